Background: an optimization exercise with open tools, aiming at small area. Do not read the settings as production practice. Only simulation tests tie the RTL to the original design; equivalence was not proved. The runs stand in the order in which they began. Some may have run side by side, so a run need not build on the results above it, and the first need not be the original design. Some runs may be left out. An edit can pass the tests and still lose a function that they never use. Power figures rest on the tool's default switching activity, not on a simulated workload.

[run.sh]
#!/bin/bash
# synth_recipe.tcl (not shown) runs the flow's synth.tcl, then flattens the netlist and writes it again
# the make line also repeats each setting of config.mk as NAME=value (left out here)
make -C /OpenROAD-flow-scripts/flow DESIGN_CONFIG=/design/flow/config.mk WORK_HOME=/design/flow/orfs CLKGATE_MAP_FILE= SYNTH_SCRIPT=/design/flow/synth_recipe.tcl finish
[config.mk]
export PLATFORM = sky130hd
export DESIGN_NAME = npc_bpred
export DESIGN_NICKNAME = npc_bpred
export VERILOG_FILES = /design/flow/design.v
export SDC_FILE = /design/flow/constraint.sdc
export NUM_CORES = 4
export LEC_CHECK = 0
export CAP_MARGIN = 20
export CORE_MARGIN = 2
export CORE_UTILIZATION = 40
export SLEW_MARGIN = 20
[constraint.sdc]
create_clock -name core_clock -period 7.0 [get_ports {clk}]
set_input_delay 1.4000 -clock core_clock [delete_from_list [all_inputs] [get_ports {clk}]]
set_output_delay 1.4000 -clock core_clock [all_outputs]
set_load 0.01 [all_outputs]
[design.v]
package npc_pkg;
   localparam logic [1:0] CTR_SNT = 2'b00;
   localparam logic [1:0] CTR_WNT = 2'b01;
   localparam logic [1:0] CTR_WT  = 2'b10;
   localparam logic [1:0] CTR_ST  = 2'b11;
   function automatic logic [1:0] ctr_next(input logic [1:0] ctr, input logic taken);
      if (taken) begin
         ctr_next = (ctr == CTR_ST) ? CTR_ST : ctr + 2'd1;
      end else begin
         ctr_next = (ctr == CTR_SNT) ? CTR_SNT : ctr - 2'd1;
      end
   endfunction
   function automatic int unsigned idx_w(input int unsigned depth);
      idx_w = $clog2(depth);
   endfunction
   function automatic int unsigned tag_w(input int unsigned pc_w, input int unsigned depth);
      tag_w = pc_w - idx_w(depth) - 2;
   endfunction
endpackage
module btb_bank
#(
   parameter int unsigned PC_W  = 32,
   parameter int unsigned DEPTH = 16
) (
   input  logic            clk,
   input  logic            reset,
   input  logic [PC_W-1:0] lk_pc_i,
   output logic            lk_taken_o,
   output logic [PC_W-1:0] lk_target_o,
   input  logic            upd_valid_i,
   input  logic [PC_W-1:0] upd_pc_i,
   input  logic            upd_taken_i,
   input  logic [PC_W-1:0] upd_target_i
);
   localparam int unsigned IDX_W = npc_pkg::idx_w(DEPTH);
   localparam int unsigned TAG_W = npc_pkg::tag_w(PC_W, DEPTH);
   logic [DEPTH-1:0]            valid_q;
   logic [DEPTH-1:0][TAG_W-1:0] tag_q;
   logic [DEPTH-1:0][PC_W-3:0]  target_q;
   logic [DEPTH-1:0][1:0]       ctr_q;
   logic [IDX_W-1:0] lk_idx;
   logic [TAG_W-1:0] lk_tag;
   logic [IDX_W-1:0] upd_idx;
   logic [TAG_W-1:0] upd_tag;
   logic             upd_hit;
   logic             unused_lsbs;
   assign lk_idx  = lk_pc_i[IDX_W+1:2];
   assign lk_tag  = lk_pc_i[PC_W-1:IDX_W+2];
   assign upd_idx = upd_pc_i[IDX_W+1:2];
   assign upd_tag = upd_pc_i[PC_W-1:IDX_W+2];
   assign unused_lsbs = ^{lk_pc_i[1:0], upd_pc_i[1:0], upd_target_i[1:0]};
   assign lk_taken_o  = valid_q[lk_idx] && (tag_q[lk_idx] == lk_tag) && ctr_q[lk_idx][1];
   assign lk_target_o = {target_q[lk_idx], 2'b00};
   assign upd_hit = valid_q[upd_idx] && (tag_q[upd_idx] == upd_tag);
   for (genvar i = 0; i < DEPTH; i++) begin : g_entry
      logic             valid_d;
      logic [TAG_W-1:0] tag_d;
      logic [PC_W-3:0]  target_d;
      logic [1:0]       ctr_d;
      always_comb begin
         valid_d  = valid_q[i];
         tag_d    = tag_q[i];
         target_d = target_q[i];
         ctr_d    = ctr_q[i];
         if (upd_valid_i && (upd_idx == IDX_W'(i))) begin
            if (upd_hit) begin
               ctr_d = npc_pkg::ctr_next(ctr_q[i], upd_taken_i);
               if (upd_taken_i) begin
                  target_d = upd_target_i[PC_W-1:2];
               end
            end else if (upd_taken_i) begin
               valid_d  = 1'b1;
               tag_d    = upd_tag;
               target_d = upd_target_i[PC_W-1:2];
               ctr_d    = npc_pkg::CTR_WT;
            end
         end
      end
      always_ff @(posedge clk or posedge reset) begin
         if (reset) begin
            valid_q[i]  <= 1'b0;
            tag_q[i]    <= '0;
            target_q[i] <= '0;
            ctr_q[i]    <= npc_pkg::CTR_WNT;
         end else begin
            valid_q[i]  <= valid_d;
            tag_q[i]    <= tag_d;
            target_q[i] <= target_d;
            ctr_q[i]    <= ctr_d;
         end
      end
   end
endmodule
module npc_bpred
#(
   parameter int unsigned     PC_W      = 32,
   parameter int unsigned     BTB_DEPTH = 16,
   parameter logic [PC_W-1:0] RESET_PC  = 32'h0000_3000
) (
   input  logic            clk,
   input  logic            reset,
   input  logic            stall_i,
   input  logic            redirect_i,
   input  logic [PC_W-1:0] redirect_pc_i,
   input  logic            upd_valid_i,
   input  logic [PC_W-1:0] upd_pc_i,
   input  logic            upd_taken_i,
   input  logic [PC_W-1:0] upd_target_i,
   output logic [PC_W-1:0] pc_o,
   output logic [PC_W-1:0] pc_plus4_o,
   output logic            pred_taken_o,
   output logic [PC_W-1:0] pred_target_o
);
   logic [PC_W-1:0] pc_q;
   logic [PC_W-1:0] pc_d;
   logic [PC_W-1:0] btb_target;
   logic            btb_taken;
   logic            unused_redir_lsbs;
   btb_bank #(
      .PC_W  (PC_W),
      .DEPTH (BTB_DEPTH)
   ) u_btb (
      .clk          (clk),
      .reset        (reset),
      .lk_pc_i      (pc_q),
      .lk_taken_o   (btb_taken),
      .lk_target_o  (btb_target),
      .upd_valid_i  (upd_valid_i),
      .upd_pc_i     (upd_pc_i),
      .upd_taken_i  (upd_taken_i),
      .upd_target_i (upd_target_i)
   );
   assign unused_redir_lsbs = ^redirect_pc_i[1:0];
   assign pc_plus4_o    = pc_q + PC_W'(4);
   assign pc_o          = pc_q;
   assign pred_taken_o  = btb_taken;
   assign pred_target_o = btb_taken ? btb_target : pc_plus4_o;
   always_comb begin
      pc_d = pred_target_o;
      if (redirect_i) begin
         pc_d = {redirect_pc_i[PC_W-1:2], 2'b00};
      end else if (stall_i) begin
         pc_d = pc_q;
      end
   end
   always_ff @(posedge clk or posedge reset) begin
      if (reset) begin
         pc_q <= RESET_PC;
      end else begin
         pc_q <= pc_d;
      end
   end
endmodule
==> key figures, run 1 <==
Pwr
  – Clock power share: 33.6%
  – Part of the power in registers: 44.0%
  – Comb power frac: 22.4%
  – Switching Share: 28.3%
  – Leakage: 24.8 nW
  – Int Power: 12.2 mW
  – Power Density: 297 nW/um^2
  – NetSw: 4.83 mW
  – VDD IR-drop max: 0.213 mV
  – Tot Pwr: 17.1 mW

GRT
  – Grt ovf: 0
  – Vias in the first global route: 32.0k
  – Largest net degree at the start of global routing: 150
  – Initial antenna violation count: 14
  – First-pass GRT wire length: 223000 um
  – GRT Util Overall: 23.8%

Synthesis
  – Largest cells by area after synthesis: dfrtp_1, mux2_2, mux4_2, mux2i_1, clkbuf_1
  – XOR/XNOR Fraction of Synth Area: 1.25%
  – Post-synth top area share: 48.1%
  – Post-synth top flop: dfrtp_1
  – Post-synthesis mux area share: 38.8%
  – Synth cell types: 73
  – Syn Inst Count: 3382
  – Most common cell in the netlist: dfrtp_1
  – Adder-Cell Fraction of Synth Area: 0.0251%
  – Synth cell count leaders: dfrtp_1, mux2_2, mux4_2, clkbuf_1, nor2_1
  – Largest family of logic cells by synthesized area: multiplexers
  – #FFs+latches synth: 976
  – Simple-gate share of the synthesized area: 4.15%
  – Synthesized area: 49900 sq um
  – EDFF count, synth: 0
  – Yosys top cell by area: dfrtp_1
  – Synth async-reset ratio: 100%
  – Syn Area/Cell: 14.7 sq um
  – Seq/Total Area, Yosys: 49.0%
  – YS warnings: 2
  – Compound-Gate Fraction of Synth Area: 3.48%

Clock tree
  – Post-CTS Setup Inserts: 0
  – Clock sinks: 976
  – CTS resizes: 0
  – Clock Latency Late Sink: 0.75 ns
  – Total CTS buffers: 106
  – CTS Buffer Depth: 3
  – CTS tree: done
  – Clock Pin Slew Worst Setup and Hold Paths: 0.06 ns
  – H-tree depth: 3
  – Clock root buffer master: clkbuf_16
  – Hold bufs inserted after CTS: 0

Route
  – Vias per inst: 5.99
  – Post-route ant nets: 0
  – Drt total wl: 151000 um
  – Initial DRC count: 2599
  – Vias: 31.2k
  – DR pass1 iterations: 5
  – Wire per inst: 28.9 um
  – DRC: 0

Timing
  – Fmax: 147 MHz
  – Unrepaired setup endpoints after global routing: no
  – Final setup margin: 0.190 ns
  – Final min period: 6.81 ns
  – Worst-Margin Slew: 1.10 ns
  – Slew Limit Fails: 0
  – Crit share post-route: 97.3%
  – Hold slack: 0.484 ns
  – Relative slew slack: 26.6%
  – Clock skew: 0.0633 ns
  – Final hold vios: 0
  – # setup viols final: 0

Floorplan
  – Rows: 129
  – IO Pins: 199
  – Chip Height: 357 um
  – Die W: 357 um
  – Core footprint: 124000 sq um
  – Initial core utilization: 40.3%
  – Total die area: 127000 sq um

Layout
  – Share of layout cells above drive strength 1: 46.8%
  – Fill count: 11.1k
  – Flip-flop and latch area: 24500 sq um
  – Final instance area: 57400 sq um
  – P&R area growth vs syn: 15.1%
  – Footprint of the multi-input gates: 23800 sq um
  – Nets@finish: 3592
  – Number of diodes: 0

Worst setup path
  – CP Data Required Time: 5.60 ns
  – Worst path max stage delay: 0.84 ns
  – Family with the most delay on the worst path: simple AND/OR/NAND/NOR gates
  – Critical path class: flip-flop to output port
  – Setup crit start kind: flip-flop
  – Reg2Reg Depth: 10
  – CP Data Arrival Time: 5.41 ns
  – Critical path, cell by cell: and2_1 > a22oi_1 > and3_1 > o41a_1 > nor4_1 > nand4_1 > nor3_4 > buf_12 > mux2_2 > clkdlybuf4s50_1
  – CP Max Fanout: 33
  – Critical-path top delay cell: dfrtp_4
  – CP bufs+invs: 2
  – Worst path depth: 10
  – CP endpoint kind: output port

Placement
  – # port buffers: 192
  – DP Wirelength: 95600 um
  – GP Congestion: 0.863
  – Pre-CTS setup slack: 1.05 ns
  – Placed cell area: 53800 sq um

Outcome
  – Outcome: timing/DRC/antenna clean

Hold path
  – Hold path depth: 1
  – Worst hold path class: flip-flop to flip-flop

Flow run
  – Maxcap violations: 0
==> flip-flops by register name (all words and copies together), names as in the netlist <==
signal	flops
u_btb.ctr_q	32
pc_q	32
u_btb.target_q	480
u_btb.tag_q	416
u_btb.valid_q	16
==> worst paths after layout <==
path / start / end / slack, ns
max: pc_q[3] / pred_target_o[3] / 0.19
min: u_btb.valid_q[1] / u_btb.valid_q[1] / 0.48
max reg2reg: pc_q[3] / pc_q[14] / 2.41
max in group asynchronous: reset / u_btb.tag_q[305] / 4.21
min reg2reg: u_btb.valid_q[1] / u_btb.valid_q[1] / 0.48
min in group asynchronous: reset / u_btb.tag_q[340] / 1.23
==> final cells by class <==
type | count | area share, %
sequential | 976 | 42.6
multi-input combinational | 2061 | 41.5
timing repair buffer | 323 | 5.88
clock buffer | 163 | 5.61
tap | 1637 | 3.57
clock inverter | 28 | 0.637
inverter | 21 | 0.148
==> power groups by stage <==
stage          combinational (mW)  clock [mW]  sequential (mW)
2_1_floorplan                2.83           0             7.31
3_3_place_gp                 3.78           0             7.53
3_5_place_dp                 3.84           0             7.57
4_1_cts                      3.85        5.85             7.48
5_1_grt                      4.09        6.09             7.64
6_report                     3.83        5.74             7.50
==> per-stage QoR <==
stage	instances	TNS, ns	utilization, %
detailed placement	5018	0	43.5
floorplan	3382	-7570.71	-
global placement	5018	0	43.5
CTS	5209	0	46.4
global route	5209	0	46.4
finish	5209	0	46.4
==> per-layer routing <==
metal | GRT usage (%) | vias to the layer above | share of wire (%)
met5 | 0 | - | 0.087
met4 | 5.47 | 20 | 2.2
met3 | 5.27 | 206 | 6.7
met2 | 36.3 | 947 | 46
met1 | 34.6 | 16900 | 45
li1 | - | 13100 | -
==> layout by cell type, fill, tap and decap left out, types with 10 or more instances in the layout <==
cell,synthesis,routed
o221a_2,25,25
clkbuf_1,168,24
a221oi_1,10,10
nand2b_1,27,26
and2_1,10,10
clkdlybuf4s50_1,0,188
xnor2_1,51,51
o22ai_1,12,12
nand2_2,1,11
a21oi_1,15,15
o21ai_0,27,27
mux2_1,16,16
mux2_2,929,929
clkinv_2,0,14
or3_1,18,18
nand3_1,53,51
nor2_1,88,88
nand3b_1,10,10
nand2_1,76,66
dfrtp_1,958,954
o211ai_1,10,10
mux4_2,352,352
a31oi_1,12,12
buf_12,0,38
nor3_1,22,22
dfstp_2,18,18
a221o_1,14,14
clkbuf_16,0,108
clkbuf_8,0,31
and3_1,15,11
buf_4,46,93
nand4_1,16,16
inv_1,20,17
nor2b_1,18,18
a22oi_1,29,29
mux2i_1,78,78
xor2_1,20,20
==> cell families (layout without fill, tap and decap cells) <==
group / count (synthesis) / count (layout)
DFF: 976 / 976
AOI/OAI and AO/OA: 220 / 220
adders and majority gates: 1 / 1
and+or+nand+nor: 394 / 394
muxes: 1375 / 1375
buffers and inverters: 345 / 535
xor gates and xnor gates: 71 / 71
==> run 2, diff against run 1 <==
==> design.v (replaced) <==
package npc_pkg;
   localparam logic [1:0] CTR_SNT = 2'b00;
   localparam logic [1:0] CTR_WNT = 2'b01;
   localparam logic [1:0] CTR_WT  = 2'b10;
   localparam logic [1:0] CTR_ST  = 2'b11;
   function automatic logic [1:0] ctr_next(input logic [1:0] ctr, input logic taken);
      if (taken) begin
         ctr_next = (ctr == CTR_ST) ? CTR_ST : ctr + 2'd1;
      end else begin
         ctr_next = (ctr == CTR_SNT) ? CTR_SNT : ctr - 2'd1;
      end
   endfunction
endpackage
module btb_bank (
   input  logic        clk,
   input  logic        reset,
   input  logic [29:0] lk_pc_i,       
   output logic        lk_taken_o,
   output logic [29:0] lk_target_o,   
   input  logic        upd_valid_i,
   input  logic [29:0] upd_pc_i,      
   input  logic        upd_taken_i,
   input  logic [29:0] upd_target_i   
);
   logic [15:0]       valid_q;
   logic [15:0][25:0] tag_q;
   logic [15:0][29:0] target_q;
   logic [15:0][1:0]  ctr_q;
   logic [3:0]  lk_idx;
   logic [25:0] lk_tag;
   logic [3:0]  upd_idx;
   logic [25:0] upd_tag;
   logic        upd_hit;
   logic [1:0]  upd_ctr;
   logic [1:0]  ctr_new;
   assign lk_idx  = lk_pc_i[3:0];
   assign lk_tag  = lk_pc_i[29:4];
   assign upd_idx = upd_pc_i[3:0];
   assign upd_tag = upd_pc_i[29:4];
   assign lk_taken_o  = valid_q[lk_idx] && (tag_q[lk_idx] == lk_tag) && ctr_q[lk_idx][1];
   assign lk_target_o = target_q[lk_idx];
   assign upd_hit = valid_q[upd_idx] && (tag_q[upd_idx] == upd_tag);
   assign upd_ctr = ctr_q[upd_idx];
   assign ctr_new = upd_hit ? npc_pkg::ctr_next(upd_ctr, upd_taken_i) : npc_pkg::CTR_WT;
   for (genvar i = 0; i < 16; i++) begin : g_entry
      logic sel, wr_tt, wr_ctr;
      assign sel    = upd_valid_i && (upd_idx == 4'(i));
      assign wr_tt  = sel && upd_taken_i;
      assign wr_ctr = sel && (upd_taken_i || upd_hit);
      always_ff @(posedge clk or posedge reset) begin
         if (reset) begin
            valid_q[i] <= 1'b0;
         end else if (wr_tt) begin
            valid_q[i] <= 1'b1;
         end
      end
      always_ff @(posedge clk) begin
         if (wr_tt) begin
            tag_q[i]    <= upd_tag;
            target_q[i] <= upd_target_i;
         end
         if (wr_ctr) begin
            ctr_q[i] <= ctr_new;
         end
      end
   end
endmodule
module npc_bpred
#(
   parameter int unsigned     PC_W      = 32,
   parameter int unsigned     BTB_DEPTH = 16,
   parameter logic [PC_W-1:0] RESET_PC  = 32'h0000_3000
) (
   input  logic            clk,
   input  logic            reset,
   input  logic            stall_i,
   input  logic            redirect_i,
   input  logic [PC_W-1:0] redirect_pc_i,
   input  logic            upd_valid_i,
   input  logic [PC_W-1:0] upd_pc_i,
   input  logic            upd_taken_i,
   input  logic [PC_W-1:0] upd_target_i,
   output logic [PC_W-1:0] pc_o,
   output logic [PC_W-1:0] pc_plus4_o,
   output logic            pred_taken_o,
   output logic [PC_W-1:0] pred_target_o
);
   logic [29:0] pc_q;
   logic [29:0] pc_d;
   logic [29:0] pc_inc;
   logic [29:0] pred_w;
   logic [29:0] btb_target;
   logic        btb_taken;
   btb_bank u_btb (
      .clk          (clk),
      .reset        (reset),
      .lk_pc_i      (pc_q),
      .lk_taken_o   (btb_taken),
      .lk_target_o  (btb_target),
      .upd_valid_i  (upd_valid_i),
      .upd_pc_i     (upd_pc_i[31:2]),
      .upd_taken_i  (upd_taken_i),
      .upd_target_i (upd_target_i[31:2])
   );
   assign pc_inc        = pc_q + 30'd1;
   assign pred_w        = btb_taken ? btb_target : pc_inc;
   assign pc_o          = {pc_q, 2'b00};
   assign pc_plus4_o    = {pc_inc, 2'b00};
   assign pred_taken_o  = btb_taken;
   assign pred_target_o = {pred_w, 2'b00};
   always_comb begin
      pc_d = pred_w;
      if (redirect_i) begin
         pc_d = redirect_pc_i[31:2];
      end else if (stall_i) begin
         pc_d = pc_q;
      end
   end
   always_ff @(posedge clk or posedge reset) begin
      if (reset) begin
         pc_q <= RESET_PC[31:2];
      end else begin
         pc_q <= pc_d;
      end
   end
endmodule
==> run 2 against run 1 <==
  * Worst hold slack improved by 0.0092 ns
  * Total power fell by 20%
  * Fmax fell by 0.42%
  * Via count fell by 26%
  * Synthesized cell count fell by 38%
  * Die area fell by 14%
  * Clock skew fell by 0.027 ns
  * Non-clock buffer count fell by 51
  * Critical path type unchanged
  * Combinational power fell by 55%
  * Final cell count fell by 27%
  * Final area fell by 13%
==> key figures, run 2 <==
Outcome
  – Outcome: timing/DRC/antenna clean

Placement
  – Pre-CTS setup slack: 0.704 ns
  – DP Wirelength: 74700 um
  – # port buffers: 186
  – Placed cell area: 46500 sq um
  – GP Congestion: 0.819

Floorplan
  – Initial core utilization: 40.4%
  – Core footprint: 105000 sq um
  – Total die area: 109000 sq um
  – Chip Height: 330 um
  – Die W: 330 um
  – Rows: 119
  – IO Pins: 199

Worst setup path
  – Worst path max stage delay: 0.68 ns
  – Family with the most delay on the worst path: multiplexers
  – CP Max Fanout: 29
  – Setup crit start kind: flip-flop
  – Critical-path top delay cell: dfrtp_4
  – Critical path class: flip-flop to output port
  – CP Data Required Time: 5.60 ns
  – Critical path, cell by cell: buf_12 > mux4_2 > mux2i_1 > xnor2_1 > nand3_1 > a22oi_1 > nand4_1 > nor4b_4 > buf_12 > mux2_2 > clkdlybuf4s50_1
  – CP endpoint kind: output port
  – CP bufs+invs: 3
  – Cell mode on critical path: buf_12
  – CP Data Arrival Time: 5.44 ns

GRT
  – Initial antenna violation count: 10
  – Grt ovf: 0
  – Vias in the first global route: 23.8k
  – GRT Util Overall: 22.9%
  – First-pass GRT wire length: 176000 um
  – Largest net degree at the start of global routing: 91

Synthesis
  – Largest cells by area after synthesis: edfxtp_1, mux4_2, dfrtp_1, xnor2_1, mux2i_1
  – Post-synth top area share: 65.4%
  – Synth cell count leaders: edfxtp_1, mux4_2, xnor2_1, clkbuf_1, mux2i_1
  – Most common cell in the netlist: edfxtp_1
  – Yosys top cell by area: edfxtp_1
  – Synthesized area: 42600 sq um
  – EDFF count, synth: 928
  – #FFs+latches synth: 974
  – Synth async-reset ratio: 4.72%
  – YS warnings: 2
  – Post-synth top flop: edfxtp_1
  – Seq/Total Area, Yosys: 68.1%
  – Syn Area/Cell: 20.4 sq um
  – Syn Inst Count: 2090
  – Synth cell types: 61

Timing
  – Relative slew slack: 23.2%
  – Final min period: 6.84 ns
  – Unrepaired setup endpoints after global routing: no
  – Fmax: 146 MHz
  – Crit share post-route: 97.7%
  – Clock skew: 0.0365 ns
  – TNS Setup: 0 ns
  – Worst-Margin Slew: 1.15 ns
  – Final setup margin: 0.161 ns
  – Slew Limit Fails: 0
  – Final hold vios: 0
  – # setup viols final: 0

Flow run
  – Maxcap violations: 0

Layout
  – Max reg flops: 480
  – Nets@finish: 2430
  – Most flops, register: u_btb.target_q
  – P&R area growth vs syn: 16.9%
  – Largest regs: u_btb.target_q (480), u_btb.tag_q (416), u_btb.ctr_q (32)
  – Fin util: 47.2%
  – Final instance area: 49800 sq um
  – Commonest non-fill, non-tap cell in the layout: edfxtp_1
  – Share of layout cells above drive strength 1: 29.4%
  – Commonest cells after routing, fill and taps aside: edfxtp_1, mux4_2, clkdlybuf4s50_1

Pwr
  – Power Density: 274 nW/um^2
  – VDD IR-drop max: 0.218 mV
  – Leakage: 15.9 nW
  – Tot Pwr: 13.6 mW

Route
  – DRC: 0
  – Vias: 23.1k
  – Drt total wl: 124000 um
  – Wire per inst: 32.6 um
  – Initial DRC count: 2878
  – Vias per inst: 6.07
  – Post-route ant nets: 0
  – DR pass1 iterations: 17

Clock tree
  – H-tree depth: 3
  – CTS tree: done
  – Post-CTS Setup Inserts: 2
  – CTS resizes: 0
  – CTS Buffer Depth: 3
  – Total CTS buffers: 99
  – Clock Pin Slew Worst Setup and Hold Paths: 0.07 ns
  – Hold bufs inserted after CTS: 0
  – Clock Latency Late Sink: 0.69 ns
  – Clock root buffer master: clkbuf_16
  – Clock sinks: 974

Hold path
  – Worst hold path class: flip-flop to flip-flop
[run 2: cell count changes after synthesis, moves of 36 or more]
cell,change
edfxtp_1,+928
mux4_2,+38
clkbuf_1,-101
nand2_1,-36
mux2_2,-902
dfrtp_1,-914
[run 2: cells by family (layout without fill, tap and decap cells)]
| family | Yosys count | count (layout) | share of synthesized area, % |
|---|---|---|---|
| compound gates | 162 | 162 | 2.70 |
| xor+xnor | 82 | 82 | 1.69 |
| fa+ha+maj | 1 | 1 | 0.0294 |
| buf+inv | 172 | 486 | 1.84 |
| flops | 974 | 974 | 68.1 |
| mux | 484 | 484 | 23.0 |
| other cells | 1 | 10 | 0.00881 |
| simple gates | 214 | 214 | 2.57 |
[run 2: stage by stage]
| stage | hold slack [ns] | instances |
|---|---|---|
| after floorplan | 0.458 | 2095 |
| after global placement | 0.473 | 3615 |
| after detailed placement | 0.476 | 3615 |
| after CTS | 0.492 | 3800 |
| after global routing | 0.505 | 3801 |
| final | 0.493 | 3804 |
[run 2: layout make-up]
type                    instances  area, sq um
fillers                      8772        55600
well taps                    1391         1740
flip-flops and latches        974        29000
diodes                          4         10.0
repair buffers                272         2680
inverters                      31          118
clock inverters                53          626
multi-input cells             949        12900
clock buffers                 130         2650
[run 2: worst paths after layout]
path | startpoint | slack [ns] | cells after the start | endpoint
min reg2reg | u_btb.valid_q[2] | 0.49 | 1 | u_btb.valid_q[2]
max | pc_q[0] | 0.16 | 11 | pred_target_o[30]
max reg2reg | pc_q[0] | 2.37 | 11 | pc_q[1]
min in group asynchronous | reset | 1.25 | 3 | u_btb.valid_q[8]
min | u_btb.valid_q[2] | 0.49 | 1 | u_btb.valid_q[2]
max in group asynchronous | reset | 5.04 | 3 | pc_q[1]
[run 2: power by group]
group          internal, mW  switching, mW  total, mW
logic                 0.816          0.919       1.73
clock network          3.02           2.28       5.30
registers              6.49          0.122       6.61
total                  10.3           3.32       13.6
[run 2: layer usage]
layer	global-route usage, %	vias up	routed length (um)
met5	0	-	67
met4	6.81	12	3470
met3	5.69	196	12100
met2	36.0	1178	58200
met1	31.9	12400	50300
li1	-	9307	-
[run 2: worst reg2reg max path, delay by kind of cell, from the launching register on]
| family | cells | cell delay (ns) |
|---|---|---|
| and+or+nand+nor | 3 | 0.87 |
| xor gates and xnor gates | 1 | 0.18 |
| muxes | 3 | 1.45 |
| DFF | 1 | 0.68 |
| AOI/OAI and AO/OA | 2 | 0.68 |
| buffers and inverters | 2 | 0.60 |
==> run 3, diff against run 2 <==
--- a/design.v
+++ b/design.v
@@ -39,6 +39,29 @@
    assign upd_tag = upd_pc_i[29:4];
-   assign lk_taken_o  = valid_q[lk_idx] && (tag_q[lk_idx] == lk_tag) && ctr_q[lk_idx][1];
-   assign lk_target_o = target_q[lk_idx];
-   assign upd_hit = valid_q[upd_idx] && (tag_q[upd_idx] == upd_tag);
-   assign upd_ctr = ctr_q[upd_idx];
+   logic [15:0] lk_oh, upd_oh;
+   logic [29:0] lk_tgt_r;
+   logic [25:0] lk_tag_r, upd_tag_r;
+   logic        lk_v_r, lk_c_r, upd_v_r;
+   always_comb begin
+      lk_tgt_r  = '0;
+      lk_tag_r  = '0;
+      lk_v_r    = 1'b0;
+      lk_c_r    = 1'b0;
+      upd_tag_r = '0;
+      upd_v_r   = 1'b0;
+      upd_ctr   = '0;
+      for (int i = 0; i < 16; i++) begin
+         lk_oh[i]  = (lk_idx == 4'(i));
+         upd_oh[i] = (upd_idx == 4'(i));
+         lk_tgt_r  = lk_tgt_r  | (target_q[i] & {30{lk_oh[i]}});
+         lk_tag_r  = lk_tag_r  | (tag_q[i] & {26{lk_oh[i]}});
+         lk_v_r    = lk_v_r    | (valid_q[i] & lk_oh[i]);
+         lk_c_r    = lk_c_r    | (ctr_q[i][1] & lk_oh[i]);
+         upd_tag_r = upd_tag_r | (tag_q[i] & {26{upd_oh[i]}});
+         upd_v_r   = upd_v_r   | (valid_q[i] & upd_oh[i]);
+         upd_ctr   = upd_ctr   | (ctr_q[i] & {2{upd_oh[i]}});
+      end
+   end
+   assign lk_taken_o  = lk_v_r && (lk_tag_r == lk_tag) && lk_c_r;
+   assign lk_target_o = lk_tgt_r;
+   assign upd_hit = upd_v_r && (upd_tag_r == upd_tag);
    assign ctr_new = upd_hit ? npc_pkg::ctr_next(upd_ctr, upd_taken_i) : npc_pkg::CTR_WT;
==> flow/run.sh (new file) <==
#!/bin/bash
# Standard layout with two changes:
#  - ABC maps the logic with an area-oriented script (flow/area.script) instead of the
#    speed script; flip-flop mapping (dfflibmap) is untouched, so registers are the same.
#  - ports are buffered with buf_1 instead of the default port buffer.
#  - clock tree built from clkbuf_8, 15 sinks per cluster, without dummy loads.
set -euo pipefail
W=$(pwd)
{
  echo "proc abc {args} {"
  echo "  set i [lsearch -exact \$args -script]"
  echo "  set args [lreplace \$args \$i [expr {\$i + 1}] -script $W/flow/area.script]"
  echo "  set j [lsearch -exact \$args -D]"
  echo "  if {\$j >= 0} { set args [lreplace \$args \$j [expr {\$j + 1}]] }"
  echo "  yosys abc {*}\$args"
  echo "}"
  cat synth_recipe.tcl
} > synth_recipe_area.tcl
sed "s#SYNTH_SCRIPT=[^ ]*#SYNTH_SCRIPT=$W/synth_recipe_area.tcl#" standard.sh > standard_area.sh
export BUFFER_PORTS_ARGS="-buffer_cell sky130_fd_sc_hd__buf_1"
# Clock tree from small clock buffers, without dummy loads.
export CTS_ARGS="-sink_clustering_enable -repair_clock_nets -dont_use_dummy_load -buf_list {sky130_fd_sc_hd__clkbuf_8} -root_buf sky130_fd_sc_hd__clkbuf_8 -sink_clustering_size 15 -sink_clustering_max_diameter 60"
bash standard_area.sh > standard.log 2>&1
==> flow/area.script (new file) <==
&get -n
&st
&dch -f
&nf -a -R 1000
&st
&dch -f
&nf -a -R 1000
&put
==> standard.sh (new file) <==
#!/bin/bash
# synth_recipe.tcl (not shown) runs the flow's synth.tcl, then flattens the netlist and writes it again
# the make line also repeats each setting of config.mk as NAME=value (left out here)
make -C /OpenROAD-flow-scripts/flow DESIGN_CONFIG=/design/flow/config.mk WORK_HOME=/design/flow/orfs CLKGATE_MAP_FILE= SYNTH_SCRIPT=/design/flow/synth_recipe.tcl "${@:-finish}"
--- a/config.mk
+++ b/config.mk
@@ -9,3 +9,3 @@
 export CORE_MARGIN = 2
-export CORE_UTILIZATION = 40
+export CORE_UTILIZATION = 45
 export SLEW_MARGIN = 20
removed: run.sh
==> run 3 against run 2 <==
  * Critical endpoint is now pred_target_o[2]
  * Clock skew grew 0.038 ns
  * Largest cell class unchanged
  * Still clean
  * Worst hold slack better by 0.021 ns
  * Sequential power is essentially flat
  * Sequential cell count is the same
  * Wire length up 11%
  * Final area fell by 15%
  * First-iteration DRC count grew 100%
  * Core utilization rose by 3.4 points
==> key figures, run 3 <==
Clock tree
  – CTS tree: done
  – CTS Buffer Depth: 3
  – H-tree depth: 3
  – Total CTS buffers: 79
  – Clock root buffer master: clkbuf_8
  – Clock Latency Late Sink: 0.72 ns
  – Post-CTS Setup Inserts: 0
  – Clock Pin Slew Worst Setup and Hold Paths: 0.09 ns
  – Clock sinks: 974
  – Hold bufs inserted after CTS: 0

Worst setup path
  – CP Data Required Time: 5.60 ns
  – Worst path max stage delay: 0.60 ns
  – Reg2Reg Depth: 15
  – CP endpoint kind: output port
  – CP Max Fanout: 32
  – Critical path class: flip-flop to output port
  – R2R Path Start: pc_q[1]
  – Critical path, cell by cell: clkinv_1 > ha_1 > and2_4 > buf_4 > a22oi_1 > and4_1 > nand4_1 > o221ai_1 > a2111oi_0 > and4_1 > nor4b_4 > buf_8 > o21ai_0 > o21ai_0 > buf_1
  – Worst reg2reg setup slack: 1.91 ns
  – RR Endpoint: pc_q[6]
  – CP Data Arrival Time: 5.38 ns
  – Setup crit start kind: flip-flop
  – Critical-path top delay cell: and2_4

Floorplan
  – Core footprint: 83700 sq um
  – Die W: 295 um
  – Chip Height: 295 um
  – Total die area: 86900 sq um
  – Initial core utilization: 45.5%
  – Rows: 106
  – IO Pins: 199

Pwr
  – VDD IR-drop max: 0.144 mV
  – Clock power share: 26.2%
  – Tot Pwr: 10.6 mW
  – NetSw: 2.73 mW
  – Part of the power in registers: 62.2%
  – Power Density: 250 nW/um^2
  – Comb power frac: 11.6%
  – Switching Share: 25.8%
  – Leakage: 12.9 nW
  – Int Power: 7.85 mW

Layout
  – Max reg flops: 480
  – Largest regs: u_btb.target_q (480), u_btb.tag_q (416), u_btb.ctr_q (32)
  – Most flops, register: u_btb.target_q
  – P&R area growth vs syn: 11.3%
  – Share of layout cells above drive strength 1: 9.02%
  – Nets@finish: 2747
  – Fill count: 6904
  – Commonest non-fill, non-tap cell in the layout: edfxtp_1
  – Commonest cells after routing, fill and taps aside: edfxtp_1, a22oi_1, nand2_1
  – Fin util: 50.6%

Route
  – Vias per inst: 7.17
  – Initial DRC count: 5775
  – Wire per inst: 36.6 um
  – Post-route ant nets: 0
  – DR pass1 iterations: 11
  – DRC: 0
  – Drt total wl: 138000 um
  – Vias: 27.1k

GRT
  – GRT Util Overall: 31.5%
  – Initial antenna violation count: 7
  – Largest net degree at the start of global routing: 48
  – Vias in the first global route: 25.9k
  – First-pass GRT wire length: 193000 um
  – Grt ovf: 0

Synthesis
  – Synthesized area: 38000 sq um
  – Syn Inst Count: 2271
  – Largest cells by area after synthesis: edfxtp_1, a22oi_1, a222oi_1, dfrtp_1, nand2_1
  – Synth cell count leaders: edfxtp_1, a22oi_1, nand2_1, a222oi_1, nand4_1
  – Syn Area/Cell: 16.8 sq um
  – #FFs+latches synth: 974
  – EDFF count, synth: 928
  – YS warnings: 2
  – Post-synth top area share: 73.2%
  – Yosys top cell by area: edfxtp_1
  – Synth async-reset ratio: 4.72%
  – Most common cell in the netlist: edfxtp_1
  – Seq/Total Area, Yosys: 76.3%
  – Post-synth top flop: edfxtp_1
  – Synth cell types: 47

Placement
  – GP Congestion: 0.911
  – # port buffers: 186
  – DP Wirelength: 77700 um

Timing
  – Clock skew: 0.0743 ns
  – Slew Limit Fails: 0
  – Relative slew slack: 19.7%
  – Unrepaired setup endpoints after global routing: no
  – # setup viols final: 0
  – Final min period: 6.78 ns
  – Fmax: 147 MHz
  – Final hold vios: 0
  – TNS Setup: 0 ns
  – Crit share post-route: 96.9%
  – Worst-Margin Slew: 1.20 ns

Hold path
  – Hold path depth: 1
  – Worst Hold Path EP: u_btb.valid_q[14]
  – Worst hold path class: flip-flop to flip-flop
  – HP Start: u_btb.valid_q[14]

Outcome
  – Outcome: timing/DRC/antenna clean

Flow run
  – Maxcap violations: 0
-- run 3: critical path, delay by kind of cell (launching register included) --
kind                     cells  cell delay, ns
buffers and inverters        4            1.05
flip-flops                   1            0.47
AND/OR/NAND/NOR              5            1.61
AO/OA/AOI/OAI                5            1.17
adder cells (fa/ha/maj)      1            0.33
-- run 3: area by class of cell --
type	count	area (sq um)	share of cell area (%)
multi-input combinational	1270	9170	21.7
sequential	974	29000	68.5
clock buffer	79	1090	2.57
timing repair buffer	290	1540	3.63
antenna	5	12.5	0.0295
tap	1134	1420	3.35
inverter	26	97.6	0.230
-- run 3: cell families after synthesis --
logic type / Yosys count / synth area share (%)
buf+inv: 32 / 0.375
fa+ha+maj: 5 / 0.158
flops: 974 / 76.3
mux: 29 / 0.845
compound gates: 632 / 14.0
simple gates: 557 / 7.42
xor+xnor: 41 / 0.944
other cells: 1 / 0.00986
-- run 3: what timing repair did --
action                                  CTS  global route
gates resized for setup                   0             4
hold endpoints to repair                  0             0
endpoints found under the setup margin    0            30
-- run 3: worst max path at each step --
stage | startpoint | endpoint | slack [ns] | depth (start not counted)
2_1_floorplan | pc_q[0] | pred_target_o[12] | 0.26 | 11
3_3_place_gp | upd_pc_i[4] | u_btb.ctr_q[27] | 1.02 | 16
3_5_place_dp | pc_q[0] | pred_target_o[2] | 0.89 | 15
4_1_cts | pc_q[0] | pred_target_o[2] | 0.07 | 15
5_1_grt | pc_q[0] | pred_target_o[2] | 0.01 | 17
6_report | pc_q[1] | pred_target_o[2] | 0.22 | 15
-- run 3: through the flow --
| step | std cells | setup WS, ns | instance area [sq um] | hold slack [ns] |
|---|---|---|---|---|
| after CTS | 3773 | 0.0735 | 42300 | 0.514 |
| after global placement | 3694 | 1.02 | 41200 | 0.488 |
| final | 3778 | 0.219 | 42300 | 0.514 |
| after floorplan | 2276 | 0.261 | 38100 | 0.465 |
| after detailed placement | 3694 | 0.886 | 41200 | 0.493 |
| after global routing | 3776 | 0.0141 | 42300 | 0.542 |
-- run 3: per-layer routing --
metal	up-vias	share of wire, %	track usage (%)
li1	10600	-	-
met1	13500	37	44.7
met3	416	15	7.38
met4	6	4.2	11.8
met2	2572	44	47.5
met5	-	0.030	0
-- run 3: power by group through the flow --
stage | Combinational (mW) | Clock, mW | Sequential (mW)
6_report | 1.22 | 2.77 | 6.58
3_5_place_dp | 1.18 | 0 | 6.70
2_1_floorplan | 0.572 | 0 | 6.67
4_1_cts | 1.19 | 2.78 | 6.57
5_1_grt | 1.27 | 2.98 | 6.59
3_3_place_gp | 1.17 | 0 | 6.70
==> run 4, diff against run 3 <==
--- a/config.mk
+++ b/config.mk
@@ -7,5 +7,5 @@
 export LEC_CHECK = 0
-export CAP_MARGIN = 20
+export CAP_MARGIN = 0
 export CORE_MARGIN = 2
 export CORE_UTILIZATION = 45
-export SLEW_MARGIN = 20
+export SLEW_MARGIN = 0
==> run 4 against run 3 <==
  * Clock-buffer cell count stayed put
  * Sequential cell count unchanged
  * Synthesized area unchanged
  * Critical path depth increased by 2
  * Via count down 0.31%
  * Setup slack got worse by 0.049 ns
  * Sequential share of layout area hardly changed
  * Total power about the same
  * Largest power group unchanged
  * Highest routed layer unchanged
==> key figures, run 4 <==
Clock tree
  – CTS tree: done
  – Total CTS buffers: 79
  – Clock Latency Late Sink: 0.72 ns
  – Hold bufs inserted after CTS: 0
  – Clock sinks: 974
  – H-tree depth: 3
  – Clock Pin Slew Worst Setup and Hold Paths: 0.09 ns
  – Clock root buffer master: clkbuf_8
  – CTS Buffer Depth: 3

Hold path
  – Worst Hold Path EP: u_btb.valid_q[14]
  – HP Start: u_btb.valid_q[14]
  – Worst hold path class: flip-flop to flip-flop
  – Hold path depth: 1

Synthesis
  – Synth cell count leaders: edfxtp_1, a22oi_1, nand2_1, a222oi_1, nand4_1
  – YS warnings: 2
  – Synthesized area: 38000 sq um
  – Synth cell types: 47
  – Simple-gate share of the synthesized area: 7.42%
  – EDFF count, synth: 928
  – Seq/Total Area, Yosys: 76.3%
  – Compound-Gate Fraction of Synth Area: 14.0%
  – Syn Area/Cell: 16.8 sq um
  – Largest family of logic cells by synthesized area: compound AO/OA/AOI/OAI gates
  – Largest cells by area after synthesis: edfxtp_1, a22oi_1, a222oi_1, dfrtp_1, nand2_1
  – Post-synthesis mux area share: 0.845%
  – Most common cell in the netlist: edfxtp_1
  – Adder-Cell Fraction of Synth Area: 0.158%
  – XOR/XNOR Fraction of Synth Area: 0.944%
  – Syn Inst Count: 2271
  – Post-synth top area share: 73.2%
  – #FFs+latches synth: 974
  – Post-synth top flop: edfxtp_1
  – Yosys top cell by area: edfxtp_1
  – Synth async-reset ratio: 4.72%

Pwr
  – Clock power share: 26.2%
  – Switching Share: 25.8%
  – Comb power frac: 11.6%
  – Part of the power in registers: 62.2%
  – Leakage: 12.9 nW
  – Int Power: 7.85 mW
  – Power Density: 250 nW/um^2
  – NetSw: 2.72 mW
  – VDD IR-drop max: 0.144 mV

Route
  – Initial DRC count: 5711
  – Vias per inst: 7.14
  – Vias: 27.0k
  – Drt total wl: 139000 um
  – Wire per inst: 36.7 um
  – Post-route ant nets: 0
  – DRC: 0
  – DR pass1 iterations: 10

GRT
  – Grt met3 use: 7.38%
  – Vias in the first global route: 25.9k
  – First-pass GRT wire length: 193000 um
  – Met1 usage: 44.7%
  – Largest net degree at the start of global routing: 48
  – Initial antenna violation count: 7
  – GRT Util Overall: 31.5%
  – GR peak layer: met2
  – GR met2 Demand/Resource: 47.5%
  – Grt ovf: 0

Layout
  – Commonest cells after routing, fill and taps aside: edfxtp_1, a22oi_1, nand2_1
  – Most flops, register: u_btb.target_q
  – P&R area growth vs syn: 11.3%
  – Largest regs: u_btb.target_q (480), u_btb.tag_q (416), u_btb.ctr_q (32)
  – Max reg flops: 480
  – Share of layout cells above drive strength 1: 9.02%
  – Commonest non-fill, non-tap cell in the layout: edfxtp_1
  – Fin util: 50.6%
  – Fill count: 6907
  – Nets@finish: 2747

Floorplan
  – IO Pins: 199
  – Die W: 295 um
  – Initial core utilization: 45.5%
  – Core footprint: 83700 sq um
  – Chip Height: 295 um
  – Total die area: 86900 sq um
  – Rows: 106

Worst setup path
  – Critical path class: flip-flop to output port
  – CP Max Fanout: 32
  – CP Data Arrival Time: 5.43 ns
  – RR Endpoint: pc_q[6]
  – Worst reg2reg setup slack: 1.88 ns
  – CP Data Required Time: 5.60 ns
  – CP endpoint kind: output port
  – Reg2Reg Depth: 17
  – Setup crit start kind: flip-flop
  – R2R Path Start: pc_q[0]

Timing
  – Crit share post-route: 97.6%
  – Slew Limit Fails: 0
  – Worst-Margin Slew: 1.23 ns
  – Fmax: 146 MHz
  – Relative slew slack: 17.4%
  – TNS Setup: 0 ns
  – Final min period: 6.83 ns
  – Clock skew: 0.0712 ns
  – Final hold vios: 0
  – # setup viols final: 0
  – Unrepaired setup endpoints after global routing: no

Placement
  – # port buffers: 186
  – GP Congestion: 0.911
  – DP Wirelength: 77700 um

Flow run
  – Maxcap violations: 0

Outcome
  – Outcome: timing/DRC/antenna clean
## run 4: cell counts after synthesis
No cell type changed its count.
## run 4: how the worst max path moves through the flow
stage                     slack, ns  cells past startpoint                end   startpoint
after global routing           0.01                     17   pred_target_o[2]      pc_q[0]
after detailed placement       0.89                     15   pred_target_o[2]      pc_q[0]
after global placement         1.02                     16    u_btb.ctr_q[27]  upd_pc_i[4]
after floorplan                0.26                     11  pred_target_o[12]      pc_q[0]
final                          0.17                     17   pred_target_o[2]      pc_q[0]
after CTS                      0.07                     15   pred_target_o[2]      pc_q[0]
## run 4: what timing repair did
action,4_1_cts,5_1_grt
setup buffers,0,0
setup endpoints to repair,0,30
gates resized for setup,0,4
## run 4: area by class of cell
| class | instances | area (sq um) | share of cell area, % |
|---|---|---|---|
| Antenna cell | 6 | 15.0 | 0.0355 |
| Clock buffer | 79 | 1090 | 2.57 |
| Inverter | 26 | 97.6 | 0.231 |
| Multi-Input combinational cell | 1270 | 9160 | 21.6 |
| Sequential cell | 974 | 29000 | 68.5 |
| Tap cell | 1134 | 1420 | 3.35 |
| Timing Repair Buffer | 290 | 1540 | 3.63 |
## run 4: worst max-delay path: stages, from the launching register on
cell	delay (ns)
dfrtp_1	0.49
clkinv_1	0.20
ha_1	0.36
and3_4	0.38
buf_4	0.28
a22o_1	0.19
a221oi_1	0.25
and3_1	0.25
a21oi_1	0.10
a21oi_1	0.12
o221ai_1	0.15
a2111oi_0	0.47
and4_1	0.26
nor4b_4	0.23
buf_8	0.35
o21ai_0	0.19
o21ai_0	0.17
buf_1	0.21
## run 4: cell families (layout without fill, tap and decap cells)
| family | Yosys count | after routing |
|---|---|---|
| buf+inv | 32 | 395 |
| simple gates | 557 | 557 |
| compound gates | 632 | 632 |
| other cells | 1 | 12 |
| mux | 29 | 29 |
| xor+xnor | 41 | 41 |
| fa+ha+maj | 5 | 5 |
| flops | 974 | 974 |
## run 4: metal layers
| metal | part of all wire [%] | vias to the layer above |
|---|---|---|
| met5 | 0.030 | - |
| met4 | 4.3 | 6 |
| met3 | 14 | 433 |
| met2 | 44 | 2473 |
| met1 | 37 | 13500 |
| li1 | - | 10600 |
## run 4: metrics by stage
step / hold WS (ns) / worst slack (ns) / std cells / area (sq um) / power [mW]
2_1_floorplan: 0.465 / 0.261 / 2276 / 38100 / 7.24
3_3_place_gp: 0.488 / 1.02 / 3694 / 41200 / 7.87
3_5_place_dp: 0.493 / 0.886 / 3694 / 41200 / 7.89
4_1_cts: 0.514 / 0.0735 / 3773 / 42300 / 10.5
5_1_grt: 0.542 / 0.0141 / 3776 / 42300 / 10.8
6_report: 0.516 / 0.170 / 3779 / 42300 / 10.6
## run 4: power by group through the flow
stage               Clock (mW)  Combinational (mW)  Sequential (mW)
finish                    2.77                1.23             6.58
global placement             0                1.17             6.70
detailed placement           0                1.18             6.70
CTS                       2.78                1.19             6.57
floorplan                    0               0.572             6.67
global route              2.98                1.27             6.59
==> run 5, diff against run 4 <==
--- a/flow/run.sh
+++ b/flow/run.sh
@@ -5,3 +5,3 @@
 #  - ports are buffered with buf_1 instead of the default port buffer.
-#  - clock tree built from clkbuf_8, 15 sinks per cluster, without dummy loads.
+#  - clock tree built from clkbuf_16, 28 sinks per cluster, without dummy loads.
 set -euo pipefail
@@ -21,3 +21,3 @@
 # Clock tree from small clock buffers, without dummy loads.
-export CTS_ARGS="-sink_clustering_enable -repair_clock_nets -dont_use_dummy_load -buf_list {sky130_fd_sc_hd__clkbuf_8} -root_buf sky130_fd_sc_hd__clkbuf_8 -sink_clustering_size 15 -sink_clustering_max_diameter 60"
+export CTS_ARGS="-sink_clustering_enable -repair_clock_nets -dont_use_dummy_load -buf_list {sky130_fd_sc_hd__clkbuf_16} -root_buf sky130_fd_sc_hd__clkbuf_16 -sink_clustering_size 28 -sink_clustering_max_diameter 80"
 bash standard_area.sh > standard.log 2>&1
--- a/config.mk
+++ b/config.mk
@@ -7,5 +7,6 @@
 export LEC_CHECK = 0
-export CAP_MARGIN = 0
+export CAP_MARGIN = 20
 export CORE_MARGIN = 2
-export CORE_UTILIZATION = 45
-export SLEW_MARGIN = 0
+export CORE_UTILIZATION = 50
+export PLACE_DENSITY = 0.65
+export SLEW_MARGIN = 20
==> run 5 against run 4 <==
  * Still clean
  * Fmax is 0.24% lower
  * Core utilization is 4.9 points higher
  * Non-clock buffer count is 13 lower
  * Synthesized cell count stayed put
==> key figures, run 5 <==
Layout
  – Most flops, register: u_btb.target_q
  – Largest regs: u_btb.target_q (480), u_btb.tag_q (416), u_btb.ctr_q (32)
  – Max reg flops: 480
  – P&R area growth vs syn: 10.4%
  – Commonest cells after routing, fill and taps aside: edfxtp_1, a22oi_1, nand2_1
  – Nets@finish: 2698
  – Commonest non-fill, non-tap cell in the layout: edfxtp_1
  – Share of layout cells above drive strength 1: 7.26%
  – Fin util: 55.5%

Route
  – DRC: 0
  – Vias: 26.6k
  – Post-route ant nets: 0
  – Drt total wl: 132000 um
  – DR pass1 iterations: 13
  – Wire per inst: 37.0 um
  – Initial DRC count: 6093
  – Vias per inst: 7.44

Clock tree
  – CTS Buffer Depth: 3
  – Clock sinks: 974
  – Clock root buffer master: clkbuf_16
  – Hold bufs inserted after CTS: 0
  – CTS tree: done
  – Total CTS buffers: 43
  – H-tree depth: 2
  – Clock Latency Late Sink: 0.64 ns
  – Clock Pin Slew Worst Setup and Hold Paths: 0.11 ns
  – Post-CTS Setup Inserts: 0

Synthesis
  – Most common cell in the netlist: edfxtp_1
  – Largest cells by area after synthesis: edfxtp_1, a22oi_1, a222oi_1, dfrtp_1, nand2_1
  – Synth cell count leaders: edfxtp_1, a22oi_1, nand2_1, a222oi_1, nand4_1
  – #FFs+latches synth: 974
  – Syn Area/Cell: 16.8 sq um
  – EDFF count, synth: 928
  – YS warnings: 2
  – Synthesized area: 38000 sq um
  – Syn Inst Count: 2271
  – Synth async-reset ratio: 4.72%
  – Post-synth top area share: 73.2%
  – Seq/Total Area, Yosys: 76.3%
  – Yosys top cell by area: edfxtp_1
  – Synth cell types: 47
  – Post-synth top flop: edfxtp_1

Worst setup path
  – CP Max Fanout: 32
  – Setup crit start kind: flip-flop
  – Critical-path top delay cell: and2_2
  – CP endpoint kind: output port
  – CP Data Arrival Time: 5.45 ns
  – Critical path class: flip-flop to output port
  – Critical path, cell by cell: ha_1 > and2_2 > a22oi_1 > and4_1 > nand4_1 > o221ai_1 > a2111oi_0 > nand4_1 > nor4b_4 > buf_12 > o21ai_0 > o21ai_0 > buf_1
  – Worst path max stage delay: 0.92 ns
  – CP Data Required Time: 5.60 ns

Floorplan
  – Rows: 101
  – Total die area: 78300 sq um
  – IO Pins: 199
  – Die W: 280 um
  – Initial core utilization: 50.3%
  – Core footprint: 75700 sq um
  – Chip Height: 280 um

Timing
  – Crit share post-route: 97.8%
  – Hold slack: 0.528 ns
  – Unrepaired setup endpoints after global routing: no
  – Final hold vios: 0
  – Worst-Margin Slew: 1.19 ns
  – Final setup margin: 0.153 ns
  – Final min period: 6.85 ns
  – Slew Limit Fails: 0
  – Relative slew slack: 20.6%
  – Fmax: 146 MHz
  – TNS Setup: 0 ns
  – Clock skew: 0.0467 ns
  – # setup viols final: 0

GRT
  – First-pass GRT wire length: 187000 um
  – Grt ovf: 0
  – Vias in the first global route: 25.9k
  – GRT Util Overall: 33.4%
  – Initial antenna violation count: 11
  – Largest net degree at the start of global routing: 48

Placement
  – GP Congestion: 0.921
  – DP Wirelength: 74600 um
  – Pre-CTS setup slack: 0.950 ns
  – # port buffers: 186

Pwr
  – Leakage: 12.8 nW
  – Power Density: 253 nW/um^2
  – VDD IR-drop max: 0.215 mV

Outcome
  – Outcome: timing/DRC/antenna clean

Flow run
  – Maxcap violations: 0

Hold path
  – Worst hold path class: flip-flop to flip-flop
## run 5: cell counts after synthesis
Identical to the previous run, type by type.
## run 5: cell type report
type | count | area, sq um
multi-input cells | 1270 | 9140
inverters | 26 | 97.6
fillers | 5899 | 33700
flip-flops and latches | 974 | 29000
diodes | 9 | 22.5
repair buffers | 277 | 1410
well taps | 978 | 1220
clock buffers | 43 | 1080
## run 5: final timing paths
check | startpoint | end | slack, ns | cells past startpoint
max | pc_q[1] | pred_target_o[2] | 0.15 | 13
min | u_btb.valid_q[9] | u_btb.valid_q[9] | 0.53 | 1
max reg2reg | pc_q[1] | pc_q[6] | 1.83 | 13
min reg2reg | u_btb.valid_q[9] | u_btb.valid_q[9] | 0.53 | 1
max in group asynchronous | reset | pc_q[3] | 5.52 | 3
min in group asynchronous | reset | u_btb.valid_q[8] | 0.96 | 3
## run 5: critical path, delay by kind of cell (launching register included)
family | cells | cell delay, ns
buf+inv | 2 | 0.48
compound gates | 5 | 1.27
simple gates | 5 | 2.04
flops | 1 | 0.52
fa+ha+maj | 1 | 0.44
## run 5: repair_timing
action,4_1_cts,5_1_grt
resized for setup,0,1
hold endpoints to repair,0,0
endpoints found under the setup margin,0,1
## run 5: metal layers
layer,up-vias,track usage (%),wire length (um)
li1,10500,-,-
met1,13300,45.6,47600
met2,2389,52.1,60600
met3,403,7.49,18600
met4,8,14.4,5700
met5,-,0,48
## run 5: logic make-up (layout without fill, tap and decap cells)
family                     after synthesis  count (layout)  synth area share [%]
adders and majority gates                5               5                 0.158
buffers and inverters                   32             346                 0.375
muxes                                   29              29                 0.845
AOI/OAI and AO/OA                      632             632                  14.0
xor gates and xnor gates                41              41                 0.944
DFF                                    974             974                  76.3
other                                    1              15               0.00986
and+or+nand+nor                        557             557                  7.42
## run 5: through the flow
step	area (sq um)	cells	power (mW)
finish	42000	3577	10.6
global route	42000	3575	10.8
CTS	42000	3568	10.5
detailed placement	40900	3525	7.86
global placement	40900	3525	7.84
floorplan	38100	2276	7.24
## run 5: where the power goes
part / switching, mW / internal, mW / leakage [nW]
logic: 0.844 / 0.356 / 3.34
registers: 0.104 / 6.47 / 8.92
clock network: 1.72 / 1.11 / 0.530
==> run 6, diff against run 5 <==
--- a/design.v
+++ b/design.v
@@ -40,2 +40,6 @@
    logic [15:0] lk_oh, upd_oh;
+   logic [15:0][57:0] lk_rows;
+   logic [15:0][28:0] upd_rows;
+   logic [57:0] lk_row;
+   logic [28:0] upd_row;
    logic [29:0] lk_tgt_r;
@@ -43,22 +47,20 @@
    logic        lk_v_r, lk_c_r, upd_v_r;
-   always_comb begin
-      lk_tgt_r  = '0;
-      lk_tag_r  = '0;
-      lk_v_r    = 1'b0;
-      lk_c_r    = 1'b0;
-      upd_tag_r = '0;
-      upd_v_r   = 1'b0;
-      upd_ctr   = '0;
-      for (int i = 0; i < 16; i++) begin
-         lk_oh[i]  = (lk_idx == 4'(i));
-         upd_oh[i] = (upd_idx == 4'(i));
-         lk_tgt_r  = lk_tgt_r  | (target_q[i] & {30{lk_oh[i]}});
-         lk_tag_r  = lk_tag_r  | (tag_q[i] & {26{lk_oh[i]}});
-         lk_v_r    = lk_v_r    | (valid_q[i] & lk_oh[i]);
-         lk_c_r    = lk_c_r    | (ctr_q[i][1] & lk_oh[i]);
-         upd_tag_r = upd_tag_r | (tag_q[i] & {26{upd_oh[i]}});
-         upd_v_r   = upd_v_r   | (valid_q[i] & upd_oh[i]);
-         upd_ctr   = upd_ctr   | (ctr_q[i] & {2{upd_oh[i]}});
-      end
+   for (genvar i = 0; i < 16; i++) begin : g_rows
+      assign lk_oh[i]    = (lk_idx == 4'(i));
+      assign upd_oh[i]   = (upd_idx == 4'(i));
+      assign lk_rows[i]  = {target_q[i], tag_q[i], valid_q[i], ctr_q[i][1]};
+      assign upd_rows[i] = {tag_q[i], valid_q[i], ctr_q[i]};
    end
+   btb_rd16 #(.W(58)) u_lk_rd (
+      .sel_i  (lk_oh),
+      .rows_i (lk_rows),
+      .row_o  (lk_row)
+   );
+   btb_rd16 #(.W(29)) u_upd_rd (
+      .sel_i  (upd_oh),
+      .rows_i (upd_rows),
+      .row_o  (upd_row)
+   );
+   assign {lk_tgt_r, lk_tag_r, lk_v_r, lk_c_r} = lk_row;
+   assign {upd_tag_r, upd_v_r, upd_ctr}         = upd_row;
    assign lk_taken_o  = lk_v_r && (lk_tag_r == lk_tag) && lk_c_r;
@@ -89,2 +91,30 @@
    end
+endmodule
+module btb_rd16
+#(
+   parameter int unsigned W = 1
+) (
+   input  logic [15:0]         sel_i,
+   input  logic [15:0][W-1:0]  rows_i,
+   output logic [W-1:0]        row_o
+);
+   for (genvar b = 0; b < W; b++) begin : g_bit
+      logic [5:0] part_n;
+      for (genvar g = 0; g < 5; g++) begin : g_grp
+         btb_sel3 u_sel (
+            .sel_i  (sel_i[3*g+2:3*g]),
+            .data_i ({rows_i[3*g+2][b], rows_i[3*g+1][b], rows_i[3*g][b]}),
+            .none_o (part_n[g])
+         );
+      end
+      assign part_n[5] = ~(sel_i[15] & rows_i[15][b]);
+      assign row_o[b]  = ~&part_n;
+   end
+endmodule
+module btb_sel3 (
+   input  logic [2:0] sel_i,
+   input  logic [2:0] data_i,
+   output logic       none_o
+);
+   assign none_o = ~|(sel_i & data_i);
 endmodule
--- a/flow/run.sh
+++ b/flow/run.sh
@@ -5,3 +5,4 @@
 #  - ports are buffered with buf_1 instead of the default port buffer.
-#  - clock tree built from clkbuf_16, 28 sinks per cluster, without dummy loads.
+#  - the btb_sel3 read-select modules are kept apart during mapping (see below).
+#  - clock tree built from clkbuf_8, 15 sinks per cluster, without dummy loads.
 set -euo pipefail
@@ -19,5 +20,8 @@
 sed "s#SYNTH_SCRIPT=[^ ]*#SYNTH_SCRIPT=$W/synth_recipe_area.tcl#" standard.sh > standard_area.sh
+# Keep the three-term read selects as separate modules through mapping, so each maps
+# to one AND-OR-invert cell; synth_recipe.tcl flattens them before writing the netlist.
+export SYNTH_KEEP_MODULES="btb_sel3"
 export BUFFER_PORTS_ARGS="-buffer_cell sky130_fd_sc_hd__buf_1"
 # Clock tree from small clock buffers, without dummy loads.
-export CTS_ARGS="-sink_clustering_enable -repair_clock_nets -dont_use_dummy_load -buf_list {sky130_fd_sc_hd__clkbuf_16} -root_buf sky130_fd_sc_hd__clkbuf_16 -sink_clustering_size 28 -sink_clustering_max_diameter 80"
+export CTS_ARGS="-sink_clustering_enable -repair_clock_nets -dont_use_dummy_load -buf_list {sky130_fd_sc_hd__clkbuf_8} -root_buf sky130_fd_sc_hd__clkbuf_8 -sink_clustering_size 15 -sink_clustering_max_diameter 60"
 bash standard_area.sh > standard.log 2>&1
--- a/config.mk
+++ b/config.mk
@@ -9,4 +9,3 @@
 export CORE_MARGIN = 2
-export CORE_UTILIZATION = 50
-export PLACE_DENSITY = 0.65
+export CORE_UTILIZATION = 45
 export SLEW_MARGIN = 20
==> run 6 against run 5 <==
  * Setup slack improved by 0.0092 ns
  * Synthesized cell count fell by 7.1%
  * Synthesized area fell by 1.5%
  * Combinational power rose by 12%
  * Register-to-register slack got worse by 0.03 ns
  * Largest power group unchanged
  * Final area fell by 0.51%
  * Largest cell class unchanged
  * Core utilization fell by 4.7 points
  * Critical endpoint is now pred_taken_o
==> key figures, run 6 <==
Synthesis
  – EDFF count, synth: 928
  – Largest cells by area after synthesis: edfxtp_1, a222oi_1, dfrtp_1, nand2_1, and3_1
  – Yosys top cell by area: edfxtp_1
  – Most common cell in the netlist: edfxtp_1
  – #FFs+latches synth: 974
  – Syn Inst Count: 2109
  – Synthesized area: 37500 sq um
  – YS warnings: 2
  – Synth cell count leaders: edfxtp_1, a222oi_1, nand2_1, nand3_1, and3_1
  – Post-synth top area share: 74.4%
  – Seq/Total Area, Yosys: 77.5%
  – Synth cell types: 43
  – Syn Area/Cell: 17.8 sq um
  – Synth async-reset ratio: 4.72%
  – Post-synth top flop: edfxtp_1

Layout
  – Nets@finish: 2590
  – Commonest non-fill, non-tap cell in the layout: edfxtp_1
  – P&R area growth vs syn: 11.5%
  – Largest regs: u_btb.target_q (480), u_btb.tag_q (416), u_btb.ctr_q (32)
  – Max reg flops: 480
  – Most flops, register: u_btb.target_q
  – Share of layout cells above drive strength 1: 10.2%
  – Commonest cells after routing, fill and taps aside: edfxtp_1, a222oi_1, buf_1

Outcome
  – Outcome: timing/DRC/antenna clean

Worst setup path
  – CP Data Arrival Time: 5.44 ns
  – CP Data Required Time: 5.60 ns
  – Critical path class: flip-flop to output port
  – Setup crit start kind: flip-flop
  – CP endpoint kind: output port
  – CP Max Fanout: 13
  – Reg2Reg Depth: 15

Route
  – DR pass1 iterations: 14
  – WL met1: 48500 um
  – Top Layer Used: met5
  – Drt total wl: 128000 um
  – Wire per inst: 35.9 um
  – Initial DRC count: 6274
  – WL met3: 16500 um
  – Vias: 25.9k
  – DRC: 0
  – WL met2: 58100 um
  – Post-route ant nets: 0
  – Vias per inst: 7.28

Timing
  – Clock skew: 0.112 ns
  – Unrepaired setup endpoints after global routing: no
  – Hold slack: 0.519 ns
  – Slew Limit Fails: 0
  – TNS Setup: 0 ns
  – Final hold vios: 0
  – # setup viols final: 0
  – Worst-Margin Slew: 1.20 ns
  – Fmax: 146 MHz
  – Relative slew slack: 19.8%
  – Final min period: 6.84 ns
  – Crit share post-route: 97.7%

Flow run
  – Maxcap violations: 0

Floorplan
  – Rows: 105
  – Initial core utilization: 45.5%
  – Core footprint: 82200 sq um
  – Die W: 293 um
  – Chip Height: 293 um
  – Total die area: 85600 sq um
  – IO Pins: 199

Placement
  – GP Congestion: 0.937
  – # port buffers: 186
  – DP Wirelength: 74900 um

Hold path
  – Hold path depth: 1
  – Worst hold path class: flip-flop to flip-flop

GRT
  – Vias in the first global route: 24.9k
  – GRT Util Overall: 29.1%
  – Largest net degree at the start of global routing: 50
  – Grt ovf: 0
  – Initial antenna violation count: 6
  – First-pass GRT wire length: 179000 um

Clock tree
  – Post-CTS Setup Inserts: 0
  – Clock sinks: 974
  – Total CTS buffers: 80
  – Clock Latency Late Sink: 0.73 ns
  – H-tree depth: 3
  – CTS tree: done
  – CTS Buffer Depth: 3
  – Clock root buffer master: clkbuf_8
  – Clock Pin Slew Worst Setup and Hold Paths: 0.09 ns

Pwr
  – Leakage: 12.9 nW
  – Power Density: 256 nW/um^2
  – VDD IR-drop max: 0.159 mV
run 6: what timing repair did:
action | in CTS | in global routing
resized for setup | 3 | 18
hold buffers | 0 | 0
pin swaps | 0 | 2
endpoints found under the setup margin | 30 | 31
run 6: path summary, 6_finish.rpt:
kind | slack [ns] | end | startpoint
worst max-delay path | 0.16 | pred_taken_o | pc_q[1]
worst min-delay path | 0.52 | u_btb.valid_q[1] | u_btb.valid_q[1]
worst max register to register | 1.80 | pc_q[16] | pc_q[1]
worst min register to register | 0.52 | u_btb.valid_q[1] | u_btb.valid_q[1]
max in group asynchronous | 5.57 | pc_q[0] | reset
min in group asynchronous | 0.81 | pc_q[23] | reset
run 6: Yosys stat by module (local to each module, per instance):
module | area (sq um) | flip-flops and latches
btb_sel3 | 10.0 | 0
npc_bpred | 33100 | 974
run 6: final cells by class:
type	instances	area, sq um
fillers	6800	40500
flip-flops and latches	974	29000
multi-input cells	1120	8650
repair buffers	294	1590
well taps	1070	1340
clock buffers	80	1100
inverters	14	53.8
diodes	3	7.51
run 6: metal layers:
layer | vias up | global-route usage [%]
met1 | 13100 | 41.4
met2 | 2130 | 45.4
met4 | 4 | 10.1
met3 | 295 | 5.28
met5 | - | 0
li1 | 10300 | -
run 6: logic make-up (layout without fill, tap and decap cells):
kind of cell,Yosys count,count (layout),synth area share (%)
buf+inv,20,388,0.261
xor+xnor,46,46,1.08
simple gates,473,473,6.37
mux,29,29,0.868
compound gates,562,562,13.8
other cells,1,9,0.0100
flops,974,974,77.5
fa+ha+maj,4,4,0.134
run 6: stage by stage:
| step | worst slack [ns] | total power [mW] | utilization [%] | cell area [sq um] | cells |
|---|---|---|---|---|---|
| after detailed placement | 0.520 | 7.99 | 49.4 | 40600 | 3472 |
| after floorplan | 0.288 | 7.29 | - | 37500 | 2114 |
| after global routing | 0.0189 | 11.0 | 50.8 | 41800 | 3554 |
| after CTS | 0.0241 | 10.7 | 50.7 | 41700 | 3552 |
| after global placement | 0.605 | 7.97 | 49.3 | 40600 | 3471 |
| final | 0.162 | 10.7 | 50.8 | 41800 | 3555 |
run 6: worst max-delay path: stages (launching register included):
cell       delay [ns]
dfrtp_1          0.47
clkinv_1         0.16
ha_1             0.32
and2_4           0.27
buf_4            0.23
buf_4            0.22
a222oi_1         0.45
nand2_1          0.10
a211oi_1         0.64
nor2_1           0.17
a21oi_1          0.17
nand3_1          0.09
a2111oi_0        0.44
nand4_1          0.16
nor4_1           0.45
buf_4            0.21
buf_1            0.17
run 6: power breakdown:
group / internal [mW] / total [mW] / switching [mW]
clock network: 1.02 / 2.77 / 1.75
logic: 0.418 / 1.34 / 0.920
registers: 6.47 / 6.58 / 0.107
total: 7.92 / 10.7 / 2.78
==> run 7, diff against run 6 <==
--- a/flow/run.sh
+++ b/flow/run.sh
@@ -1,3 +1,3 @@
 #!/bin/bash
-# Standard layout with two changes:
+# Standard layout with these changes:
 #  - ABC maps the logic with an area-oriented script (flow/area.script) instead of the
@@ -6,3 +6,3 @@
 #  - the btb_sel3 read-select modules are kept apart during mapping (see below).
-#  - clock tree built from clkbuf_8, 15 sinks per cluster, without dummy loads.
+#  - clock tree built from clkbuf_16, 28 sinks per cluster, without dummy loads.
 set -euo pipefail
@@ -25,3 +25,3 @@
 # Clock tree from small clock buffers, without dummy loads.
-export CTS_ARGS="-sink_clustering_enable -repair_clock_nets -dont_use_dummy_load -buf_list {sky130_fd_sc_hd__clkbuf_8} -root_buf sky130_fd_sc_hd__clkbuf_8 -sink_clustering_size 15 -sink_clustering_max_diameter 60"
+export CTS_ARGS="-sink_clustering_enable -repair_clock_nets -dont_use_dummy_load -buf_list {sky130_fd_sc_hd__clkbuf_16} -root_buf sky130_fd_sc_hd__clkbuf_16 -sink_clustering_size 28 -sink_clustering_max_diameter 80"
 bash standard_area.sh > standard.log 2>&1
--- a/config.mk
+++ b/config.mk
@@ -9,3 +9,4 @@
 export CORE_MARGIN = 2
-export CORE_UTILIZATION = 45
+export CORE_UTILIZATION = 50
+export PLACE_DENSITY = 0.65
 export SLEW_MARGIN = 20
==> run 7 against run 6 <==
  * Still clean
  * Core utilization rose by 5.3 points
  * Register-to-register slack got worse by 0.11 ns
  * Sequential share of layout area increased by 0.11 points
  * Wire length down 2.9%
  * Sequential power is essentially flat
  * Critical path type unchanged
  * Largest power group unchanged
==> key figures, run 7 <==
GRT
  – Initial antenna violation count: 8
  – GRT Util Overall: 31.2%
  – Grt ovf: 0
  – First-pass GRT wire length: 174000 um
  – Largest net degree at the start of global routing: 47
  – Vias in the first global route: 25.0k

Worst setup path
  – Worst path depth: 17
  – R2R Path Start: pc_q[3]
  – Setup crit end: pred_target_o[2]
  – Critical-path top delay cell: a211oi_1
  – CP Max Fanout: 28
  – Family with the most delay on the worst path: compound AO/OA/AOI/OAI gates
  – CP endpoint kind: output port
  – Worst reg2reg setup slack: 1.69 ns
  – Worst path max stage delay: 0.89 ns
  – Reg2Reg Depth: 16
  – Critical path, cell by cell: clkinv_1 > ha_1 > and3_4 > buf_4 > a222oi_1 > nand3_1 > a211oi_1 > a41oi_1 > nor2b_1 > nand4b_1 > nor4b_1 > nand4_1 > nor4_4 > buf_4 > buf_12 > o21ai_0 > buf_1
  – Setup crit start kind: flip-flop
  – CP Data Required Time: 5.60 ns
  – Critical path class: flip-flop to output port
  – Cell mode on critical path: buf_4
  – Crit path from: pc_q[0]
  – CP bufs+invs: 5
  – RR Endpoint: pc_q[13]
  – CP Data Arrival Time: 5.49 ns

Timing
  – # setup viols final: 0
  – Unrepaired setup endpoints after global routing: no
  – Final hold vios: 0
  – Crit share post-route: 98.4%
  – Worst-Margin Slew: 1.12 ns
  – Final setup margin: 0.110 ns
  – Relative slew slack: 25.1%
  – Clock skew: 0.0637 ns
  – Fmax: 145 MHz
  – TNS Setup: 0 ns
  – Slew Limit Fails: 0
  – Final min period: 6.89 ns

Layout
  – Commonest cells after routing, fill and taps aside: edfxtp_1, a222oi_1, buf_1
  – Nets@finish: 2563
  – Largest regs: u_btb.target_q (480), u_btb.tag_q (416), u_btb.ctr_q (32)
  – Fill count: 5790
  – Commonest non-fill, non-tap cell in the layout: edfxtp_1
  – Most flops, register: u_btb.target_q
  – Max reg flops: 480
  – P&R area growth vs syn: 11.3%
  – Share of layout cells above drive strength 1: 9.25%

Route
  – Wire per inst: 36.2 um
  – Initial DRC count: 6678
  – DR pass1 iterations: 10
  – Post-route ant nets: 0
  – Vias per inst: 7.53
  – Drt total wl: 124000 um
  – DRC: 0
  – Vias: 25.8k

Synthesis
  – Synthesized area: 37500 sq um
  – Seq/Total Area, Yosys: 77.5%
  – Post-synth top area share: 74.4%
  – Syn Inst Count: 2109
  – Synth cell types: 43
  – Synth async-reset ratio: 4.72%
  – Synth cell count leaders: edfxtp_1, a222oi_1, nand2_1, nand3_1, and3_1
  – Yosys top cell by area: edfxtp_1
  – Post-synth top flop: edfxtp_1
  – YS warnings: 2
  – Syn Area/Cell: 17.8 sq um
  – #FFs+latches synth: 974
  – Largest cells by area after synthesis: edfxtp_1, a222oi_1, dfrtp_1, nand2_1, and3_1
  – Most common cell in the netlist: edfxtp_1
  – EDFF count, synth: 928

Floorplan
  – Rows: 100
  – Total die area: 77100 sq um
  – IO Pins: 199
  – Chip Height: 278 um
  – Initial core utilization: 50.4%
  – Die W: 278 um
  – Core footprint: 74300 sq um

Clock tree
  – H-tree depth: 2
  – CTS tree: done
  – Clock Pin Slew Worst Setup and Hold Paths: 0.10 ns
  – Hold bufs inserted after CTS: 0
  – Clock root buffer master: clkbuf_16
  – Clock Latency Late Sink: 0.64 ns
  – CTS Buffer Depth: 3
  – Clock sinks: 974
  – Total CTS buffers: 44

Outcome
  – Outcome: timing/DRC/antenna clean

Pwr
  – Leakage: 13.0 nW
  – VDD IR-drop max: 0.184 mV
  – Power Density: 256 nW/um^2

Placement
  – # port buffers: 186
  – GP Congestion: 0.944
  – DP Wirelength: 73900 um
  – Pre-CTS setup slack: 0.494 ns

Hold path
  – Worst hold path class: flip-flop to flip-flop

Flow run
  – Maxcap violations: 0
==> run 7: cell count changes in the layout (fill, tap and decap cells not counted), moves of 2 or more <==
cell / change
a211oi_2: +3
dfrtp_1: +2
clkbuf_16: +44
a211oi_1: -3
clkbuf_8: -80
dfrtp_2: -2
and2_2: +4
and2_4: -4
buf_4: +10
buf_6: -2
==> run 7: Yosys stat by module (local to each module, per instance) <==
module / flops+latches / cells inside / cell area, sq um / times used
btb_sel3: 0 / 1 / 10.0 / 435
npc_bpred: 974 / 1674 / 33100 / 1
==> run 7: how the worst min path moves through the flow <==
stage | from | to | slack, ns | depth (start not counted)
5_1_grt | u_btb.valid_q[2] | u_btb.valid_q[2] | 0.55 | 1
2_1_floorplan | u_btb.valid_q[0] | u_btb.valid_q[0] | 0.46 | 1
4_1_cts | u_btb.valid_q[3] | u_btb.valid_q[3] | 0.52 | 1
3_3_place_gp | u_btb.valid_q[0] | u_btb.valid_q[0] | 0.48 | 1
6_report | u_btb.valid_q[3] | u_btb.valid_q[3] | 0.52 | 1
3_5_place_dp | u_btb.valid_q[3] | u_btb.valid_q[3] | 0.49 | 1
==> run 7: repair_timing <==
action                     in CTS  in global routing
setup buffers                   0                  1
setup endpoints to repair      30                 31
pin swaps                       1                  1
resized for setup              10                  9
==> run 7: stage by stage <==
step	hold slack, ns	utilization [%]	power [mW]	cells	instance area (sq um)
final	0.518	56.1	10.7	3427	41700
after global routing	0.547	56.1	11.0	3427	41700
after CTS	0.516	56.0	10.7	3423	41600
after detailed placement	0.490	54.5	7.96	3379	40500
after global placement	0.480	54.5	7.94	3378	40500
after floorplan	0.464	-	7.29	2114	37500
==> run 7: layer usage <==
layer / vias to the layer above / track usage, % / wire (um)
li1: 10300 / - / -
met1: 12900 / 43.9 / 45400
met2: 2317 / 48.3 / 55800
met3: 292 / 7.45 / 18400
met4: 6 / 10.1 / 4320
met5: - / 0 / 46
==> run 7: logic make-up after synthesis <==
| family | synth area share [%] |
|---|---|
| buf+inv | 0.261 |
| other cells | 0.0100 |
| mux | 0.868 |
| fa+ha+maj | 0.134 |
| simple gates | 6.37 |
| flops | 77.5 |
| compound gates | 13.8 |
| xor+xnor | 1.08 |
==> run 7: final cells by class <==
cell class                 count  area (sq um)  share of cell area [%]
clock buffer                  44          1100                    2.64
multi-input combinational   1120          8660                    20.8
antenna                        3          7.51                  0.0180
sequential                   974         29000                    69.6
timing repair buffer         303          1650                    3.96
tap                          969          1210                    2.91
inverter                      14          53.8                   0.129
==> run 7: power breakdown <==
part           internal (mW)  switching (mW)
registers               6.47           0.108
logic                  0.411           0.900
clock network           1.13            1.67
total                   8.01            2.68
==> run 8, diff against run 7 <==
--- a/flow/run.sh
+++ b/flow/run.sh
@@ -6,3 +6,3 @@
 #  - the btb_sel3 read-select modules are kept apart during mapping (see below).
-#  - clock tree built from clkbuf_16, 28 sinks per cluster, without dummy loads.
+#  - clock tree built from clkbuf_8, 15 sinks per cluster, without dummy loads.
 set -euo pipefail
@@ -25,3 +25,3 @@
 # Clock tree from small clock buffers, without dummy loads.
-export CTS_ARGS="-sink_clustering_enable -repair_clock_nets -dont_use_dummy_load -buf_list {sky130_fd_sc_hd__clkbuf_16} -root_buf sky130_fd_sc_hd__clkbuf_16 -sink_clustering_size 28 -sink_clustering_max_diameter 80"
+export CTS_ARGS="-sink_clustering_enable -repair_clock_nets -dont_use_dummy_load -buf_list {sky130_fd_sc_hd__clkbuf_8} -root_buf sky130_fd_sc_hd__clkbuf_8 -sink_clustering_size 15 -sink_clustering_max_diameter 60"
 bash standard_area.sh > standard.log 2>&1
--- a/config.mk
+++ b/config.mk
@@ -9,4 +9,3 @@
 export CORE_MARGIN = 2
-export CORE_UTILIZATION = 50
-export PLACE_DENSITY = 0.65
+export CORE_UTILIZATION = 45
 export SLEW_MARGIN = 20
==> run 8 against run 7 <==
  * Critical path type unchanged
  * Synthesized area is the same
  * Fmax up 0.77%
  * Still clean on timing, DRC and antenna
  * Clock skew is 0.049 ns higher
  * Largest power group unchanged
  * Largest cell class unchanged
  * Final area is 0.16% higher
==> key figures, run 8 <==
Outcome
  – Outcome: timing/DRC/antenna clean

Route
  – Vias: 25.9k
  – Drt total wl: 128000 um
  – DR pass1 iterations: 14
  – Wire per inst: 35.9 um
  – DRC: 0
  – Initial DRC count: 6274
  – Vias per inst: 7.28
  – Post-route ant nets: 0

Synthesis
  – Syn Inst Count: 2109
  – YS warnings: 2
  – Largest cells by area after synthesis: edfxtp_1, a222oi_1, dfrtp_1, nand2_1, and3_1
  – Most common cell in the netlist: edfxtp_1
  – Post-synth top flop: edfxtp_1
  – #FFs+latches synth: 974
  – Synth cell count leaders: edfxtp_1, a222oi_1, nand2_1, nand3_1, and3_1
  – Synth async-reset ratio: 4.72%
  – Syn Area/Cell: 17.8 sq um
  – Yosys top cell by area: edfxtp_1
  – Synth cell types: 43
  – EDFF count, synth: 928
  – Post-synth top area share: 74.4%
  – Seq/Total Area, Yosys: 77.5%
  – Synthesized area: 37500 sq um

GRT
  – GRT Util Overall: 29.1%
  – First-pass GRT wire length: 179000 um
  – Largest net degree at the start of global routing: 50
  – Grt ovf: 0
  – Initial antenna violation count: 6
  – Vias in the first global route: 24.9k

Floorplan
  – Initial core utilization: 45.5%
  – IO Pins: 199
  – Rows: 105
  – Die W: 293 um
  – Core footprint: 82200 sq um
  – Total die area: 85600 sq um
  – Chip Height: 293 um

Layout
  – P&R area growth vs syn: 11.5%
  – Nets@finish: 2590
  – Flip-flop and latch area: 29000 sq um
  – Commonest cells after routing, fill and taps aside: edfxtp_1, a222oi_1, buf_1
  – Largest regs: u_btb.target_q (480), u_btb.tag_q (416), u_btb.ctr_q (32)
  – Footprint of the multi-input gates: 8650 sq um
  – Most flops, register: u_btb.target_q
  – Commonest non-fill, non-tap cell in the layout: edfxtp_1
  – Share of layout cells above drive strength 1: 10.2%
  – Fill count: 6800
  – Max reg flops: 480

Worst setup path
  – CP Data Required Time: 5.60 ns
  – Setup crit start kind: flip-flop
  – CP Max Fanout: 13
  – CP endpoint kind: output port
  – CP Data Arrival Time: 5.44 ns
  – Critical path class: flip-flop to output port

Pwr
  – Part of the power in registers: 61.6%
  – Comb power frac: 12.5%
  – Int Power: 7.92 mW
  – VDD IR-drop max: 0.159 mV
  – NetSw: 2.78 mW
  – Tot Pwr: 10.7 mW
  – Clock power share: 25.9%
  – Leakage: 12.9 nW
  – Power Density: 256 nW/um^2
  – Switching Share: 26.0%

Timing
  – Final hold vios: 0
  – Crit share post-route: 97.7%
  – Slew Limit Fails: 0
  – Worst-Margin Slew: 1.20 ns
  – Relative slew slack: 19.8%
  – Clock skew: 0.112 ns
  – TNS Setup: 0 ns
  – Unrepaired setup endpoints after global routing: no
  – # setup viols final: 0
  – Final min period: 6.84 ns
  – Fmax: 146 MHz

Placement
  – # port buffers: 186
  – DP Wirelength: 74900 um
  – GP Congestion: 0.937

Clock tree
  – Clock Pin Slew Worst Setup and Hold Paths: 0.09 ns
  – Clock root buffer master: clkbuf_8
  – CTS tree: done
  – Clock sinks: 974
  – H-tree depth: 3
  – Total CTS buffers: 80
  – CTS Buffer Depth: 3
  – Clock Latency Late Sink: 0.73 ns
  – Post-CTS Setup Inserts: 0

Hold path
  – Worst hold path class: flip-flop to flip-flop

Flow run
  – Maxcap violations: 0
-- run 8: cell counts after synthesis --
Identical to the previous run, type by type.
-- run 8: final cells by class --
| type | instances | area share (%) |
|---|---|---|
| Timing Repair Buffer | 294 | 3.81 |
| Clock buffer | 80 | 2.64 |
| Inverter | 14 | 0.129 |
| Antenna cell | 3 | 0.0180 |
| Multi-Input combinational cell | 1120 | 20.7 |
| Tap cell | 1070 | 3.21 |
| Sequential cell | 974 | 69.5 |
-- run 8: kinds of logic after synthesis --
| family | after synthesis | synth area share (%) |
|---|---|---|
| other | 1 | 0.0100 |
| xor gates and xnor gates | 46 | 1.08 |
| DFF | 974 | 77.5 |
| buffers and inverters | 20 | 0.261 |
| adders and majority gates | 4 | 0.134 |
| and+or+nand+nor | 473 | 6.37 |
| AOI/OAI and AO/OA | 562 | 13.8 |
| muxes | 29 | 0.868 |
-- run 8: per-module statistics from Yosys, one instance, submodules excluded --
module / times used / cells inside / flip-flops and latches / area (sq um)
npc_bpred: 1 / 1674 / 974 / 33100
btb_sel3: 435 / 1 / 0 / 10.0
-- run 8: path summary, 6_finish.rpt --
kind	cells past startpoint	to	slack (ns)	from
hold / removal	1	u_btb.valid_q[1]	0.52	u_btb.valid_q[1]
hold reg to reg	1	u_btb.valid_q[1]	0.52	u_btb.valid_q[1]
setup reg to reg	15	pc_q[16]	1.80	pc_q[1]
max in group asynchronous	2	pc_q[0]	5.57	reset
min in group asynchronous	2	pc_q[23]	0.81	reset
setup / recovery	16	pred_taken_o	0.16	pc_q[1]
-- run 8: per-layer routing --
layer / vias up / GRT usage [%] / routed length, um
met5: - / 0 / 25
met4: 4 / 10.1 / 4440
met2: 2130 / 45.4 / 58100
met1: 13100 / 41.4 / 48500
li1: 10300 / - / -
met3: 295 / 5.28 / 16500
-- run 8: critical path: stages (launching register included) --
cell,delay [ns]
dfrtp_1,0.47
clkinv_1,0.16
ha_1,0.32
and2_4,0.27
buf_4,0.23
buf_4,0.22
a222oi_1,0.45
nand2_1,0.10
a211oi_1,0.64
nor2_1,0.17
a21oi_1,0.17
nand3_1,0.09
a2111oi_0,0.44
nand4_1,0.16
nor4_1,0.45
buf_4,0.21
buf_1,0.17
-- run 8: power groups by stage --
stage	Combinational (mW)	Clock (mW)	Sequential, mW
global placement	1.27	0	6.70
detailed placement	1.28	0	6.71
global route	1.40	3.00	6.59
floorplan	0.616	0	6.68
CTS	1.29	2.81	6.58
finish	1.34	2.77	6.58
-- run 8: metrics by stage --
stage | hold slack (ns) | cells | setup WS [ns] | area, sq um | utilization, %
after global routing | 0.531 | 3554 | 0.0189 | 41800 | 50.8
after CTS | 0.509 | 3552 | 0.0241 | 41700 | 50.7
after detailed placement | 0.492 | 3472 | 0.520 | 40600 | 49.4
after floorplan | 0.464 | 2114 | 0.288 | 37500 | -
final | 0.519 | 3555 | 0.162 | 41800 | 50.8
after global placement | 0.481 | 3471 | 0.605 | 40600 | 49.3
-- run 8: what timing repair did --
| action | 4_1_cts | 5_1_grt |
|---|---|---|
| hold buffers | 0 | 0 |
| hold endpoints to repair | 0 | 0 |
| gates resized for setup | 3 | 18 |
| pin swaps | 0 | 2 |
| endpoints found under the setup margin | 30 | 31 |
==> run 9, diff against run 8 <==
==> flow/area.script (replaced) <==
strash
dch -f
&get -n
&nf -a -R 1000
&put
strash
dch -f
&get -n
&nf -a -R 1000
&put
==> run 9 against run 8 <==
  * Wire length is 0.74% lower
  * Sequential power hardly changed
  * Setup slack better by 0.11 ns
  * Die area is 0.72% lower
  * Critical endpoint is now pred_target_o[31]
  * Largest power group unchanged
==> key figures, run 9 <==
Route
  – Vias: 25.6k
  – Initial DRC count: 5809
  – Drt total wl: 127000 um
  – Wire per inst: 35.7 um
  – DR pass1 iterations: 12
  – DRC: 0
  – Vias per inst: 7.23
  – Post-route ant nets: 0

Layout
  – Commonest cells after routing, fill and taps aside: edfxtp_1, a222oi_1, buf_1
  – Nets@finish: 2578
  – Max reg flops: 480
  – P&R area growth vs syn: 11.6%
  – Share of layout cells above drive strength 1: 10.3%
  – Fin util: 50.6%
  – Most flops, register: u_btb.target_q
  – Commonest non-fill, non-tap cell in the layout: edfxtp_1
  – Largest regs: u_btb.target_q (480), u_btb.tag_q (416), u_btb.ctr_q (32)
  – Final instance area: 41500 sq um

Clock tree
  – Total CTS buffers: 80
  – CTS Buffer Depth: 3
  – CTS tree: done
  – H-tree depth: 3
  – Hold bufs inserted after CTS: 0
  – Clock root buffer master: clkbuf_8
  – Clock Pin Slew Worst Setup and Hold Paths: 0.09 ns
  – Clock sinks: 974
  – Clock Latency Late Sink: 0.72 ns

GRT
  – GRT Util Overall: 29.1%
  – Grt ovf: 0
  – Initial antenna violation count: 10
  – Largest net degree at the start of global routing: 61
  – First-pass GRT wire length: 176000 um
  – Vias in the first global route: 24.8k

Worst setup path
  – Worst reg2reg setup slack: 2.04 ns
  – CP Data Arrival Time: 5.32 ns
  – CP Max Fanout: 60
  – Worst path max stage delay: 0.61 ns
  – Critical path, cell by cell: clkinv_1 > ha_1 > and2_4 > a222oi_1 > nand3_1 > a211oi_1 > o22ai_1 > a2111oi_0 > nand4_1 > nor4_4 > buf_12 > nor2_1 > a21oi_1 > buf_1
  – Critical path class: flip-flop to output port
  – Setup crit start kind: flip-flop
  – CP Data Required Time: 5.60 ns
  – Critical-path top delay cell: a211oi_1
  – CP endpoint kind: output port

Placement
  – GP Congestion: 0.912
  – Placed cell area: 40400 sq um
  – DP Wirelength: 75300 um
  – # port buffers: 186

Timing
  – # setup viols final: 0
  – Final min period: 6.72 ns
  – Slew Limit Fails: 0
  – Fmax: 149 MHz
  – Relative slew slack: 31.4%
  – Worst-Margin Slew: 1.03 ns
  – Unrepaired setup endpoints after global routing: no
  – TNS Setup: 0 ns
  – Hold slack: 0.516 ns
  – Crit share post-route: 96.0%
  – Final hold vios: 0
  – Clock skew: 0.0583 ns

Synthesis
  – EDFF count, synth: 928
  – #FFs+latches synth: 974
  – Syn Inst Count: 2093
  – Yosys top cell by area: edfxtp_1
  – Most common cell in the netlist: edfxtp_1
  – Post-synth top flop: edfxtp_1
  – Synthesized area: 37200 sq um
  – Syn Area/Cell: 17.8 sq um
  – Synth cell types: 37
  – Largest cells by area after synthesis: edfxtp_1, a222oi_1, dfrtp_1, nand3_1, nand2_1
  – Synth cell count leaders: edfxtp_1, a222oi_1, nand2_1, nand3_1
  – Post-synth top area share: 74.9%
  – Seq/Total Area, Yosys: 78.0%
  – Synth async-reset ratio: 4.72%
  – YS warnings: 2

Floorplan
  – Initial core utilization: 45.4%
  – Total die area: 85000 sq um
  – IO Pins: 199
  – Core footprint: 82000 sq um
  – Die W: 291 um
  – Rows: 105
  – Chip Height: 291 um

Flow run
  – Maxcap violations: 0

Pwr
  – Leakage: 13.0 nW
  – Power Density: 254 nW/um^2
  – VDD IR-drop max: 0.142 mV

Hold path
  – Worst hold path class: flip-flop to flip-flop

Outcome
  – Outcome: timing/DRC/antenna clean
-- run 9: changes by cell type after synthesis, moves of 8 or more --
cell / before / now
a21oi_1: 58 / 73
nand2_1: 153 / 123
nor2_1: 34 / 64
nand3_1: 88 / 105
mux2_1: 28 / 0
nand4_1: 51 / 14
and3_1: 81 / 73
clkinv_1: 14 / 23
a211oi_1: 28 / 55
-- run 9: worst paths after layout --
kind | start | to | cells after the start
setup / recovery | pc_q[0] | pred_target_o[31] | 14
hold / removal | u_btb.valid_q[7] | u_btb.valid_q[7] | 1
setup reg to reg | pc_q[0] | pc_q[16] | 14
hold reg to reg | u_btb.valid_q[7] | u_btb.valid_q[7] | 1
max in group asynchronous | reset | pc_q[0] | 2
min in group asynchronous | reset | pc_q[3] | 2
-- run 9: area by class of cell --
class                   count  area [sq um]
clock buffers              80          1100
inverters                  23          87.6
fillers                  6847         40500
well taps                1070          1340
diodes                      6          15.0
repair buffers            298          1620
multi-input cells        1095          8320
flip-flops and latches    974         29000
-- run 9: kinds of logic after synthesis --
logic type,share of synthesized area [%]
flip-flops,78.0
XOR/XNOR,0.919
AO/OA/AOI/OAI,14.9
buffers and inverters,0.353
AND/OR/NAND/NOR,5.63
multiplexers,0.0269
adder cells (fa/ha/maj),0.135
other,0.0101
-- run 9: repair_timing --
item,in CTS,in global routing
hold endpoints to repair,0,0
gates resized for setup,1,6
endpoints found under the setup margin,3,30
setup buffers,0,0
-- run 9: layer usage --
layer	GRT usage, %	wire, um	vias up
met2	45.5	57600	2072
met5	0	68	-
met4	11.7	5290	10
li1	-	-	10300
met1	40.4	47300	13000
met3	5.53	16400	321
-- run 9: report_power, final --
| group | total [mW] | internal, mW | switching, mW |
|---|---|---|---|
| clock network | 2.76 | 1.02 | 1.74 |
| logic | 1.21 | 0.374 | 0.840 |
| registers | 6.59 | 6.47 | 0.111 |
-- run 9: per-stage QoR --
step / power (mW) / setup WS (ns) / instances
CTS: 10.6 / 0.0303 / 3539
detailed placement: 7.90 / 0.726 / 3459
global route: 10.9 / 0.0168 / 3543
global placement: 7.87 / 0.891 / 3459
floorplan: 7.26 / 0.0740 / 2098
finish: 10.6 / 0.277 / 3546
-- run 9: worst max-delay path: cells and delay by family, from the launching register on --
kind                     cells  cell delay [ns]
buffers and inverters        3             0.66
AO/OA/AOI/OAI                5             1.92
AND/OR/NAND/NOR              5             1.20
adder cells (fa/ha/maj)      1             0.27
flip-flops                   1             0.49
-- run 9: per-module statistics from Yosys, one instance, submodules excluded --
module     cells  times used  cell area [sq um]
npc_bpred   1658           1              32800
btb_sel3       1         435               10.0

## port drivers added, routing unchanged
Ports are ideal in the flow. The routed layouts listed here were re-timed in OpenROAD.
Step 1 sets driving cells, clkbuf_16 on the clock port and buf_2 on the other inputs (assumed; they add their load-dependent delay and slew).
Step 2 moves the port delays by t, midway between the first and last clock arrival at a register: inputs arrive t later, outputs are due t later. That takes back most of the time a late clock gives input paths.
Three values: ideal ports, drivers, drivers and shift; two values: the first two.
run | t (ns) | setup slack, ns | pins driven straight from the clock port
run 1 | 0.792 | 0.190 / 0.114 / 0.906 | 1
run 2 | 0.736 | 0.161 / 0.093 / 0.829 | 1
run 3 | 0.751 | 0.219 / 0.153 / 0.675 | 1
run 4 | 0.750 | 0.170 / 0.105 / 0.728 | 1
run 5 | 0.685 | 0.153 / 0.082 / 0.767 | 1
run 6 | 0.734 | 0.162 / 0.100 / 0.834 | 1
run 7 | 0.672 | 0.110 / 0.044 / 0.644 | 1
run 8 | 0.734 | 0.162 / 0.100 / 0.834 | 1
run 9 | 0.746 | 0.277 / 0.209 / 0.810 | 1
After both steps setup and hold are still met in every run listed.
